What follows belongs to an exercise in optimizing a design on an open flow for small area; a production flow would make more cautious choices.
At most, simulation tests tie the RTL to the original design; equivalence was not proved.
Runs are listed by start time; runs that overlapped did not see each other's results, and the first one shown may already differ from the original design.
Some runs may be left out. An edit can pass the tests and still lose a function that they never use.
Function not checked in runs 8 and 15: the RTL went through the layout flow alone.
Power is estimated from default activity; no workload was simulated.

==> flow/design.v <==
module reg_file #(
  parameter int DATA_WIDTH = 32,
  parameter int ADDR_WIDTH = 5,
  parameter int ZERO_REG   = 31
) (
  input  logic                  clk,
  input  logic                  rst_n,
  input  logic [ADDR_WIDTH-1:0] read_reg1,
  input  logic [ADDR_WIDTH-1:0] read_reg2,
  input  logic [ADDR_WIDTH-1:0] write_reg,
  input  logic [DATA_WIDTH-1:0] write_data,
  input  logic                  reg_write,
  output logic [DATA_WIDTH-1:0] read_data1,
  output logic [DATA_WIDTH-1:0] read_data2
);
  localparam int W     = DATA_WIDTH;
  localparam int NREGS = 31;
  logic [NREGS-1:0] we, we_n;
  always_comb begin
    for (int i = 0; i < NREGS; i++) begin
      we[i] = reg_write && (write_reg == 5'(i));
    end
  end
  assign we_n = ~we;
  logic [NREGS-1:0] valid;
  always_ff @(posedge clk or negedge rst_n) begin
    if (!rst_n) begin
      valid <= '0;
    end else begin
      valid <= valid | we;
    end
  end
  logic [NREGS-1:0][W-1:0] mem, mem_d;
  for (genvar i = 0; i < NREGS; i++) begin : g_w
    for (genvar b = 0; b < W; b++) begin : g_b
      rf_hold u_h (
        .q(mem[i][b]), .hold(we_n[i]), .d(write_data[b]), .en(we[i]),
        .y(mem_d[i][b])
      );
    end
  end
  always_ff @(posedge clk) begin
    mem <= mem_d;
  end
  logic write_live;
  assign write_live = reg_write && rst_n;
  logic [ADDR_WIDTH-1:0] rr [2];
  logic [W-1:0]          rd [2];
  assign rr[0] = read_reg1;
  assign rr[1] = read_reg2;
  for (genvar p = 0; p < 2; p++) begin : g_p
    logic        hit;
    logic [31:0] sel;
    assign hit = write_live && (write_reg == rr[p]) && (rr[p] != 5'(ZERO_REG));
    always_comb begin
      for (int i = 0; i < NREGS; i++) begin
        sel[i] = (rr[p] == 5'(i)) && valid[i] && !hit;
      end
      sel[31] = hit;
    end
    for (genvar b = 0; b < W; b++) begin : g_b
      logic [31:0] q;
      logic [9:0]  g_n;
      logic [3:0]  h;
      for (genvar i = 0; i < NREGS; i++) begin : g_q
        assign q[i] = mem[i][b];
      end
      assign q[31] = write_data[b];
      for (genvar k = 0; k < 10; k++) begin : g_g
        rf_aoi222 u_g (
          .a1(sel[3*k]),   .a2(q[3*k]),
          .b1(sel[3*k+1]), .b2(q[3*k+1]),
          .c1(sel[3*k+2]), .c2(q[3*k+2]),
          .y(g_n[k])
        );
      end
      rf_ao22  u_g10 (.a1(sel[30]), .a2(q[30]), .b1(sel[31]), .b2(q[31]), .y(h[3]));
      rf_nand4 u_h0 (.a(g_n[0]), .b(g_n[1]), .c(g_n[2]), .d(g_n[3]), .y(h[0]));
      rf_nand3 u_h1 (.a(g_n[4]), .b(g_n[5]), .c(g_n[6]), .y(h[1]));
      rf_nand3 u_h2 (.a(g_n[7]), .b(g_n[8]), .c(g_n[9]), .y(h[2]));
      rf_or4   u_o  (.a(h[0]), .b(h[1]), .c(h[2]), .d(h[3]), .y(rd[p][b]));
    end
  end
  assign read_data1 = rd[0];
  assign read_data2 = rd[1];
endmodule
module rf_hold (
  input  logic q,
  input  logic hold,
  input  logic d,
  input  logic en,
  output logic y
);
  assign y = (q & hold) | (d & en);
endmodule
module rf_aoi222 (
  input  logic a1,
  input  logic a2,
  input  logic b1,
  input  logic b2,
  input  logic c1,
  input  logic c2,
  output logic y
);
  assign y = ~((a1 & a2) | (b1 & b2) | (c1 & c2));
endmodule
module rf_ao22 (
  input  logic a1,
  input  logic a2,
  input  logic b1,
  input  logic b2,
  output logic y
);
  assign y = (a1 & a2) | (b1 & b2);
endmodule
module rf_nand4 (
  input  logic a,
  input  logic b,
  input  logic c,
  input  logic d,
  output logic y
);
  assign y = ~(a & b & c & d);
endmodule
module rf_nand3 (
  input  logic a,
  input  logic b,
  input  logic c,
  output logic y
);
  assign y = ~(a & b & c);
endmodule
module rf_or4 (
  input  logic a,
  input  logic b,
  input  logic c,
  input  logic d,
  output logic y
);
  assign y = a | b | c | d;
endmodule
==> flow/run.sh <==
#!/bin/bash
# synth_recipe.tcl (not shown) runs the flow's synth.tcl, then flattens the netlist and writes it again
# the make line also repeats each setting of config.mk as NAME=value (left out here)
make -C /OpenROAD-flow-scripts/flow DESIGN_CONFIG=/design/flow/config.mk WORK_HOME=/design/flow/orfs CLKGATE_MAP_FILE= SYNTH_SCRIPT=/design/flow/synth_recipe.tcl finish
==> flow/config.mk <==
export PLATFORM = sky130hd
export DESIGN_NAME = reg_file
export DESIGN_NICKNAME = reg_file
export VERILOG_FILES = /design/flow/design.v
export SDC_FILE = /design/flow/constraint.sdc
export NUM_CORES = 8
export LEC_CHECK = 0
export CAP_MARGIN = 20
export CORE_MARGIN = 2
export CORE_UTILIZATION = 40
export SLEW_MARGIN = 20
export SYNTH_HIERARCHICAL = 1
==> flow/constraint.sdc <==
create_clock -name core_clock -period 10.0 [get_ports {clk}]
set_input_delay 2.0000 -clock core_clock [delete_from_list [all_inputs] [get_ports {clk}]]
set_output_delay 2.0000 -clock core_clock [all_outputs]
set_load 0.01 [all_outputs]
==> impl_metrics.yaml, run 1 <==
yosys:
  synthArstFlopShare_pct: 3.030
  syn_area_per_cell_um2: 12.07
  synthesis.area_um2: 39400
  synthFlopType: "dfxtp_1"
  ys_ff_latch: 1023
  synthesis.instances: 3263
  synth_nets: 3313
  ys_types: 41
  ys_warn_count: 10
  seq_area_frac_synth_pct: 52.37
  synth-edff-count: 0
route:
  via_per_inst: 7.815
  wl_per_cell_um: 38.24
  wl_mm: 190.8
  drtPass1Iterations: 15
  ant_nets: 0
  drt_iter0_markers: 8961
  drc: 0
  via_count: 38996
floorplanning:
  die_y_um: 317.9
  fp.dieArea_um2: 101000
  rows: 115
  die_x_um: 317.9
  boundaryPins: 114
  start_util_pct: 40.21
  core_area_um2: 97990
placed_design:
  post-place-ws_ns: 1.170
  gp_congestion: 0.9398
  hpwl_mm: 108.1
  io_buffers: 113
critical_path:
  crit_fanout: 21
  cp.required_ns: 8.00
  r2r-start: "valid[27]"
  arrival_ns: 7.15
  crit_end: "read_data1[7]"
  rrSetupSlack_ns: 9.17
  critical_path_class: "primary input to output port"
  startpoint_type: "primary input"
  critPathLaunch: "read_reg1[2]"
  r2r_end: "valid[27]"
  worstRegToRegCells: 1
  cp-end-kind: "output port"
timing:
  maxSlewHeadroom_pct: 16.61
  min_period_over_period_pct: 91.46
  rsz0062_at_grt: "no"
  maxSlewViolCount: 0
  hold_viol_final: 0
  fmax_mhz: 109.3
  finalSetupViolations: 0
  final.setup_skew_ns: 0
  worst-slew-pin-transition_ns: 1.251
  fin_ws_ns: 0.8536
  min_period_ns: 9.146
  fin_setup_tns_ns: 0
finish:
  fin_nets: 3659
  utilization_pct: 48.10
  final_cell_mix: "a22o_1 (1056), dfxtp_1 (992), a222oi_1 (640)"
  synthToLayoutAreaGrowth_pct: 19.63
  fillers: 8805
  final_common_cell: "a22o_1"
  layout-drive-gt1-share_pct: 11.28
global_routing:
  grt_pass1_vias: 35985
  grt-ovfl-total: 0
  grt_max_degree: 35
  antenna_found_initial: 21
  grt_pass1_wl_mm: 266.7
  grt_usage_pct: 35.74
clock_network:
  cts.sinks: 1023
  cts_root_buffer: "clkbuf_16"
  path_clk_slew_ns: 0.06
  cts_tree: "built"
  post-cts-setup-buffers: 0
  clk_latency_ns: 0.69
  hold_buffers: 0
  htree_num_levels: 3
  max-clock-path-buffers: 3
  numCtsBuffers: 105
  cts_resized: 0
pwr:
  power_density_nw_per_um2: 238.4
  leakage_nw: 18.02
  ir_drop_mv: 0.1402
outcome:
  status: "timing/DRC/antenna clean"
worst_hold_path:
  hold_class: "flop to flop"
run:
  maxCapViolations: 0
==> metrics by stage <==
stage                     std cells  hold slack, ns  cell area, µm²  power [mW]
after floorplan                3263          0.4486           39400       6.364
after global routing           4987          0.5017           47130       11.57
final                          4990          0.4942           47140       11.24
after CTS                      4984          0.4873           47110       11.17
after global placement         4789          0.4646           43410       6.961
after detailed placement       4789          0.4725           43410       7.005
==> report_power, final <==
group | leakage (nW) | internal (mW) | switching (mW) | total (mW)
sequential | 8.61 | 4.90 | 0.658 | 5.56
clock | 1.84 | 2.48 | 1.75 | 4.23
combinational | 7.57 | 0.845 | 0.604 | 1.45
==> state kept, by name, summed over array words and instances, names as in the netlist <==
register and count:
mem 992, valid 31
==> Yosys cell counts, drive strengths merged (4+ instances only) <==
master	n	area, µm²
dfrtp	31	775.7
nand3b	5	37.54
clkbuf	10	38.78
inv	31	116.4
a222oi	640	6406
a22o	1056	9249
nand2b	31	193.9
nand3	135	675.7
nor3	48	319.1
nor2b	7	43.79
nor2	13	48.80
xnor2	4	35.03
buf	9	75.07
or4	64	480.5
nand4	67	419.2
and4	16	150.1
dfxtp	992	19860
nand2	80	300.3
xor2	4	35.03
==> routing by layer <==
metal,routed length (µm),track usage [%],part of all wire [%],vias to the layer above
li1,-,-,-,15789
met1,71670,47.76,38,19037
met2,75600,49.68,40,3517
met3,30560,12.51,16,640
met4,12850,20.22,6.7,13
met5,140,0.5201,0.073,-
==> logic make-up (layout without fill, tap and decap cells) <==
logic type	count (synthesis)	count (layout)	synth area share [%]
other	0	6	0
AO/OA/AOI/OAI	1698	1698	39.76
buffers and inverters	50	484	0.5843
flip-flops	1023	1023	52.37
AND/OR/NAND/NOR	484	484	7.101
XOR/XNOR	8	8	0.1778
==> Yosys stat by module (local to each module, per instance) <==
module	cell area, µm²	copies in the design	cells
rf_nand3	5.005	128	1
rf_hold	8.758	992	1
rf_nand4	6.256	64	1
reg_file	22220	1	1311
rf_ao22	8.758	64	1
rf_aoi222	10.01	640	1
rf_or4	7.507	64	1
==> worst min path at each step <==
| stage | from | to | slack (ns) | cells past startpoint |
|---|---|---|---|---|
| final | valid[5] | valid[5] | 0.49 | 1 |
| after detailed placement | valid[4] | valid[4] | 0.47 | 1 |
| after floorplan | valid[0] | valid[0] | 0.45 | 1 |
| after global placement | valid[4] | valid[4] | 0.46 | 1 |
| after global routing | valid[4] | valid[4] | 0.50 | 1 |
| after CTS | valid[4] | valid[4] | 0.49 | 1 |
==> worst max-delay path: stages <==
cell and delay (ns):
clkdlybuf4s50_1 0.84, xnor2_1 0.20, nand4_1 0.24, nor3_4 0.86
nor3_2 0.38, buf_4 0.37, a222oi_1 0.45, nand4_1 0.49
or4_1 0.77, clkdlybuf4s50_1 0.53
==> area by class of cell <==
cell class              instances  area [µm²]  share of cell area (%)
clock inverters                45       586.8                   1.245
flip-flops and latches       1023       20630                   43.78
repair buffers                258        2200                   4.667
well taps                    1287        1610                   3.416
inverters                      31       116.4                  0.2469
multi-input cells            2190       18860                   40.01
clock buffers                 150        3112                   6.602
diodes                          6       15.01                 0.03185
==> run 2, diff against run 1 <==
--- a/flow/design.v
+++ b/flow/design.v
@@ -49,4 +49,6 @@
   assign rr[0] = read_reg1;
   assign rr[1] = read_reg2;
+  logic [NREGS-1:0] wl;
+  assign wl = we & {NREGS{rst_n}};
   for (genvar p = 0; p < 2; p++) begin : g_p
     logic        hit;
@@ -55,5 +57,5 @@
     always_comb begin
       for (int i = 0; i < NREGS; i++) begin
-        sel[i] = (rr[p] == 5'(i)) && valid[i] && !hit;
+        sel[i] = (rr[p] == 5'(i)) && valid[i] && !wl[i];
       end
       sel[31] = hit;
==> flow/flow/run.sh (new file) <==
#!/bin/bash
# Layout flow: the standard synthesis unchanged, then the standard ORFS
# layout with small port buffers and power (area) recovery after global route.
set -uo pipefail
bash standard.sh synth > flow_synth.log 2>&1 || exit 1
bash standard.sh \
  BUFFER_PORTS_ARGS="-buffer_cell sky130_fd_sc_hd__buf_1" \
  RECOVER_POWER=100 \
  finish > flow_layout.log 2>&1 || exit 1
==> flow/standard.sh (new file) <==
#!/bin/bash
# synth_recipe.tcl (not shown) runs the flow's synth.tcl, then flattens the netlist and writes it again
# the make line also repeats each setting of config.mk as NAME=value (left out here)
make -C /OpenROAD-flow-scripts/flow DESIGN_CONFIG=/design/flow/config.mk WORK_HOME=/design/flow/orfs CLKGATE_MAP_FILE= SYNTH_SCRIPT=/design/flow/synth_recipe.tcl "${@:-finish}"
--- a/flow/config.mk
+++ b/flow/config.mk
@@ -6,7 +6,10 @@
 export NUM_CORES = 8
 export LEC_CHECK = 0
-export CAP_MARGIN = 20
+export CAP_MARGIN = 10
 export CORE_MARGIN = 2
-export CORE_UTILIZATION = 40
-export SLEW_MARGIN = 20
+export CORE_UTILIZATION = 60
+export CTS_BUF_LIST = sky130_fd_sc_hd__clkbuf_8
+export CTS_CLUSTER_DIAMETER = 50
+export CTS_CLUSTER_SIZE = 16
+export SLEW_MARGIN = 10
 export SYNTH_HIERARCHICAL = 1
removed: flow/run.sh
==> run 2 against run 1 <==
Net effect:
- the layout now fails its checks (capacitance limit, slew limit)
- final cell count is 8.9% lower
- flip-flop and latch count did not move
- critical path type unchanged
- synthesized cell count decreased by 0.43%
- largest power group unchanged
==> impl_metrics.yaml, run 2 <==
outcome:
  status: "complete, but fails checks"
  violations: "capacitance limit, slew limit"
critical_path:
  crit_chain: "clkbuf_1 > nand3_1 > and4_1 > clkbuf_1 > a222oi_1 > nand3_1 > or4_1 > buf_1"
  critical_path_class: "primary input to output port"
  arrival_ns: 6.94
  startpoint_type: "primary input"
  critPathBufInv: 3
  cp.depth: 8
  crit_family: "buffers and inverters"
  slowest_delay_ns: 1.37
  crit_fanout: 40
  r2r-start: "valid[8]"
  rrSetupSlack_ns: 9.21
  cp_slowest_cell: "clkbuf_1"
  worstRegToRegCells: 1
  cp-end-kind: "output port"
  r2r_end: "valid[8]"
  cp.required_ns: 8.00
route:
  via_count: 42126
  drtPass1Iterations: 17
  via_per_inst: 9.265
  wl_per_cell_um: 43.17
  drt_iter0_markers: 11648
  ant_nets: 0
  drc: 0
  wl_mm: 196.3
pwr:
  power_density_nw_per_um2: 223.2
  leakage_nw: 16.88
  ir_drop_mv: 0.1585
finish:
  top_register: "mem"
  layout-drive-gt1-share_pct: 8.336
  fillers: 5037
  multi_input_area_um2: 18770
  final_common_cell: "a22o_1"
  final_cell_mix: "a22o_1 (1056), dfxtp_1 (992), a222oi_1 (640)"
  largest_register_ffs: 992
  reg.largest.list: "mem (992), valid (31)"
  synthToLayoutAreaGrowth_pct: 11.84
  fin_nets: 3642
  regArea_um2: 20630
  stdcell_area_um2: 44240
floorplanning:
  core_area_um2: 65510
  rows: 94
  boundaryPins: 114
  start_util_pct: 60.38
  die_y_um: 260.8
  fp.dieArea_um2: 67990
  die_x_um: 260.8
global_routing:
  grt_usage_pct: 55.41
  grt-ovfl-total: 0
  antenna_found_initial: 20
  grt_max_degree: 41
  grt_pass1_wl_mm: 273.9
  grt_pass1_vias: 39964
yosys:
  ys_warn_count: 10
  synth-edff-count: 0
  ys_ff_latch: 1023
  synthesis.area_um2: 39550
  syn_area_per_cell_um2: 12.17
  synthArstFlopShare_pct: 3.030
  synth_area_leader_cell: "dfxtp_1"
  yosysMostFrequentCell: "a22o_1"
  ys_types: 36
  netlist.area_leader.share_pct: 50.21
  synthesis.instances: 3249
  yosys-top-cells-count: "a22o_1 (1056), dfxtp_1 (992), a222oi_1 (640)"
  synthFlopType: "dfxtp_1"
  seq_area_frac_synth_pct: 52.17
  synth_nets: 3299
  synthTopCellsByArea: "dfxtp_1 (50%), a22o_1 (23%), a222oi_1 (16%)"
timing:
  min_period_over_period_pct: 89.36
  hold_viol_final: 0
  finalSetupViolations: 0
  fin_setup_tns_ns: 0
  rsz0062_at_grt: "no"
  maxSlewHeadroom_pct: -121.2
  maxSlewViolCount: 1552
  worst-slew-pin-transition_ns: 3.317
  fmax_mhz: 111.9
  min_period_ns: 8.936
  final.setup_skew_ns: 0
clock_network:
  max-clock-path-buffers: 3
  numCtsBuffers: 101
  cts_root_buffer: "clkbuf_8"
  cts_tree: "built"
  post-cts-setup-buffers: 0
  clk_latency_ns: 0.78
  cts_resized: 0
  path_clk_slew_ns: 0.10
  htree_num_levels: 3
  hold_buffers: 0
  cts.sinks: 1023
worst_hold_path:
  hold_depth: 1
  hold_path.startpoint: "valid[1]"
  min_to: "valid[1]"
  hold_class: "flop to flop"
placed_design:
  dpl_cell_area_um2: 42190
  hpwl_mm: 106.8
  gp_congestion: 0.9750
  io_buffers: 113
run:
  maxCapViolations: 51
[run 2: area by class of cell]
class	count	area share, %
inverters	31	0.2630
clock inverters	74	1.697
well taps	864	2.444
clock buffers	108	3.360
flip-flops and latches	1023	46.65
repair buffers	262	3.083
diodes	12	0.06788
multi-input cells	2173	42.44
[run 2: cells by family (layout without fill, tap and decap cells)]
logic type             after synthesis  in the layout  synth area share, %
other                                0             12                    0
buffers and inverters               53            475               0.6073
XOR/XNOR                             8              8               0.1771
AO/OA/AOI/OAI                     1698           1698                39.60
flip-flops                        1023           1023                52.17
AND/OR/NAND/NOR                    467            467                7.443
[run 2: modules after synthesis, one instance, submodules excluded]
| module | copies in the design | cells inside | cell area (µm²) | flops+latches |
|---|---|---|---|---|
| rf_nand3 | 128 | 1 | 5.005 | 0 |
| rf_hold | 992 | 1 | 8.758 | 0 |
| rf_aoi222 | 640 | 1 | 10.01 | 0 |
| reg_file | 1 | 1297 | 22380 | 1023 |
| rf_ao22 | 64 | 1 | 8.758 | 0 |
| rf_or4 | 64 | 1 | 7.507 | 0 |
| rf_nand4 | 64 | 1 | 6.256 | 0 |
[run 2: worst max path at each step]
stage / startpoint / endpoint / slack, ns
detailed placement: write_reg[3] / read_data1[12] / 2.31
global placement: write_reg[3] / read_data1[24] / 2.43
floorplan: read_reg1[4] / read_data1[0] / 2.72
global route: rst_n / read_data1[19] / 1.03
CTS: write_reg[3] / read_data1[25] / 2.26
finish: rst_n / read_data1[19] / 1.06
[run 2: metal layers]
layer / global-route usage (%) / routed length [µm] / up-vias
met3: 29.97 / 38480 / 1556
li1: - / - / 15815
met5: 1.140 / 233 / -
met1: 65.12 / 62470 / 19931
met4: 41.68 / 19510 / 22
met2: 75.21 / 75620 / 4802
[run 2: metrics by stage]
step	util [%]	cells	setup slack, ns	power [mW]	hold slack (ns)
6_report	67.53	4547	1.064	9.872	0.4897
5_1_grt	67.50	4540	1.034	10.12	0.5027
4_1_cts	67.81	4535	2.260	9.722	0.4875
3_5_place_dp	64.40	4353	2.310	6.917	0.4596
3_3_place_gp	64.40	4353	2.433	6.795	0.4564
2_1_floorplan	-	3249	2.720	6.365	0.4413
[run 2: power by group]
part	switching (mW)	internal, mW
clock	1.69	1.24
sequential	0.662	4.89
combinational	0.608	0.779
total	2.96	6.91
==> run 3, diff against run 2 <==
==> flow/run.sh (new file) <==
#!/bin/bash
# synth_recipe.tcl (not shown) runs the flow's synth.tcl, then flattens the netlist and writes it again
# the make line also repeats each setting of config.mk as NAME=value (left out here)
make -C /OpenROAD-flow-scripts/flow DESIGN_CONFIG=/design/flow/config.mk WORK_HOME=/design/flow/orfs CLKGATE_MAP_FILE= SYNTH_SCRIPT=/design/flow/synth_recipe.tcl finish
--- a/flow/config.mk
+++ b/flow/config.mk
@@ -8,8 +8,8 @@
 export CAP_MARGIN = 10
 export CORE_MARGIN = 2
-export CORE_UTILIZATION = 60
-export CTS_BUF_LIST = sky130_fd_sc_hd__clkbuf_8
-export CTS_CLUSTER_DIAMETER = 50
-export CTS_CLUSTER_SIZE = 16
+export CORE_UTILIZATION = 40
+export CTS_BUF_LIST = sky130_fd_sc_hd__clkbuf_16
+export CTS_CLUSTER_DIAMETER = 60
+export CTS_CLUSTER_SIZE = 28
 export SLEW_MARGIN = 10
 export SYNTH_HIERARCHICAL = 1
removed: flow/flow/run.sh
removed: flow/standard.sh
==> run 3 against run 2 <==
Net effect:
- sequential share of layout area decreased by 1.7 points
- die area is 49% higher
- critical endpoint is now read_data2[27]
- register-to-register slack better by 0.07 ns
- first-iteration DRC count shrank 17%
- clock-buffer cell count down 28
- core utilization fell by 21 points
- sequential power is essentially flat
- the run now finishes clean
- worst setup slack improved by 0.44 ns
==> impl_metrics.yaml, run 3 <==
global_routing:
  grt_use_met2_pct: 48.57
  grt.met1_usage_pct: 46.99
  grt_max_degree: 45
  antenna_found_initial: 4
  top_usage_layer: "met2"
  gr-usage-met3_pct: 11.05
  grt_pass1_wl_mm: 263.2
  grt_pass1_vias: 36234
  grt-ovfl-total: 0
  grt_usage_pct: 35.00
clock_network:
  htree_num_levels: 3
  path_clk_slew_ns: 0.06
  cts_resized: 0
  numCtsBuffers: 78
  clk_latency_ns: 0.67
  post-cts-setup-buffers: 0
  cts_root_buffer: "clkbuf_16"
  cts.sinks: 1023
  cts_tree: "built"
  max-clock-path-buffers: 3
  hold_buffers: 0
placed_design:
  dp.cells: 4739
  io_buffers: 113
  gp_congestion: 0.9149
  hpwl_mm: 101.6
  post-place-ws_ns: 1.726
yosys:
  yosys-top-cells-count: "a22o_1 (1056), dfxtp_1 (992), a222oi_1 (640)"
  synthesis.instances: 3249
  yosysMostFrequentCell: "a22o_1"
  ys_ff_latch: 1023
  syn_area_per_cell_um2: 12.17
  seq_area_frac_synth_pct: 52.17
  synthFlopType: "dfxtp_1"
  synth-edff-count: 0
  ys_types: 36
  synth_nets: 3299
  synthArstFlopShare_pct: 3.030
  netlist.area_leader.share_pct: 50.21
  ys_warn_count: 10
  synth_area_leader_cell: "dfxtp_1"
  synthesis.area_um2: 39550
  synthTopCellsByArea: "dfxtp_1 (50%), a22o_1 (23%), a222oi_1 (16%)"
route:
  wl_mm: 188.6
  ant_nets: 0
  via_per_inst: 8.052
  via_count: 39344
  drc: 0
  drtPass1Iterations: 14
  wl_per_cell_um: 38.59
  drt_iter0_markers: 9637
worst_hold_path:
  hold_class: "flop to flop"
  hold_depth: 1
finish:
  largest_register_ffs: 992
  layout-drive-gt1-share_pct: 9.594
  final_cell_mix: "a22o_1 (1056), dfxtp_1 (992), a222oi_1 (640)"
  synthToLayoutAreaGrowth_pct: 16.18
  reg.largest.list: "mem (992), valid (31)"
  fin_nets: 3582
  top_register: "mem"
  finalNonFillerCells: 4886
  final_common_cell: "a22o_1"
  utilization_pct: 46.83
timing:
  hold_viol_final: 0
  min_period_over_period_pct: 84.96
  maxSlewHeadroom_pct: 11.37
  min_period_ns: 8.496
  fmax_mhz: 117.7
  final.setup_skew_ns: 0
  fin_setup_tns_ns: 0
  finalSetupViolations: 0
  maxSlewViolCount: 0
  rsz0062_at_grt: "no"
  worst-slew-pin-transition_ns: 1.329
  fin_ws_ns: 1.504
critical_path:
  cp.depth: 8
  rrSetupSlack_ns: 9.28
  arrival_ns: 6.50
  critPathBufInv: 2
  crit_top_cell: "clkdlybuf4s50_1"
  crit_chain: "clkdlybuf4s50_1 > nor2_2 > nand3_1 > and4_2 > a222oi_1 > nand4_1 > or4_1 > clkdlybuf4s50_1"
  startpoint_type: "primary input"
  worstRegToRegCells: 1
  crit_fanout: 32
  crit_family: "simple AND/OR/NAND/NOR gates"
  cp.required_ns: 8.00
  critical_path_class: "primary input to output port"
  cp-end-kind: "output port"
  slowest_delay_ns: 0.77
  cp_slowest_cell: "nor2_2"
floorplanning:
  boundaryPins: 114
  die_y_um: 318.5
  fp.dieArea_um2: 101400
  start_util_pct: 40.31
  die_x_um: 318.5
  core_area_um2: 98130
  rows: 115
pwr:
  ir_drop_mv: 0.1267
  leakage_nw: 17.28
  power_mw: 10.36
  power_density_nw_per_um2: 225.4
run:
  maxCapViolations: 0
outcome:
  status: "timing/DRC/antenna clean"
run 3: cell counts after synthesis:
Identical to the previous run, type by type.
run 3: final timing paths:
path	start	endpoint
worst max-delay path	write_reg[1]	read_data2[27]
worst min-delay path	valid[27]	valid[27]
worst max register to register	mem[337]	mem[337]
worst min register to register	valid[27]	valid[27]
max in group asynchronous	rst_n	valid[24]
min in group asynchronous	rst_n	valid[16]
run 3: power by group:
group	leakage, nW	switching (mW)	total, mW	internal (mW)
combinational	7.34	0.569	1.42	0.850
sequential	8.61	0.648	5.54	4.89
clock	1.34	1.76	3.40	1.64
run 3: cell families (layout without fill, tap and decap cells):
logic type | count (synthesis) | after routing | synth area share (%)
and+or+nand+nor | 467 | 467 | 7.443
xor gates and xnor gates | 8 | 8 | 0.1771
AOI/OAI and AO/OA | 1698 | 1698 | 39.60
other | 0 | 3 | 0
buffers and inverters | 53 | 400 | 0.6073
DFF | 1023 | 1023 | 52.17
run 3: final cells by class:
class,count,area [µm²]
diodes,3,7.507
clock buffers,80,2002
clock inverters,64,718.2
fillers,9047,52180
inverters,31,116.4
multi-input cells,2173,18900
flip-flops and latches,1023,20630
well taps,1287,1610
repair buffers,225,1967
run 3: per-stage QoR:
stage / area [µm²] / hold slack [ns]
after detailed placement: 43230 / 0.4604
after CTS: 45950 / 0.4808
after floorplan: 39550 / 0.4413
final: 45950 / 0.4793
after global placement: 43230 / 0.4591
after global routing: 45950 / 0.4885
run 3: modules after synthesis (local to each module, per instance):
module	flip-flops and latches	times used	cells
reg_file	1023	1	1297
rf_aoi222	0	640	1
rf_ao22	0	64	1
rf_hold	0	992	1
rf_or4	0	64	1
rf_nand4	0	64	1
rf_nand3	0	128	1
run 3: per-layer routing:
layer / up-vias / wire (µm)
met5: - / 25
met4: 4 / 13460
met2: 3583 / 74730
li1: 15699 / -
met3: 687 / 28270
met1: 19371 / 72090
==> run 4, diff against run 3 <==
==> flow/flow/run.sh (new file) <==
#!/bin/bash
# Layout flow: the standard synthesis unchanged, then the standard ORFS
# layout with the smallest buffer on each port (repair_design sizes them up
# where a port drives a large load).
set -uo pipefail
bash standard.sh synth > flow_synth.log 2>&1 || exit 1
bash standard.sh \
  BUFFER_PORTS_ARGS="-buffer_cell sky130_fd_sc_hd__buf_1" \
  finish > flow_layout.log 2>&1 || exit 1
==> flow/standard.sh (new file) <==
#!/bin/bash
# synth_recipe.tcl (not shown) runs the flow's synth.tcl, then flattens the netlist and writes it again
# the make line also repeats each setting of config.mk as NAME=value (left out here)
make -C /OpenROAD-flow-scripts/flow DESIGN_CONFIG=/design/flow/config.mk WORK_HOME=/design/flow/orfs CLKGATE_MAP_FILE= SYNTH_SCRIPT=/design/flow/synth_recipe.tcl "${@:-finish}"
==> flow/config.mk (replaced) <==
export PLATFORM = sky130hd
export DESIGN_NAME = reg_file
export DESIGN_NICKNAME = reg_file
export VERILOG_FILES = /design/flow/design.v
export SDC_FILE = /design/flow/constraint.sdc
export NUM_CORES = 8
export LEC_CHECK = 0
export CAP_MARGIN = 0
export CORE_MARGIN = 2
export CORE_UTILIZATION = 40
export CTS_BUF_LIST = sky130_fd_sc_hd__clkbuf_16
export CTS_CLUSTER_DIAMETER = 50
export CTS_CLUSTER_SIZE = 26
export SLEW_MARGIN = 0
export SYNTH_HIERARCHICAL = 1
removed: flow/run.sh
==> run 4 against run 3 <==
Net effect:
- still clean on timing, DRC and antenna
- wire length increased by 0.72%
- clock power increased by 23%
- non-clock buffer count decreased by 10
- synthesized area unchanged
- fmax increased by 9.4%
- via count increased by 0.16%
- critical endpoint is now read_data1[12]
- largest power group unchanged
==> impl_metrics.yaml, run 4 <==
outcome:
  status: "timing/DRC/antenna clean"
clock_network:
  cts_resized: 0
  path_clk_slew_ns: 0.06
  max-clock-path-buffers: 3
  clk_latency_ns: 0.72
  hold_buffers: 0
  numCtsBuffers: 104
  htree_num_levels: 3
  cts_tree: "built"
  cts.sinks: 1023
  post-cts-setup-buffers: 0
  cts_root_buffer: "clkbuf_16"
finish:
  largest_register_ffs: 992
  multi_input_area_um2: 18890
  regArea_um2: 20630
  reg.largest.list: "mem (992), valid (31)"
  fillers: 8966
  fin_nets: 3598
  utilization_pct: 47.06
  layout-drive-gt1-share_pct: 11.32
  final_common_cell: "a22o_1"
  finalNonFillerCells: 4927
  final_cell_mix: "a22o_1 (1056), dfxtp_1 (992), a222oi_1 (640)"
  synthToLayoutAreaGrowth_pct: 16.76
  top_register: "mem"
yosys:
  syn_area_per_cell_um2: 12.17
  yosysMostFrequentCell: "a22o_1"
  synthArstFlopShare_pct: 3.030
  ys_warn_count: 10
  ys_ff_latch: 1023
  synth_nets: 3299
  synth_area_leader_cell: "dfxtp_1"
  synth-edff-count: 0
  netlist.area_leader.share_pct: 50.21
  synthFlopType: "dfxtp_1"
  synthTopCellsByArea: "dfxtp_1 (50%), a22o_1 (23%), a222oi_1 (16%)"
  yosys-top-cells-count: "a22o_1 (1056), dfxtp_1 (992), a222oi_1 (640)"
  ys_types: 36
  synthesis.instances: 3249
  seq_area_frac_synth_pct: 52.17
  synthesis.area_um2: 39550
timing:
  fin_ws_ns: 2.236
  fin_setup_tns_ns: 0
  holdWs_ns: 0.4776
  fmax_mhz: 128.8
  final.setup_skew_ns: 0
  min_period_ns: 7.764
  hold_viol_final: 0
  maxSlewHeadroom_pct: 6.772
  maxSlewViolCount: 0
  min_period_over_period_pct: 77.64
  finalSetupViolations: 0
  worst-slew-pin-transition_ns: 1.398
  rsz0062_at_grt: "no"
floorplanning:
  rows: 115
  core_area_um2: 98130
  start_util_pct: 40.31
  die_y_um: 318.5
  die_x_um: 318.5
  fp.dieArea_um2: 101400
  boundaryPins: 114
route:
  via_count: 39408
  ant_nets: 0
  drc: 0
  via_per_inst: 7.998
  drtPass1Iterations: 15
  drt_iter0_markers: 8422
  wl_per_cell_um: 38.55
  wl_mm: 189.9
placed_design:
  gp_congestion: 0.8987
  hpwl_mm: 100.3
  dp.cells: 4729
  io_buffers: 113
  post-place-ws_ns: 2.395
global_routing:
  grt_max_degree: 35
  grt-ovfl-total: 0
  grt_pass1_wl_mm: 266.7
  antenna_found_initial: 3
  grt_usage_pct: 35.39
  grt_pass1_vias: 37646
critical_path:
  cp-end-kind: "output port"
  startpoint_type: "primary input"
  arrival_ns: 5.76
  crit_fanout: 33
  critical_path_class: "primary input to output port"
  cp.required_ns: 8.00
worst_hold_path:
  hold_class: "flop to flop"
pwr:
  power_density_nw_per_um2: 239.5
  ir_drop_mv: 0.1426
  leakage_nw: 17.50
run:
  maxCapViolations: 0
-- run 4: layer usage --
metal | global-route usage, % | part of all wire, %
met5 | 0.4728 | 0.045
met4 | 22.33 | 7.0
met3 | 13.02 | 15
met2 | 49.93 | 41
met1 | 45.44 | 37
-- run 4: metrics by stage --
stage / area [µm²] / power (mW)
after floorplan: 39550 / 6.365
after global routing: 46180 / 11.40
after CTS: 46180 / 11.00
after global placement: 42470 / 6.837
final: 46180 / 11.06
after detailed placement: 42470 / 6.885
-- run 4: cell type report --
class                   count  area share [%]
diodes                      1        0.005419
inverters                  31          0.2520
multi-input cells        2173           40.90
repair buffers            215           2.639
clock inverters            91           2.287
flip-flops and latches   1023           44.68
well taps                1287           3.487
clock buffers             106           5.744
-- run 4: final timing paths --
path / from / endpoint / slack, ns / cells after the start
min reg2reg: valid[27] / valid[27] / 0.48 / 1
min in group asynchronous: rst_n / valid[7] / 1.35 / 1
max: rst_n / read_data1[12] / 2.24 / 8
max reg2reg: valid[7] / valid[7] / 9.30 / 1
min: valid[27] / valid[27] / 0.48 / 1
max in group asynchronous: rst_n / valid[9] / 7.75 / 2
-- run 4: kinds of logic (layout without fill, tap and decap cells) --
group / count (synthesis) / count (layout) / share of synthesized area [%]
and+or+nand+nor: 467 / 467 / 7.443
DFF: 1023 / 1023 / 52.17
buffers and inverters: 53 / 443 / 0.6073
AOI/OAI and AO/OA: 1698 / 1698 / 39.60
other: 0 / 1 / 0
xor gates and xnor gates: 8 / 8 / 0.1771
-- run 4: Yosys stat by module, one instance, submodules excluded --
module / flip-flops and latches / cell area (µm²) / cells inside
rf_nand3: 0 / 5.005 / 1
rf_nand4: 0 / 6.256 / 1
rf_ao22: 0 / 8.758 / 1
reg_file: 1023 / 22380 / 1297
rf_hold: 0 / 8.758 / 1
rf_aoi222: 0 / 10.01 / 1
rf_or4: 0 / 7.507 / 1
-- run 4: worst max-delay path, cell delays in order --
cell and delay [ns]:
clkbuf_2 0.57, buf_4 0.48, nand3_1 0.14, and4_2 0.65
a222oi_1 0.61, nand4_1 0.45, or4_1 0.65, buf_1 0.15
-- run 4: report_power, final --
| part | internal [mW] | leakage, nW | switching (mW) | total (mW) |
|---|---|---|---|---|
| registers | 4.89 | 8.61 | 0.640 | 5.53 |
| logic | 0.774 | 7.07 | 0.570 | 1.34 |
| clock network | 2.16 | 1.82 | 2.02 | 4.18 |
==> run 5, diff against run 4 <==
--- a/flow/config.mk
+++ b/flow/config.mk
@@ -6,10 +6,10 @@
 export NUM_CORES = 8
 export LEC_CHECK = 0
-export CAP_MARGIN = 0
+export CAP_MARGIN = 10
 export CORE_MARGIN = 2
 export CORE_UTILIZATION = 40
 export CTS_BUF_LIST = sky130_fd_sc_hd__clkbuf_16
 export CTS_CLUSTER_DIAMETER = 50
-export CTS_CLUSTER_SIZE = 26
-export SLEW_MARGIN = 0
+export CTS_CLUSTER_SIZE = 28
+export SLEW_MARGIN = 10
 export SYNTH_HIERARCHICAL = 1
==> run 5 against run 4 <==
Net effect:
- still clean on timing, DRC and antenna
- combinational power hardly changed
- global-route usage unchanged
- fmax stayed put
- register-to-register slack about the same
- critical path type unchanged
- critical endpoint unchanged
==> impl_metrics.yaml, run 5 <==
timing:
  worst-slew-pin-transition_ns: 1.398
  hold_viol_final: 0
  fmax_mhz: 128.8
  maxSlewViolCount: 0
  min_period_over_period_pct: 77.64
  finalSetupViolations: 0
  rsz0062_at_grt: "no"
  min_period_ns: 7.764
  maxSlewHeadroom_pct: 6.772
  final.setup_skew_ns: 0
  holdWs_ns: 0.4776
  fin_setup_tns_ns: 0
floorplanning:
  die_x_um: 318.5
  start_util_pct: 40.31
  die_y_um: 318.5
  boundaryPins: 114
  fp.dieArea_um2: 101400
  rows: 115
  core_area_um2: 98130
global_routing:
  grt_pass1_vias: 37646
  grt-ovfl-total: 0
  antenna_found_initial: 3
  grt_pass1_wl_mm: 266.7
  grt_usage_pct: 35.39
  grt_max_degree: 35
critical_path:
  critical_path_class: "primary input to output port"
  crit_fanout: 33
  cp-end-kind: "output port"
  critPathLaunch: "rst_n"
  arrival_ns: 5.76
  slowest_delay_ns: 0.65
  cp.required_ns: 8.00
  cp_slowest_cell: "and4_2"
  startpoint_type: "primary input"
  r2r-start: "valid[7]"
  crit_chain: "clkbuf_2 > buf_4 > nand3_1 > and4_2 > a222oi_1 > nand4_1 > or4_1 > buf_1"
yosys:
  synthFlopType: "dfxtp_1"
  yosysMostFrequentCell: "a22o_1"
  ys_ff_latch: 1023
  synth_nets: 3299
  seq_area_frac_synth_pct: 52.17
  ys_warn_count: 10
  synthesis.instances: 3249
  yosys-top-cells-count: "a22o_1 (1056), dfxtp_1 (992), a222oi_1 (640)"
  syn_area_per_cell_um2: 12.17
  synth_area_leader_cell: "dfxtp_1"
  synth-edff-count: 0
  synthesis.area_um2: 39550
  netlist.area_leader.share_pct: 50.21
  synthArstFlopShare_pct: 3.030
  ys_types: 36
  synthTopCellsByArea: "dfxtp_1 (50%), a22o_1 (23%), a222oi_1 (16%)"
clock_network:
  cts.sinks: 1023
  path_clk_slew_ns: 0.06
  hold_buffers: 0
  cts_resized: 0
  numCtsBuffers: 104
  cts_tree: "built"
  cts_root_buffer: "clkbuf_16"
  max-clock-path-buffers: 3
  post-cts-setup-buffers: 0
  htree_num_levels: 3
  clk_latency_ns: 0.72
outcome:
  status: "timing/DRC/antenna clean"
route:
  drc: 0
  drt_iter0_markers: 8422
  via_count: 39408
  via_per_inst: 7.998
  drtPass1Iterations: 15
  wl_mm: 189.9
  wl_per_cell_um: 38.55
  ant_nets: 0
finish:
  final_common_cell: "a22o_1"
  top_register: "mem"
  fin_nets: 3598
  layout-drive-gt1-share_pct: 11.32
  final_cell_mix: "a22o_1 (1056), dfxtp_1 (992), a222oi_1 (640)"
  synthToLayoutAreaGrowth_pct: 16.76
  largest_register_ffs: 992
  stdcell_area_um2: 46180
  reg.largest.list: "mem (992), valid (31)"
pwr:
  ir_drop_mv: 0.1426
  leakage_nw: 17.50
  power_density_nw_per_um2: 239.5
placed_design:
  hpwl_mm: 100.3
  dpl_cell_area_um2: 42470
  io_buffers: 113
  gp_congestion: 0.8987
worst_hold_path:
  hold_class: "flop to flop"
  hold_path.startpoint: "valid[27]"
run:
  maxCapViolations: 0
## run 5: cell counts after synthesis
Identical to the previous run, type by type.
## run 5: routing by layer
layer	up-vias	track usage [%]	wire length, µm	share of wire (%)
met3	738	13.02	28980	15
met5	-	0.4728	86	0.045
met1	19224	45.44	70580	37
met2	3652	49.93	76970	41
met4	4	22.33	13330	7.0
li1	15790	-	-	-
## run 5: kinds of logic (layout without fill, tap and decap cells)
kind of cell / after synthesis / count (layout) / share of synthesized area (%)
flip-flops: 1023 / 1023 / 52.17
AND/OR/NAND/NOR: 467 / 467 / 7.443
AO/OA/AOI/OAI: 1698 / 1698 / 39.60
buffers and inverters: 53 / 443 / 0.6073
other: 0 / 1 / 0
XOR/XNOR: 8 / 8 / 0.1771
## run 5: critical path: cells and delay by family
family,cells,cell delay (ns)
buffers and inverters,3,1.20
AOI/OAI and AO/OA,1,0.61
and+or+nand+nor,4,1.89
## run 5: cell type report
cell class,instances,area [µm²]
Clock buffer,106,2653
Antenna cell,1,2.502
Timing Repair Buffer,215,1219
Multi-Input combinational cell,2173,18890
Clock inverter,91,1056
Fill cell,8966,51950
Inverter,31,116.4
Tap cell,1287,1610
Sequential cell,1023,20630
## run 5: Yosys stat by module (local to each module, per instance), excerpt
module     cells  copies in the design  cell area [µm²]
reg_file    1297                     1            22380
rf_aoi222      1                   640            10.01
rf_nand4       1                    64            6.256
rf_or4         1                    64            7.507
rf_nand3       1                   128            5.005
rf_hold        1                   992            8.758
## run 5: stage by stage
step           cells  util [%]  setup slack, ns  total power, mW
4_1_cts         4926     47.06            2.385            11.00
2_1_floorplan   3249         -            2.720            6.365
3_5_place_dp    4729     43.28            2.395            6.885
6_report        4927     47.06            2.236            11.06
5_1_grt         4926     47.06            2.213            11.40
3_3_place_gp    4729     43.28            2.363            6.837
## run 5: report_power, final
group | switching [mW] | internal (mW) | total [mW] | leakage, nW
Sequential | 0.640 | 4.89 | 5.53 | 8.61
Combinational | 0.570 | 0.774 | 1.34 | 7.07
Clock | 2.02 | 2.16 | 4.18 | 1.82
Total | 3.23 | 7.83 | 11.1 | 17.5
## run 5: final timing paths
check,end,slack [ns],depth (start not counted)
max,read_data1[12],2.24,8
min,valid[27],0.48,1
max reg2reg,valid[7],9.30,1
min reg2reg,valid[27],0.48,1
max in group asynchronous,valid[9],7.75,2
min in group asynchronous,valid[7],1.35,1
==> run 6, diff against run 5 <==
--- a/flow/config.mk
+++ b/flow/config.mk
@@ -10,6 +10,6 @@
 export CORE_UTILIZATION = 40
 export CTS_BUF_LIST = sky130_fd_sc_hd__clkbuf_16
-export CTS_CLUSTER_DIAMETER = 50
-export CTS_CLUSTER_SIZE = 28
+export CTS_CLUSTER_DIAMETER = 60
+export CTS_CLUSTER_SIZE = 32
 export SLEW_MARGIN = 10
 export SYNTH_HIERARCHICAL = 1
==> run 6 against run 5 <==
Net effect:
- via count down 0.97%
- sequential share of layout area up 1.1 points
- cell area down 2.3%
- wire length about the same
- largest power group unchanged
- die area unchanged
- global-route usage down 0.084 points
- core utilization down 1.1 points
- hold slack better by 0.0061 ns
- critical path type unchanged
==> impl_metrics.yaml, run 6 <==
critical_path:
  critical_path_class: "primary input to output port"
  slowest_delay_ns: 0.66
  rrSetupSlack_ns: 9.29
  crit_family: "simple AND/OR/NAND/NOR gates"
  r2r_end: "valid[7]"
  critPathBufInv: 3
  r2r-start: "valid[7]"
  cp_slowest_cell: "and4_2"
  cp.depth: 8
  crit_fanout: 33
  cp.required_ns: 8.00
  crit_chain: "clkbuf_2 > buf_4 > nand3_1 > and4_2 > a222oi_1 > nand4_1 > or4_1 > buf_1"
  crit_end: "read_data1[12]"
  cp-end-kind: "output port"
  critPathLaunch: "rst_n"
  worstRegToRegCells: 1
  startpoint_type: "primary input"
  arrival_ns: 5.77
route:
  drtPass1Iterations: 13
  wl_met2_mm: 77.01
  wl_met3_mm: 28.71
  ant_nets: 0
  wl_per_cell_um: 38.99
  drc: 0
  top_layer_used: "met5"
  via_per_inst: 8.017
  drt_iter0_markers: 8750
  via_count: 39026
  m1WireLength_mm: 70.65
  wl_mm: 189.8
yosys:
  ys_types: 36
  synthesis.instances: 3249
  ys_ff_latch: 1023
  seq_area_frac_synth_pct: 52.17
  synthFlopType: "dfxtp_1"
  ys_warn_count: 10
  synth_area_leader_cell: "dfxtp_1"
  synthArstFlopShare_pct: 3.030
  synthesis.area_um2: 39550
  syn_area_per_cell_um2: 12.17
  yosys-top-cells-count: "a22o_1 (1056), dfxtp_1 (992), a222oi_1 (640)"
  synth-edff-count: 0
  synth_nets: 3299
  yosysMostFrequentCell: "a22o_1"
  netlist.area_leader.share_pct: 50.21
  synthTopCellsByArea: "dfxtp_1 (50%), a22o_1 (23%), a222oi_1 (16%)"
pwr:
  p_comb_share_pct: 13.1
  swShare_pct: 28.63
  p_clk_share_pct: 32.8
  ir_drop_mv: 0.1231
  p_int_mw: 7.300
  p_sw_mw: 2.928
  power_mw: 10.23
  power_density_nw_per_um2: 226.8
  pwr-share-seq_pct: 54.1
  leakage_nw: 16.98
clock_network:
  post-cts-setup-buffers: 0
  path_clk_slew_ns: 0.07
  cts.sinks: 1023
  numCtsBuffers: 72
  max-clock-path-buffers: 3
  cts_resized: 0
  clk_latency_ns: 0.68
  cts_tree: "built"
  htree_num_levels: 3
  hold_buffers: 0
  cts_root_buffer: "clkbuf_16"
floorplanning:
  die_y_um: 318.5
  fp.dieArea_um2: 101400
  boundaryPins: 114
  rows: 115
  start_util_pct: 40.31
  core_area_um2: 98130
  die_x_um: 318.5
timing:
  holdWs_ns: 0.4836
  finalSetupViolations: 0
  final.setup_skew_ns: 0
  fmax_mhz: 128.7
  fin_setup_tns_ns: 0
  hold_viol_final: 0
  maxSlewViolCount: 0
  maxSlewHeadroom_pct: 7.007
  rsz0062_at_grt: "no"
  min_period_ns: 7.772
  min_period_over_period_pct: 77.72
  worst-slew-pin-transition_ns: 1.395
finish:
  final_cell_mix: "a22o_1 (1056), dfxtp_1 (992), a222oi_1 (640)"
  fin_nets: 3566
  reg.largest.list: "mem (992), valid (31)"
  final_common_cell: "a22o_1"
  layout-drive-gt1-share_pct: 9.622
  multi_input_area_um2: 18890
  stdcell_area_um2: 45110
  top_register: "mem"
  synthToLayoutAreaGrowth_pct: 14.04
  fillers: 9050
  largest_register_ffs: 992
  utilization_pct: 45.97
  regArea_um2: 20630
outcome:
  status: "timing/DRC/antenna clean"
global_routing:
  grt_max_degree: 35
  grt_pass1_wl_mm: 265.9
  grt_pass1_vias: 37122
  antenna_found_initial: 3
  grt_usage_pct: 35.31
  grt-ovfl-total: 0
placed_design:
  hpwl_mm: 100.3
  dpl_cell_area_um2: 42470
  gp_congestion: 0.8987
  io_buffers: 113
worst_hold_path:
  hold_class: "flop to flop"
  hold_path.startpoint: "valid[27]"
  hold_depth: 1
run:
  maxCapViolations: 0
==> run 6: final cells by class <==
type / instances / area share [%]
diodes: 6 / 0.03329
clock buffers: 76 / 4.216
clock inverters: 57 / 1.598
inverters: 31 / 0.2580
multi-input cells: 2173 / 41.88
flip-flops and latches: 1023 / 45.75
well taps: 1287 / 3.570
repair buffers: 215 / 2.702
==> run 6: per-stage QoR <==
stage	setup slack, ns	std cells
finish	2.228	4868
global route	2.104	4862
CTS	2.387	4862
detailed placement	2.395	4729
global placement	2.363	4729
floorplan	2.720	3249
==> run 6: how the worst min path moves through the flow <==
stage	slack [ns]	end
floorplan	0.44	valid[0]
global placement	0.46	valid[3]
detailed placement	0.47	valid[27]
CTS	0.48	valid[27]
global route	0.50	valid[27]
finish	0.48	valid[27]
==> run 6: Yosys stat by module, one instance, submodules excluded <==
module,cell area (µm²),times used,flops+latches
rf_aoi222,10.01,640,0
rf_nand3,5.005,128,0
reg_file,22380,1,1023
rf_or4,7.507,64,0
rf_hold,8.758,992,0
rf_nand4,6.256,64,0
rf_ao22,8.758,64,0
==> run 6: power by group through the flow <==
stage | Sequential (mW) | Clock, mW | Combinational [mW]
2_1_floorplan | 5.42 | 0 | 0.950
3_3_place_gp | 5.56 | 0 | 1.28
3_5_place_dp | 5.57 | 0 | 1.31
4_1_cts | 5.49 | 3.36 | 1.31
5_1_grt | 5.62 | 3.51 | 1.41
6_report | 5.53 | 3.35 | 1.34
==> run 6: cells by family (layout without fill, tap and decap cells) <==
family	count (synthesis)	in the layout	synth area share [%]
AO/OA/AOI/OAI	1698	1698	39.60
flip-flops	1023	1023	52.17
AND/OR/NAND/NOR	467	467	7.443
buffers and inverters	53	379	0.6073
XOR/XNOR	8	8	0.1771
other	0	6	0
==> run 6: metal layers <==
metal | vias to the layer above | GRT usage (%)
li1 | 15667 | -
met1 | 19109 | 45.73
met2 | 3510 | 50.03
met3 | 736 | 12.31
met4 | 4 | 21.85
met5 | - | 0.4728
==> run 7, diff against run 6 <==
--- a/flow/config.mk
+++ b/flow/config.mk
@@ -10,6 +10,6 @@
 export CORE_UTILIZATION = 40
 export CTS_BUF_LIST = sky130_fd_sc_hd__clkbuf_16
-export CTS_CLUSTER_DIAMETER = 60
-export CTS_CLUSTER_SIZE = 32
+export CTS_CLUSTER_DIAMETER = 70
+export CTS_CLUSTER_SIZE = 24
 export SLEW_MARGIN = 10
 export SYNTH_HIERARCHICAL = 1
==> run 7 against run 6 <==
Net effect:
- first-iteration DRC count is 0.32% higher
- flip-flop and latch count stayed put
- critical path type unchanged
- final cell count is 1.0% lower
- via count is 0.14% higher
- core utilization is 0.95 points lower
- fmax is 0.16% lower
==> impl_metrics.yaml, run 7 <==
outcome:
  status: "timing/DRC/antenna clean"
yosys:
  seq_area_frac_synth_pct: 52.17
  synth_nets: 3299
  netlist.area_leader.share_pct: 50.21
  synthTopCellsByArea: "dfxtp_1 (50%), a22o_1 (23%), a222oi_1 (16%)"
  synthFlopType: "dfxtp_1"
  synthesis.area_um2: 39550
  syn_area_per_cell_um2: 12.17
  ys_warn_count: 10
  yosys-top-cells-count: "a22o_1 (1056), dfxtp_1 (992), a222oi_1 (640)"
  ys_types: 36
  synthesis.instances: 3249
  ys_ff_latch: 1023
  synth-edff-count: 0
  synth_area_leader_cell: "dfxtp_1"
  yosysMostFrequentCell: "a22o_1"
  synthArstFlopShare_pct: 3.030
clock_network:
  path_clk_slew_ns: 0.08
  htree_num_levels: 2
  numCtsBuffers: 55
  cts_root_buffer: "clkbuf_16"
  hold_buffers: 0
  cts_resized: 0
  clk_latency_ns: 0.68
  cts.sinks: 1023
  max-clock-path-buffers: 3
  post-cts-setup-buffers: 0
  cts_tree: "built"
critical_path:
  slowest_delay_ns: 0.74
  startpoint_type: "primary input"
  cp_slowest_cell: "or4_1"
  critical_path_class: "primary input to output port"
  arrival_ns: 5.78
  cp-end-kind: "output port"
  crit_chain: "clkbuf_2 > buf_4 > nand3_1 > and4_2 > a222oi_1 > nand4_1 > or4_1 > buf_1"
  cp.required_ns: 8.00
  crit_fanout: 33
route:
  via_per_inst: 8.113
  ant_nets: 0
  via_count: 39079
  drc: 0
  drtPass1Iterations: 13
  drt_iter0_markers: 8778
  wl_per_cell_um: 39.36
  wl_mm: 189.6
run:
  maxCapViolations: 0
timing:
  rsz0062_at_grt: "no"
  fin_setup_tns_ns: 0
  maxSlewViolCount: 0
  fin_ws_ns: 2.216
  fmax_mhz: 128.5
  worst-slew-pin-transition_ns: 1.403
  min_period_ns: 7.784
  finalSetupViolations: 0
  min_period_over_period_pct: 77.84
  maxSlewHeadroom_pct: 6.443
  holdWs_ns: 0.4833
  final.setup_skew_ns: 0
  hold_viol_final: 0
global_routing:
  antenna_found_initial: 2
  grt_max_degree: 35
  grt_pass1_vias: 37022
  grt-ovfl-total: 0
  grt_pass1_wl_mm: 265.0
  grt_usage_pct: 35.15
finish:
  layout-drive-gt1-share_pct: 8.480
  reg.largest.list: "mem (992), valid (31)"
  fin_nets: 3549
  final_common_cell: "a22o_1"
  largest_register_ffs: 992
  fillers: 9140
  final_cell_mix: "a22o_1 (1056), dfxtp_1 (992), a222oi_1 (640)"
  top_register: "mem"
  synthToLayoutAreaGrowth_pct: 11.68
worst_hold_path:
  hold_class: "flop to flop"
floorplanning:
  fp.dieArea_um2: 101400
  die_y_um: 318.5
  start_util_pct: 40.31
  core_area_um2: 98130
  boundaryPins: 114
  die_x_um: 318.5
  rows: 115
pwr:
  power_density_nw_per_um2: 214.2
  leakage_nw: 16.52
  ir_drop_mv: 0.1281
  power_mw: 9.464
placed_design:
  io_buffers: 113
  gp_congestion: 0.8987
  post-place-ws_ns: 2.395
  hpwl_mm: 100.3
[run 7: where the power goes]
group	total [mW]	leakage (nW)	internal (mW)	switching [mW]
Clock	2.59	0.842	1.09	1.49
Combinational	1.34	7.07	0.774	0.570
Sequential	5.53	8.61	4.89	0.641
Total	9.46	16.5	6.76	2.70
[run 7: area by class of cell]
cell class | count | area (µm²) | share of cell area [%]
inverter | 31 | 116.4 | 0.2634
tap | 1287 | 1610 | 3.645
clock buffer | 57 | 1426 | 3.229
clock inverter | 27 | 265.3 | 0.6005
multi-input combinational | 2173 | 18890 | 42.77
sequential | 1023 | 20630 | 46.71
antenna | 4 | 10.01 | 0.02266
timing repair buffer | 215 | 1219 | 2.759
[run 7: critical path: cells and delay by family]
kind	cells	cell delay, ns
AOI/OAI and AO/OA	1	0.51
buffers and inverters	3	1.20
and+or+nand+nor	4	2.00
[run 7: layer usage]
layer | vias up | track usage, % | part of all wire (%)
li1 | 15573 | - | -
met1 | 19288 | 45.60 | 37
met2 | 3497 | 49.95 | 41
met3 | 713 | 12.03 | 15
met4 | 8 | 21.58 | 6.9
met5 | - | 0.9456 | 0.076
[run 7: kinds of logic (layout without fill, tap and decap cells)]
group	Yosys count	after routing	synth area share [%]
xor gates and xnor gates	8	8	0.1771
DFF	1023	1023	52.17
buffers and inverters	53	330	0.6073
other	0	4	0
and+or+nand+nor	467	467	7.443
AOI/OAI and AO/OA	1698	1698	39.60
[run 7: through the flow]
stage          cells  util, %  area, µm²
3_5_place_dp    4729    43.28      42470
2_1_floorplan   3249        -      39550
5_1_grt         4813    45.00      44160
3_3_place_gp    4729    43.28      42470
6_report        4817    45.01      44170
4_1_cts         4813    45.00      44160
[run 7: worst paths after layout]
kind                       slack [ns]  cells past startpoint       from        endpoint
setup / recovery                 2.22                      8      rst_n  read_data2[19]
hold / removal                   0.48                      1  valid[27]       valid[27]
setup reg to reg                 9.29                      1   mem[274]        mem[274]
hold reg to reg                  0.48                      1  valid[27]       valid[27]
max in group asynchronous        7.74                      2      rst_n        valid[9]
min in group asynchronous        1.36                      1      rst_n        valid[7]
[run 7: modules after synthesis (local to each module, per instance)]
| module | cell area (µm²) | cells inside |
|---|---|---|
| reg_file | 22380 | 1297 |
| rf_hold | 8.758 | 1 |
| rf_nand4 | 6.256 | 1 |
| rf_aoi222 | 10.01 | 1 |
| rf_or4 | 7.507 | 1 |
| rf_nand3 | 5.005 | 1 |
| rf_ao22 | 8.758 | 1 |
==> run 8, diff against run 7 <==
--- a/flow/design.v
+++ b/flow/design.v
@@ -23,4 +23,8 @@
   end
   assign we_n = ~we;
+  logic [NREGS-1:0] st_en, st_hold;
+  rf_wdec u_wdec (
+    .write_reg(write_reg), .reg_write(reg_write), .en(st_en), .hold(st_hold)
+  );
   logic [NREGS-1:0] valid;
   always_ff @(posedge clk or negedge rst_n) begin
@@ -35,5 +39,5 @@
     for (genvar b = 0; b < W; b++) begin : g_b
       rf_hold u_h (
-        .q(mem[i][b]), .hold(we_n[i]), .d(write_data[b]), .en(we[i]),
+        .q(mem[i][b]), .hold(st_hold[i]), .d(write_data[b]), .en(st_en[i]),
         .y(mem_d[i][b])
       );
@@ -86,4 +90,17 @@
   assign read_data1 = rd[0];
   assign read_data2 = rd[1];
+endmodule
+module rf_wdec (
+  input  logic [4:0]  write_reg,
+  input  logic        reg_write,
+  output logic [30:0] en,
+  output logic [30:0] hold
+);
+  always_comb begin
+    for (int i = 0; i < 31; i++) begin
+      en[i]   = reg_write && (write_reg == 5'(i));
+      hold[i] = !en[i];
+    end
+  end
 endmodule
 module rf_hold (
==> run 8 against run 7 <==
Net effect:
- clock power grew 3%
- synthesized cell count increased by 1.5%
- final cell count rose by 1.7%
- clock-buffer cell count unchanged
- core utilization grew 0.73 points
- sequential share of layout area is 0.88 points lower
- fmax is 3.3% lower
- critical path type unchanged
- largest cell class unchanged
- largest power group unchanged
- highest routed layer unchanged
==> impl_metrics.yaml, run 8 <==
finish:
  fin_nets: 3628
  layout-drive-gt1-share_pct: 10.39
  final_common_cell: "a22o_1"
  final_cell_mix: "a22o_1 (1056), dfxtp_1 (992), a222oi_1 (640)"
  reg.largest.list: "mem (992), valid (31)"
  fillers: 9142
  top_register: "mem"
  synthToLayoutAreaGrowth_pct: 13.46
  largest_register_ffs: 992
route:
  drt_iter0_markers: 8730
  via_count: 40033
  drtPass1Iterations: 12
  drc: 0
  wl_per_cell_um: 40.59
  ant_nets: 0
  via_per_inst: 8.168
  wl_mm: 198.9
worst_hold_path:
  min_to: "valid[17]"
  hold_class: "flop to flop"
  hold_depth: 1
  hold_path.startpoint: "valid[17]"
critical_path:
  r2r-start: "valid[27]"
  slowest_delay_ns: 0.79
  crit_fanout: 32
  startpoint_type: "primary input"
  cp-end-kind: "output port"
  cp_slowest_cell: "o41ai_1"
  rrSetupSlack_ns: 9.26
  crit_family: "simple AND/OR/NAND/NOR gates"
  critical_path_class: "primary input to output port"
  r2r_end: "valid[27]"
  critPathBufInv: 3
  cp.required_ns: 8.00
  arrival_ns: 6.05
  crit_chain: "clkbuf_2 > nand3_1 > o41ai_1 > nor3_2 > buf_4 > a222oi_1 > nand4_1 > or4_1 > buf_1"
  worstRegToRegCells: 1
yosys:
  seq_area_frac_synth_pct: 52.00
  synth_area_leader_cell: "dfxtp_1"
  yosysMostFrequentCell: "a22o_1"
  ys_ff_latch: 1023
  netlist.area_leader.share_pct: 50.05
  synthArstFlopShare_pct: 3.030
  synthTopCellsByArea: "dfxtp_1 (50%), a22o_1 (23%), a222oi_1 (16%)"
  ys_types: 43
  yosys-top-cells-count: "a22o_1 (1056), dfxtp_1 (992), a222oi_1 (640)"
  synthFlopType: "dfxtp_1"
  synth_nets: 3349
  synthesis.area_um2: 39680
  synth-edff-count: 0
  synthesis.instances: 3299
  ys_warn_count: 11
  syn_area_per_cell_um2: 12.03
clock_network:
  numCtsBuffers: 55
  hold_buffers: 0
  cts_tree: "built"
  path_clk_slew_ns: 0.09
  post-cts-setup-buffers: 0
  htree_num_levels: 2
  cts.sinks: 1023
  clk_latency_ns: 0.68
  max-clock-path-buffers: 3
  cts_root_buffer: "clkbuf_16"
  cts_resized: 0
floorplanning:
  boundaryPins: 114
  rows: 115
  core_area_um2: 98420
  fp.dieArea_um2: 101700
  die_x_um: 319.0
  start_util_pct: 40.32
  die_y_um: 319.0
global_routing:
  grt_pass1_vias: 36717
  grt-ovfl-total: 0
  antenna_found_initial: 14
  grt_max_degree: 36
  grt_pass1_wl_mm: 275.3
  grt_usage_pct: 36.80
placed_design:
  io_buffers: 113
  gp_congestion: 0.9348
  hpwl_mm: 111.9
timing:
  fin_setup_tns_ns: 0
  min_period_ns: 8.047
  final.setup_skew_ns: 0
  maxSlewHeadroom_pct: 4.958
  fmax_mhz: 124.3
  min_period_over_period_pct: 80.47
  hold_viol_final: 0
  rsz0062_at_grt: "no"
  worst-slew-pin-transition_ns: 1.422
  finalSetupViolations: 0
  maxSlewViolCount: 0
pwr:
  power_density_nw_per_um2: 213.8
  power_mw: 9.625
  ir_drop_mv: 0.1508
  leakage_nw: 16.55
outcome:
  status: "timing/DRC/antenna clean"
run:
  maxCapViolations: 0
run 8: cell families after synthesis:
logic type,count (synthesis),share of synthesized area (%)
flops,1023,52.00
buf+inv,38,0.4320
compound gates,1760,40.62
xor+xnor,8,0.1766
simple gates,470,6.770
run 8: Yosys stat by module, one instance, submodules excluded:
module,flip-flops and latches,copies in the design,cells inside
rf_aoi222,0,640,1
rf_ao22,0,64,1
reg_file,1023,1,1251
rf_nand3,0,128,1
rf_wdec,0,1,96
rf_nand4,0,64,1
rf_hold,0,992,1
rf_or4,0,64,1
run 8: final cells by class:
cell class | count | area (µm²) | share of cell area, %
inverter | 2 | 7.507 | 0.01667
tap | 1287 | 1610 | 3.577
sequential | 1023 | 20630 | 45.83
timing repair buffer | 258 | 1554 | 3.452
clock buffer | 57 | 1426 | 3.168
multi-input combinational | 2238 | 19440 | 43.17
antenna | 5 | 12.51 | 0.02779
clock inverter | 31 | 341.6 | 0.7587
run 8: routing by layer:
| metal | global-route usage [%] | vias to the layer above | share of wire [%] |
|---|---|---|---|
| met3 | 13.55 | 812 | 16 |
| met2 | 51.66 | 3646 | 40 |
| li1 | - | 15816 | - |
| met5 | 0 | - | 0.046 |
| met1 | 47.62 | 19745 | 36 |
| met4 | 22.91 | 14 | 7.5 |
run 8: how the worst max path moves through the flow:
| stage | endpoint | start | cells past startpoint | slack, ns |
|---|---|---|---|---|
| global placement | read_data2[19] | rst_n | 9 | 2.27 |
| floorplan | read_data1[0] | read_reg1[4] | 6 | 2.72 |
| finish | read_data2[22] | rst_n | 9 | 1.95 |
| detailed placement | read_data2[19] | rst_n | 9 | 2.23 |
| global route | read_data2[22] | rst_n | 9 | 1.96 |
| CTS | read_data2[19] | rst_n | 9 | 2.25 |
run 8: power by group:
group / internal, mW / total (mW) / switching [mW]
combinational: 0.792 / 1.43 / 0.641
clock: 1.17 / 2.66 / 1.50
sequential: 4.89 / 5.53 / 0.637
run 8: metrics by stage:
step                      hold slack, ns  instance area (µm²)  setup WS (ns)  utilization, %  std cells
after floorplan                   0.4274                39680          2.716               -       3299
after global placement            0.4517                43240          2.266           43.94       4808
after detailed placement          0.4543                43240          2.232           43.94       4808
after CTS                         0.4795                45010          2.249           45.73       4896
after global routing              0.4912                45010          1.960           45.73       4896
final                             0.4785                45020          1.953           45.75       4901
==> run 9, diff against run 8 <==
--- a/flow/design.v
+++ b/flow/design.v
@@ -23,8 +23,4 @@
   end
   assign we_n = ~we;
-  logic [NREGS-1:0] st_en, st_hold;
-  rf_wdec u_wdec (
-    .write_reg(write_reg), .reg_write(reg_write), .en(st_en), .hold(st_hold)
-  );
   logic [NREGS-1:0] valid;
   always_ff @(posedge clk or negedge rst_n) begin
@@ -39,5 +35,5 @@
     for (genvar b = 0; b < W; b++) begin : g_b
       rf_hold u_h (
-        .q(mem[i][b]), .hold(st_hold[i]), .d(write_data[b]), .en(st_en[i]),
+        .q(mem[i][b]), .hold(we_n[i]), .d(write_data[b]), .en(we[i]),
         .y(mem_d[i][b])
       );
@@ -90,17 +86,4 @@
   assign read_data1 = rd[0];
   assign read_data2 = rd[1];
-endmodule
-module rf_wdec (
-  input  logic [4:0]  write_reg,
-  input  logic        reg_write,
-  output logic [30:0] en,
-  output logic [30:0] hold
-);
-  always_comb begin
-    for (int i = 0; i < 31; i++) begin
-      en[i]   = reg_write && (write_reg == 5'(i));
-      hold[i] = !en[i];
-    end
-  end
 endmodule
 module rf_hold (
--- a/flow/config.mk
+++ b/flow/config.mk
@@ -9,7 +9,7 @@
 export CORE_MARGIN = 2
 export CORE_UTILIZATION = 40
-export CTS_BUF_LIST = sky130_fd_sc_hd__clkbuf_16
+export CTS_BUF_LIST = sky130_fd_sc_hd__clkbuf_8
 export CTS_CLUSTER_DIAMETER = 70
-export CTS_CLUSTER_SIZE = 24
+export CTS_CLUSTER_SIZE = 14
 export SLEW_MARGIN = 10
 export SYNTH_HIERARCHICAL = 1
==> run 9 against run 8 <==
Net effect:
- critical path type unchanged
- largest cell class unchanged
- non-clock buffer count down 43
- hold slack better by 0.0092 ns
- sequential power about the same
- largest power group unchanged
- register-to-register slack better by 0.03 ns
- critical path depth down 1
==> impl_metrics.yaml, run 9 <==
clock_network:
  htree_num_levels: 3
  cts_tree: "built"
  numCtsBuffers: 84
  post-cts-setup-buffers: 0
  cts_resized: 0
  cts_root_buffer: "clkbuf_8"
  clk_latency_ns: 0.79
  cts.sinks: 1023
  max-clock-path-buffers: 3
  path_clk_slew_ns: 0.09
  hold_buffers: 0
timing:
  finalSetupViolations: 0
  maxSlewHeadroom_pct: 7.983
  final.setup_skew_ns: 0
  fin_setup_tns_ns: 0
  min_period_over_period_pct: 77.83
  hold_viol_final: 0
  holdWs_ns: 0.4877
  worst-slew-pin-transition_ns: 1.380
  fmax_mhz: 128.5
  min_period_ns: 7.783
  rsz0062_at_grt: "no"
  maxSlewViolCount: 0
yosys:
  synth_nets: 3299
  synthArstFlopShare_pct: 3.030
  ys_types: 36
  yosysMostFrequentCell: "a22o_1"
  ys_ff_latch: 1023
  netlist.area_leader.share_pct: 50.21
  synth-edff-count: 0
  synth_area_leader_cell: "dfxtp_1"
  synthesis.area_um2: 39550
  ys_warn_count: 10
  synthesis.instances: 3249
  seq_area_frac_synth_pct: 52.17
  synthTopCellsByArea: "dfxtp_1 (50%), a22o_1 (23%), a222oi_1 (16%)"
  yosys-top-cells-count: "a22o_1 (1056), dfxtp_1 (992), a222oi_1 (640)"
  syn_area_per_cell_um2: 12.17
  synthFlopType: "dfxtp_1"
finish:
  fin_nets: 3578
  reg.largest.list: "mem (992), valid (31)"
  largest_register_ffs: 992
  top_register: "mem"
  layout-drive-gt1-share_pct: 8.970
  stdcell_area_um2: 43770
  fillers: 9221
  synthToLayoutAreaGrowth_pct: 10.67
  final_cell_mix: "a22o_1 (1056), dfxtp_1 (992), a222oi_1 (640)"
  final_common_cell: "a22o_1"
global_routing:
  grt_max_degree: 35
  grt_usage_pct: 35.36
  antenna_found_initial: 10
  grt_pass1_wl_mm: 266.3
  grt-ovfl-total: 0
  grt_pass1_vias: 37318
floorplanning:
  start_util_pct: 40.31
  rows: 115
  fp.dieArea_um2: 101400
  boundaryPins: 114
  die_y_um: 318.5
  core_area_um2: 98130
  die_x_um: 318.5
route:
  via_per_inst: 8.096
  drtPass1Iterations: 14
  wl_per_cell_um: 39.21
  drc: 0
  ant_nets: 0
  drt_iter0_markers: 8244
  via_count: 39167
  wl_mm: 189.7
critical_path:
  crit_family: "simple AND/OR/NAND/NOR gates"
  critical_path_class: "primary input to output port"
  critPathLaunch: "rst_n"
  critPathBufInv: 3
  cp-end-kind: "output port"
  crit_chain: "clkbuf_2 > buf_4 > nand3_1 > and4_2 > a222oi_1 > nand4_1 > or4_1 > buf_1"
  startpoint_type: "primary input"
  cp.required_ns: 8.00
  r2r-start: "valid[24]"
  cp_slowest_cell: "or4_1"
  crit_fanout: 33
  slowest_delay_ns: 0.73
  arrival_ns: 5.78
placed_design:
  dpl_cell_area_um2: 42470
  io_buffers: 113
  hpwl_mm: 100.3
  gp_congestion: 0.8987
pwr:
  power_density_nw_per_um2: 207.5
  ir_drop_mv: 0.08174
  leakage_nw: 16.35
worst_hold_path:
  hold_class: "flop to flop"
  hold_path.startpoint: "valid[27]"
outcome:
  status: "timing/DRC/antenna clean"
run:
  maxCapViolations: 0
## run 9: changes by cell type after synthesis, moves of 7 or more
| cell | before | now |
|---|---|---|
| buf_1 | 7 | 0 |
| o31ai_1 | 11 | 0 |
| o21bai_1 | 27 | 0 |
| nand2b_1 | 11 | 33 |
| nor3_1 | 63 | 2 |
| nor2_1 | 38 | 17 |
| inv_1 | 2 | 28 |
| nand3_1 | 135 | 161 |
| o21ai_0 | 11 | 0 |
| clkbuf_1 | 16 | 4 |
| and4_1 | 1 | 63 |
| nand3b_1 | 9 | 0 |
| nand2_1 | 42 | 19 |
## run 9: layout make-up
cell class	count	area [µm²]	area share, %
sequential	1023	20630	47.14
timing repair buffer	215	1219	2.784
clock buffer	84	1156	2.641
tap	1287	1610	3.679
clock inverter	19	132.6	0.3030
inverter	31	116.4	0.2658
multi-input combinational	2173	18890	43.15
antenna	6	15.01	0.03430
## run 9: power breakdown
group	internal, mW	total [mW]	switching (mW)
logic	0.774	1.34	0.568
registers	4.89	5.53	0.640
clock network	0.774	2.21	1.44
total	6.44	9.09	2.65
## run 9: logic make-up after synthesis
group	Yosys count	share of synthesized area (%)
AOI/OAI and AO/OA	1698	39.60
xor gates and xnor gates	8	0.1771
buffers and inverters	53	0.6073
DFF	1023	52.17
and+or+nand+nor	467	7.443
## run 9: metal layers
metal / routed length, µm / up-vias / GRT usage (%)
met2: 77050 / 3528 / 49.82
met1: 70850 / 19292 / 45.68
met5: 50 / - / 0.09456
li1: - / 15616 / -
met3: 28670 / 723 / 12.77
met4: 13100 / 8 / 22.17
## run 9: Yosys stat by module (local to each module, per instance)
module,flip-flops and latches,cells inside,cell area (µm²),times used
reg_file,1023,1297,22380,1
rf_aoi222,0,1,10.01,640
rf_ao22,0,1,8.758,64
rf_hold,0,1,8.758,992
rf_or4,0,1,7.507,64
rf_nand4,0,1,6.256,64
rf_nand3,0,1,5.005,128
## run 9: stage by stage
step	std cells	utilization (%)	worst slack (ns)	total power [mW]
floorplan	3249	-	2.720	6.365
global placement	4729	43.28	2.363	6.837
detailed placement	4729	43.28	2.395	6.885
CTS	4832	44.59	2.387	9.013
global route	4835	44.60	2.152	9.406
finish	4838	44.61	2.217	9.085
## run 9: path summary, 6_finish.rpt
check	slack, ns	end	cells after the start
worst max-delay path	2.22	read_data1[19]	8
worst min-delay path	0.49	valid[27]	1
worst max register to register	9.29	valid[24]	1
worst min register to register	0.49	valid[27]	1
max in group asynchronous	7.82	valid[11]	2
min in group asynchronous	1.28	valid[20]	1
==> run 10, diff against run 9 <==
==> flow/flow/run.sh (replaced) <==
#!/bin/bash
# Layout flow: the standard synthesis unchanged, then the standard ORFS
# layout with two changes:
# * the smallest buffer on each port (repair_design sizes up where needed);
# * during floorplan and placement, the resizer may only use cells of drive
#   strength 2 or less, so that it fixes long nets with small buffers and
#   small upsizes rather than large ones. CTS and later steps use the
#   platform's usual cell set.
set -uo pipefail
LIB=$FLOW_HOME/platforms/sky130hd/lib/sky130_fd_sc_hd__tt_025C_1v80.lib
PLATFORM_DU="sky130_fd_sc_hd__probe_p_8 sky130_fd_sc_hd__probec_p_8 sky130_fd_sc_hd__lpflow_bleeder_1 sky130_fd_sc_hd__lpflow_clkbufkapwr_1 sky130_fd_sc_hd__lpflow_clkbufkapwr_16 sky130_fd_sc_hd__lpflow_clkbufkapwr_2 sky130_fd_sc_hd__lpflow_clkbufkapwr_4 sky130_fd_sc_hd__lpflow_clkbufkapwr_8 sky130_fd_sc_hd__lpflow_clkinvkapwr_1 sky130_fd_sc_hd__lpflow_clkinvkapwr_16 sky130_fd_sc_hd__lpflow_clkinvkapwr_2 sky130_fd_sc_hd__lpflow_clkinvkapwr_4 sky130_fd_sc_hd__lpflow_clkinvkapwr_8 sky130_fd_sc_hd__lpflow_decapkapwr_12 sky130_fd_sc_hd__lpflow_decapkapwr_3 sky130_fd_sc_hd__lpflow_decapkapwr_4 sky130_fd_sc_hd__lpflow_decapkapwr_6 sky130_fd_sc_hd__lpflow_decapkapwr_8 sky130_fd_sc_hd__lpflow_inputiso0n_1 sky130_fd_sc_hd__lpflow_inputiso0p_1 sky130_fd_sc_hd__lpflow_inputiso1n_1 sky130_fd_sc_hd__lpflow_inputiso1p_1 sky130_fd_sc_hd__lpflow_inputisolatch_1 sky130_fd_sc_hd__lpflow_isobufsrc_1 sky130_fd_sc_hd__lpflow_isobufsrc_16 sky130_fd_sc_hd__lpflow_isobufsrc_2 sky130_fd_sc_hd__lpflow_isobufsrc_4 sky130_fd_sc_hd__lpflow_isobufsrc_8 sky130_fd_sc_hd__lpflow_isobufsrckapwr_16 sky130_fd_sc_hd__lpflow_lsbuf_lh_hl_isowell_tap_1 sky130_fd_sc_hd__lpflow_lsbuf_lh_hl_isowell_tap_2 sky130_fd_sc_hd__lpflow_lsbuf_lh_hl_isowell_tap_4 sky130_fd_sc_hd__lpflow_lsbuf_lh_isowell_4 sky130_fd_sc_hd__lpflow_lsbuf_lh_isowell_tap_1 sky130_fd_sc_hd__lpflow_lsbuf_lh_isowell_tap_2 sky130_fd_sc_hd__lpflow_lsbuf_lh_isowell_tap_4"
BIG=$(grep -o 'cell *( *"sky130_fd_sc_hd__[a-z0-9_]*_\(4\|6\|8\|12\|16\)")' "$LIB" | sed 's/.*"\(.*\)".*/\1/' | grep -v -E 'tap|fill|decap' | tr '\n' ' ')
PORTS="BUFFER_PORTS_ARGS=-buffer_cell sky130_fd_sc_hd__buf_1"
bash standard.sh synth > flow_synth.log 2>&1 || exit 1
bash standard.sh "$PORTS" DONT_USE_CELLS="$PLATFORM_DU $BIG" place > flow_place.log 2>&1 || exit 1
bash standard.sh "$PORTS" finish > flow_finish.log 2>&1 || exit 1
--- a/flow/config.mk
+++ b/flow/config.mk
@@ -9,7 +9,7 @@
 export CORE_MARGIN = 2
 export CORE_UTILIZATION = 40
-export CTS_BUF_LIST = sky130_fd_sc_hd__clkbuf_8
+export CTS_BUF_LIST = sky130_fd_sc_hd__clkbuf_16
 export CTS_CLUSTER_DIAMETER = 70
-export CTS_CLUSTER_SIZE = 14
+export CTS_CLUSTER_SIZE = 24
 export SLEW_MARGIN = 10
 export SYNTH_HIERARCHICAL = 1
==> run 10 against run 9 <==
Net effect:
- first-iteration DRC count increased by 14%
- fmax decreased by 7.1%
- sequential share of layout area decreased by 0.10 points
- synthesized area unchanged
- clock skew unchanged
- cell area increased by 0.21%
- critical path type unchanged
- die area unchanged
- core utilization increased by 0.094 points
- still clean
- combinational power about the same
- hold slack improved by 0.0016 ns
- power increased by 4.0%
==> impl_metrics.yaml, run 10 <==
pwr:
  swShare_pct: 28.88
  p_comb_share_pct: 14.2
  leakage_nw: 16.30
  p_int_mw: 6.722
  power_density_nw_per_um2: 215.5
  p_clk_share_pct: 27.1
  pwr-share-seq_pct: 58.7
  power_mw: 9.452
  p_sw_mw: 2.730
  ir_drop_mv: 0.1315
route:
  wl_per_cell_um: 39.22
  drtPass1Iterations: 17
  wl_mm: 190.0
  via_count: 39515
  ant_nets: 0
  drt_iter0_markers: 9388
  drc: 0
  via_per_inst: 8.156
timing:
  finalSetupViolations: 0
  hold_viol_final: 0
  fin_setup_tns_ns: 0
  maxSlewHeadroom_pct: 9.929
  maxSlewViolCount: 0
  rsz0062_at_grt: "no"
  fmax_mhz: 119.4
  holdWs_ns: 0.4892
  min_period_over_period_pct: 83.73
  min_period_ns: 8.373
  final.setup_skew_ns: 0
  worst-slew-pin-transition_ns: 1.350
  fin_ws_ns: 1.627
yosys:
  ys_warn_count: 10
  netlist.area_leader.share_pct: 50.21
  seq_area_frac_synth_pct: 52.17
  yosys-top-cells-count: "a22o_1 (1056), dfxtp_1 (992), a222oi_1 (640)"
  synth_area_leader_cell: "dfxtp_1"
  synth_compound_area_share_pct: 39.60
  synthXorXnorAreaFrac_pct: 0.1771
  synthArstFlopShare_pct: 3.030
  synth-edff-count: 0
  synth_adder_area_share_pct: 0
  synth_comb_area_leader: "compound AO/OA/AOI/OAI gates"
  synthMuxAreaShare_pct: 0
  synth-simple-area-share_pct: 7.443
  ys_types: 36
  synthTopCellsByArea: "dfxtp_1 (50%), a22o_1 (23%), a222oi_1 (16%)"
  synthesis.instances: 3249
  synthesis.area_um2: 39550
  synthFlopType: "dfxtp_1"
  synth_nets: 3299
  syn_area_per_cell_um2: 12.17
  yosysMostFrequentCell: "a22o_1"
  ys_ff_latch: 1023
placed_design:
  io_buffers: 113
  dpl_cell_area_um2: 42190
  hpwl_mm: 114.7
  gp_congestion: 0.9356
  post-place-ws_ns: 1.893
clock_network:
  clk_latency_ns: 0.66
  cts.sinks: 1023
  path_clk_slew_ns: 0.09
  max-clock-path-buffers: 3
  hold_buffers: 0
  post-cts-setup-buffers: 0
  numCtsBuffers: 55
  cts_root_buffer: "clkbuf_16"
  htree_num_levels: 2
  cts_resized: 0
  cts_tree: "built"
worst_hold_path:
  hold_class: "flop to flop"
global_routing:
  grt.met1_usage_pct: 46.87
  gr-usage-met3_pct: 10.60
  grt_max_degree: 35
  grt_use_met2_pct: 50.09
  grt_usage_pct: 35.33
  antenna_found_initial: 4
  grt_pass1_vias: 36793
  top_usage_layer: "met2"
  grt-ovfl-total: 0
  grt_pass1_wl_mm: 267.3
critical_path:
  startpoint_type: "primary input"
  cp-end-kind: "output port"
  cp.required_ns: 8.00
  rrSetupSlack_ns: 9.26
  critical_path_class: "primary input to output port"
  crit_fanout: 17
  arrival_ns: 6.37
finish:
  final_common_cell: "a22o_1"
  reg.largest.list: "mem (992), valid (31)"
  fin_nets: 3576
  largest_register_ffs: 992
  top_register: "mem"
  stdcell_area_um2: 43870
  final_cell_mix: "a22o_1 (1056), dfxtp_1 (992), a222oi_1 (640)"
  layout-drive-gt1-share_pct: 6.920
  synthToLayoutAreaGrowth_pct: 10.90
outcome:
  status: "timing/DRC/antenna clean"
floorplanning:
  fp.dieArea_um2: 101400
  core_area_um2: 98130
  start_util_pct: 40.31
  rows: 115
  die_y_um: 318.5
  die_x_um: 318.5
  boundaryPins: 114
run:
  maxCapViolations: 0
==> run 10: cell count changes in the layout (fill, tap and decap cells not counted), sizes merged <==
cell | previous run | this run
clkbuf | 107 | 81
inv | 39 | 45
buf | 192 | 216
diode | 6 | 3
clkinvlp | 7 | 4
clkinv | 4 | 12
bufinv | 0 | 1
==> run 10: area by class of cell <==
cell class | instances | area (µm²)
inverters | 31 | 116.4
diodes | 3 | 7.507
repair buffers | 242 | 998.5
multi-input cells | 2173 | 18840
clock buffers | 55 | 1376
well taps | 1287 | 1610
clock inverters | 31 | 285.3
fillers | 9191 | 54260
flip-flops and latches | 1023 | 20630
==> run 10: logic make-up after synthesis <==
group | count (synthesis)
AND/OR/NAND/NOR | 467
buffers and inverters | 53
flip-flops | 1023
AO/OA/AOI/OAI | 1698
XOR/XNOR | 8
==> run 10: final timing paths <==
path / cells past startpoint / end / from
max in group asynchronous: 3 / valid[25] / rst_n
worst max-delay path: 10 / read_data1[1] / write_reg[3]
worst min register to register: 1 / valid[0] / valid[0]
worst max register to register: 1 / valid[24] / valid[24]
min in group asynchronous: 1 / valid[11] / rst_n
worst min-delay path: 1 / valid[0] / valid[0]
==> run 10: routing by layer <==
| layer | share of wire, % | wire length (µm) |
|---|---|---|
| met3 | 15 | 27580 |
| met2 | 41 | 77120 |
| met1 | 38 | 71600 |
| met5 | 0.045 | 86 |
| met4 | 7.2 | 13640 |
==> run 10: critical path, cell delays in order <==
cell and delay, ns:
buf_1 0.46, nor4bb_1 0.26, buf_1 0.36, nand3_1 0.14
and4_1 0.63, buf_1 0.66, a222oi_1 0.56, nand4_1 0.44
or4_1 0.67, buf_1 0.15
==> run 10: power groups by stage <==
stage | Sequential, mW | Combinational [mW] | Clock [mW]
global placement | 5.58 | 1.27 | 0
finish | 5.55 | 1.34 | 2.56
floorplan | 5.42 | 0.950 | 0
detailed placement | 5.59 | 1.31 | 0
global route | 5.63 | 1.41 | 2.71
CTS | 5.51 | 1.31 | 2.57
==> run 10: Yosys stat by module, one instance, submodules excluded <==
module | copies in the design | cells | cell area, µm²
rf_or4 | 64 | 1 | 7.507
reg_file | 1 | 1297 | 22380
rf_nand3 | 128 | 1 | 5.005
rf_hold | 992 | 1 | 8.758
rf_aoi222 | 640 | 1 | 10.01
rf_nand4 | 64 | 1 | 6.256
rf_ao22 | 64 | 1 | 8.758
==> run 10: per-stage QoR <==
step / utilization (%) / cells
4_1_cts: 44.68 / 4842
6_report: 44.70 / 4845
5_1_grt: 44.70 / 4843
3_5_place_dp: 42.99 / 4756
3_3_place_gp: 42.99 / 4756
2_1_floorplan: - / 3249
==> run 11, diff against run 10 <==
==> flow/config.mk (replaced) <==
export PLATFORM = sky130hd
export DESIGN_NAME = reg_file
export DESIGN_NICKNAME = reg_file
export VERILOG_FILES = /design/flow/design.v
export SDC_FILE = /design/flow/constraint.sdc
export NUM_CORES = 8
export LEC_CHECK = 0
export CAP_MARGIN = 25
export CORE_MARGIN = 2
export CORE_UTILIZATION = 40
export CTS_BUF_LIST = sky130_fd_sc_hd__clkbuf_8
export CTS_CLUSTER_DIAMETER = 70
export CTS_CLUSTER_SIZE = 14
export GPL_TIMING_DRIVEN = 0
export SLEW_MARGIN = 25
export SYNTH_HIERARCHICAL = 1
==> run 11 against run 10 <==
Net effect:
- largest cell class unchanged
- clock skew unchanged
- worst setup slack improved by 0.34 ns
- wire length down 2.0%
- critical path depth is the same
- critical endpoint is now read_data1[20]
- clock-buffer cell count increased by 34
- non-clock buffer count up 62
- combinational power about the same
- sequential share of layout area is 0.13 points lower
- final cell count is 1.7% higher
- fmax is 4.2% higher
- hold slack worse by 0.0087 ns
==> impl_metrics.yaml, run 11 <==
outcome:
  status: "timing/DRC/antenna clean"
clock_network:
  path_clk_slew_ns: 0.09
  htree_num_levels: 3
  cts_tree: "built"
  hold_buffers: 0
  post-cts-setup-buffers: 0
  cts_root_buffer: "clkbuf_8"
  clk_latency_ns: 0.77
  cts_resized: 0
  cts.sinks: 1023
  max-clock-path-buffers: 3
  numCtsBuffers: 84
timing:
  min_period_ns: 8.033
  fmax_mhz: 124.5
  hold_viol_final: 0
  rsz0062_at_grt: "no"
  finalSetupViolations: 0
  fin_setup_tns_ns: 0
  min_period_over_period_pct: 80.33
  maxSlewHeadroom_pct: 31.22
  final.setup_skew_ns: 0
  worst-slew-pin-transition_ns: 1.032
  maxSlewViolCount: 0
route:
  wl_met3_mm: 28.72
  via_count: 39211
  wl_met2_mm: 73.92
  drt_iter0_markers: 8496
  via_per_inst: 7.958
  drtPass1Iterations: 14
  m1WireLength_mm: 72.10
  wl_per_cell_um: 37.79
  ant_nets: 0
  drc: 0
  top_layer_used: "met5"
  wl_mm: 186.2
floorplanning:
  boundaryPins: 114
  die_x_um: 318.5
  die_y_um: 318.5
  core_area_um2: 98130
  rows: 115
  start_util_pct: 40.31
  fp.dieArea_um2: 101400
run:
  maxCapViolations: 0
critical_path:
  r2r_end: "valid[26]"
  cp_slowest_cell: "or4_1"
  critical_path_class: "primary input to output port"
  startpoint_type: "primary input"
  rrSetupSlack_ns: 9.27
  crit_fanout: 20
  cp-end-kind: "output port"
  arrival_ns: 6.03
  worstRegToRegCells: 1
  crit_top_cell: "buf_2"
  r2r-start: "valid[26]"
  slowest_delay_ns: 0.72
  crit_chain: "buf_2 > buf_2 > buf_2 > nand3_1 > and4_2 > buf_2 > a222oi_1 > nand4_1 > or4_1 > buf_1"
  cp.required_ns: 8.00
yosys:
  synthesis.instances: 3249
  yosysMostFrequentCell: "a22o_1"
  ys_ff_latch: 1023
  ys_types: 36
  synth_nets: 3299
  ys_warn_count: 10
  syn_area_per_cell_um2: 12.17
  synth_area_leader_cell: "dfxtp_1"
  synthTopCellsByArea: "dfxtp_1 (50%), a22o_1 (23%), a222oi_1 (16%)"
  synthFlopType: "dfxtp_1"
  synth-edff-count: 0
  synthesis.area_um2: 39550
  synthArstFlopShare_pct: 3.030
  netlist.area_leader.share_pct: 50.21
  seq_area_frac_synth_pct: 52.17
  yosys-top-cells-count: "a22o_1 (1056), dfxtp_1 (992), a222oi_1 (640)"
worst_hold_path:
  min_to: "valid[11]"
  hold_class: "flop to flop"
  hold_depth: 1
  hold_path.startpoint: "valid[11]"
finish:
  final_cell_mix: "a22o_1 (1056), dfxtp_1 (992), a222oi_1 (640)"
  layout-drive-gt1-share_pct: 12.60
  fin_nets: 3667
  reg.largest.list: "mem (992), valid (31)"
  largest_register_ffs: 992
  final_common_cell: "a22o_1"
  utilization_pct: 44.83
  finalNonFillerCells: 4927
  synthToLayoutAreaGrowth_pct: 11.22
  stdcell_area_um2: 43990
  top_register: "mem"
pwr:
  power_density_nw_per_um2: 207.5
  ir_drop_mv: 0.09734
  leakage_nw: 16.83
  power_mw: 9.130
placed_design:
  gp_congestion: 0.8770
  io_buffers: 105
  hpwl_mm: 124.8
  dpl_cell_area_um2: 42650
  dp.cells: 4818
global_routing:
  grt_pass1_vias: 36502
  antenna_found_initial: 8
  grt_max_degree: 34
  grt_pass1_wl_mm: 260.9
  grt_usage_pct: 34.59
  grt-ovfl-total: 0
-- run 11: cell counts after synthesis --
No cell type changed its count.
-- run 11: area by class of cell --
type                       count  area, µm²
tap                         1287       1610
clock buffer                  89       1225
buffer                        22      123.9
timing repair buffer         282       1321
clock inverter                15      108.9
fill                        9342      54140
antenna                        5      12.51
sequential                  1023      20630
inverter                      31      116.4
multi-input combinational   2173      18840
-- run 11: stage by stage --
stage | setup slack, ns | hold WS, ns
after detailed placement | 2.137 | 0.4647
after global routing | 1.792 | 0.5042
after CTS | 2.137 | 0.4864
after floorplan | 2.720 | 0.4413
final | 1.967 | 0.4805
after global placement | -4.003 | 0.4592
-- run 11: cell families (layout without fill, tap and decap cells) --
logic type	after synthesis	in the layout	share of synthesized area [%]
AOI/OAI and AO/OA	1698	1698	39.60
DFF	1023	1023	52.17
and+or+nand+nor	467	467	7.443
buffers and inverters	53	439	0.6073
xor gates and xnor gates	8	8	0.1771
other	0	5	0
-- run 11: where the power goes --
part / total [mW] / switching [mW] / leakage (nW) / internal, mW
clock: 2.27 / 1.43 / 0.720 / 0.834
combinational: 1.35 / 0.570 / 7.49 / 0.776
sequential: 5.52 / 0.625 / 8.61 / 4.89
-- run 11: worst max-delay path by stage --
stage / startpoint / end / slack, ns / cells past startpoint
floorplan: read_reg1[4] / read_data1[0] / 2.72 / 6
global placement: rst_n / read_data2[14] / -4.00 / 7
detailed placement: rst_n / read_data1[17] / 2.14 / 10
CTS: rst_n / read_data1[17] / 2.14 / 10
global route: rst_n / read_data1[12] / 1.79 / 10
finish: rst_n / read_data1[20] / 1.97 / 10
-- run 11: critical path, delay by kind of cell --
kind	cells	cell delay, ns
AND/OR/NAND/NOR	4	1.78
buffers and inverters	5	1.77
AO/OA/AOI/OAI	1	0.45
-- run 11: modules after synthesis, one instance, submodules excluded --
module | cells inside | cell area (µm²) | times used | flops+latches
rf_nand4 | 1 | 6.256 | 64 | 0
rf_nand3 | 1 | 5.005 | 128 | 0
rf_hold | 1 | 8.758 | 992 | 0
rf_ao22 | 1 | 8.758 | 64 | 0
rf_or4 | 1 | 7.507 | 64 | 0
reg_file | 1297 | 22380 | 1 | 1023
rf_aoi222 | 1 | 10.01 | 640 | 0
-- run 11: layer usage --
metal  track usage (%)  vias up
met3             12.30      613
met1             46.86    19322
met4             18.74        4
li1                  -    15797
met5            0.7092        -
met2             47.54     3475
==> run 12, diff against run 11 <==
--- a/flow/config.mk
+++ b/flow/config.mk
@@ -12,5 +12,4 @@
 export CTS_CLUSTER_DIAMETER = 70
 export CTS_CLUSTER_SIZE = 14
-export GPL_TIMING_DRIVEN = 0
 export SLEW_MARGIN = 25
 export SYNTH_HIERARCHICAL = 1
==> run 12 against run 11 <==
Net effect:
- still clean on timing, DRC and antenna
- register-to-register slack about the same
- hold slack better by 0.0032 ns
- clock skew is the same
- clock-buffer cell count shrank 2
- critical endpoint is now read_data1[4]
==> impl_metrics.yaml, run 12 <==
outcome:
  status: "timing/DRC/antenna clean"
clock_network:
  htree_num_levels: 3
  post-cts-setup-buffers: 0
  cts.sinks: 1023
  cts_root_buffer: "clkbuf_8"
  numCtsBuffers: 83
  cts_resized: 0
  hold_buffers: 0
  max-clock-path-buffers: 3
  cts_tree: "built"
  clk_latency_ns: 0.75
  path_clk_slew_ns: 0.09
yosys:
  synthArstFlopShare_pct: 3.030
  yosysMostFrequentCell: "a22o_1"
  synth_adder_area_share_pct: 0
  synthesis.area_um2: 39550
  synth_area_leader_cell: "dfxtp_1"
  synthTopCellsByArea: "dfxtp_1 (50%), a22o_1 (23%), a222oi_1 (16%)"
  seq_area_frac_synth_pct: 52.17
  synth_compound_area_share_pct: 39.60
  ys_types: 36
  synth-simple-area-share_pct: 7.443
  synthMuxAreaShare_pct: 0
  synth_nets: 3299
  syn_area_per_cell_um2: 12.17
  yosys-top-cells-count: "a22o_1 (1056), dfxtp_1 (992), a222oi_1 (640)"
  ys_ff_latch: 1023
  netlist.area_leader.share_pct: 50.21
  synth_comb_area_leader: "compound AO/OA/AOI/OAI gates"
  synthXorXnorAreaFrac_pct: 0.1771
  synthesis.instances: 3249
  synthFlopType: "dfxtp_1"
  synth-edff-count: 0
  ys_warn_count: 10
global_routing:
  grt_pass1_wl_mm: 268.0
  grt_max_degree: 35
  grt_pass1_vias: 37181
  antenna_found_initial: 12
  grt-ovfl-total: 0
  grt_usage_pct: 35.50
critical_path:
  crit_chain: "buf_1 > nor2b_1 > buf_1 > nand3_1 > and4_2 > buf_1 > a222oi_1 > nand3_1 > or4_1 > buf_1"
  slowest_delay_ns: 0.81
  critPathBufInv: 4
  worstRegToRegCells: 1
  startpoint_type: "primary input"
  crit_fanout: 20
  arrival_ns: 6.27
  cp_slowest_cell: "a222oi_1"
  cp.required_ns: 8.00
  r2r-start: "valid[27]"
  crit_top_cell: "buf_1"
  critical_path_class: "primary input to output port"
  r2r_end: "valid[27]"
  crit_family: "simple AND/OR/NAND/NOR gates"
  cp-end-kind: "output port"
  rrSetupSlack_ns: 9.26
finish:
  fillers: 9208
  layout-drive-gt1-share_pct: 8.035
  fin_nets: 3612
  top_register: "mem"
  synthToLayoutAreaGrowth_pct: 10.17
  final_cell_mix: "a22o_1 (1056), dfxtp_1 (992), a222oi_1 (640)"
  reg.largest.list: "mem (992), valid (31)"
  final_common_cell: "a22o_1"
  largest_register_ffs: 992
route:
  ant_nets: 0
  drtPass1Iterations: 14
  via_per_inst: 8.162
  wl_mm: 190.6
  wl_per_cell_um: 39.19
  drt_iter0_markers: 9436
  drc: 0
  via_count: 39685
worst_hold_path:
  min_to: "valid[6]"
  hold_path.startpoint: "valid[6]"
  hold_class: "flop to flop"
  hold_depth: 1
floorplanning:
  die_y_um: 318.5
  core_area_um2: 98130
  boundaryPins: 114
  start_util_pct: 40.31
  fp.dieArea_um2: 101400
  die_x_um: 318.5
  rows: 115
timing:
  hold_viol_final: 0
  final.setup_skew_ns: 0
  rsz0062_at_grt: "no"
  maxSlewViolCount: 0
  fmax_mhz: 121.0
  holdWs_ns: 0.4838
  worst-slew-pin-transition_ns: 1.228
  maxSlewHeadroom_pct: 18.16
  fin_setup_tns_ns: 0
  finalSetupViolations: 0
  min_period_over_period_pct: 82.67
  min_period_ns: 8.267
pwr:
  leakage_nw: 16.25
  power_density_nw_per_um2: 208.4
  ir_drop_mv: 0.09190
placed_design:
  gp_congestion: 0.9356
  hpwl_mm: 115.1
  io_buffers: 113
run:
  maxCapViolations: 0
run 12: cell counts after synthesis:
No cell type changed its count.
run 12: logic make-up (layout without fill, tap and decap cells):
family / after synthesis / after routing
DFF: 1023 / 1023
other: 0 / 3
AOI/OAI and AO/OA: 1698 / 1698
and+or+nand+nor: 467 / 467
xor gates and xnor gates: 8 / 8
buffers and inverters: 53 / 376
run 12: worst max-delay path by stage:
stage,startpoint,to,cells after the start
floorplan,read_reg1[4],read_data1[0],6
global placement,write_reg[3],read_data2[12],10
detailed placement,write_reg[3],read_data1[17],10
CTS,write_reg[3],read_data1[17],10
global route,write_reg[0],read_data1[4],10
finish,write_reg[0],read_data1[4],10
run 12: Yosys stat by module, one instance, submodules excluded:
module | times used | flops+latches | area [µm²] | cells
rf_nand4 | 64 | 0 | 6.256 | 1
rf_ao22 | 64 | 0 | 8.758 | 1
rf_or4 | 64 | 0 | 7.507 | 1
rf_aoi222 | 640 | 0 | 10.01 | 1
rf_nand3 | 128 | 0 | 5.005 | 1
reg_file | 1 | 1023 | 22380 | 1297
rf_hold | 992 | 0 | 8.758 | 1
run 12: routing by layer:
metal  GRT usage [%]  vias to the layer above  routed length [µm]
met1           46.85                    19563               71610
met2           50.25                     3655               77590
met5               0                        -                  44
li1                -                    15683                   -
met3           10.97                      778               27620
met4           22.24                        6               13690
run 12: layout make-up:
type / count / area, µm² / share of cell area, %
Sequential cell: 1023 / 20630 / 47.35
Multi-Input combinational cell: 2173 / 18830 / 43.22
Clock buffer: 87 / 1197 / 2.748
Timing Repair Buffer: 250 / 1132 / 2.598
Inverter: 31 / 116.4 / 0.2670
Clock inverter: 8 / 45.04 / 0.1034
Tap cell: 1287 / 1610 / 3.695
Antenna cell: 3 / 7.507 / 0.01723
run 12: per-stage QoR:
| stage | util [%] | power, mW | setup slack, ns | instance area, µm² | cells |
|---|---|---|---|---|---|
| floorplan | - | 6.365 | 2.720 | 39550 | 3249 |
| global placement | 42.99 | 6.854 | 1.926 | 42190 | 4756 |
| detailed placement | 43.03 | 6.898 | 1.955 | 42230 | 4761 |
| CTS | 44.30 | 9.000 | 1.946 | 43470 | 4856 |
| global route | 44.41 | 9.374 | 1.769 | 43580 | 4861 |
| finish | 44.41 | 9.082 | 1.733 | 43580 | 4862 |
run 12: where the power goes:
part	internal (mW)	switching, mW
clock	0.784	1.41
combinational	0.770	0.568
sequential	4.89	0.657
total	6.45	2.64
==> run 13, diff against run 12 <==
--- a/flow/config.mk
+++ b/flow/config.mk
@@ -12,4 +12,5 @@
 export CTS_CLUSTER_DIAMETER = 70
 export CTS_CLUSTER_SIZE = 14
+export PLACE_DENSITY = 0.75
 export SLEW_MARGIN = 25
 export SYNTH_HIERARCHICAL = 1
==> run 13 against run 12 <==
Net effect:
- still clean
- clock power about the same
- worst setup slack better by 0.0056 ns
- sequential share of layout area about the same
- synthesized area unchanged
- flip-flop and latch count unchanged
- critical path depth unchanged
- hold slack better by 0.0036 ns
- combinational power about the same
- clock skew unchanged
- sequential power about the same
- via count up 1.2%
- critical endpoint is now read_data2[28]
- largest power group unchanged
==> impl_metrics.yaml, run 13 <==
finish:
  largest_register_ffs: 992
  fin_nets: 3649
  top_register: "mem"
  stdcell_area_um2: 43620
  multi_input_area_um2: 18750
  regArea_um2: 20630
  layout-drive-gt1-share_pct: 6.809
  utilization_pct: 44.45
  reg.largest.list: "mem (992), valid (31)"
  final_cell_mix: "a22o_1 (1056), dfxtp_1 (992), a222oi_1 (640)"
  synthToLayoutAreaGrowth_pct: 10.29
  fillers: 9159
  final_common_cell: "a22o_1"
route:
  drc: 0
  wl_mm: 177.5
  drtPass1Iterations: 14
  drt_iter0_markers: 10201
  via_per_inst: 8.191
  ant_nets: 0
  via_count: 40179
  wl_per_cell_um: 36.18
global_routing:
  grt_pass1_wl_mm: 254.5
  grt_max_degree: 35
  grt_pass1_vias: 37421
  grt_usage_pct: 32.98
  grt-ovfl-total: 0
  antenna_found_initial: 16
timing:
  min_period_over_period_pct: 82.61
  min_period_ns: 8.261
  fin_ws_ns: 1.739
  finalSetupViolations: 0
  rsz0062_at_grt: "no"
  worst-slew-pin-transition_ns: 1.276
  final.setup_skew_ns: 0
  fmax_mhz: 121.1
  fin_setup_tns_ns: 0
  maxSlewHeadroom_pct: 14.96
  hold_viol_final: 0
  maxSlewViolCount: 0
outcome:
  status: "timing/DRC/antenna clean"
yosys:
  seq_area_frac_synth_pct: 52.17
  ys_ff_latch: 1023
  ys_types: 36
  syn_area_per_cell_um2: 12.17
  yosysMostFrequentCell: "a22o_1"
  synthFlopType: "dfxtp_1"
  synthesis.instances: 3249
  synthArstFlopShare_pct: 3.030
  ys_warn_count: 10
  yosys-top-cells-count: "a22o_1 (1056), dfxtp_1 (992), a222oi_1 (640)"
  netlist.area_leader.share_pct: 50.21
  synth_nets: 3299
  synthTopCellsByArea: "dfxtp_1 (50%), a22o_1 (23%), a222oi_1 (16%)"
  synth-edff-count: 0
  synth_area_leader_cell: "dfxtp_1"
  synthesis.area_um2: 39550
placed_design:
  io_buffers: 113
  dpl_cell_area_um2: 42300
  hpwl_mm: 108.6
  gp_congestion: 0.9722
  post-place-ws_ns: 1.998
clock_network:
  path_clk_slew_ns: 0.09
  cts_resized: 0
  max-clock-path-buffers: 3
  clk_latency_ns: 0.75
  cts_root_buffer: "clkbuf_8"
  hold_buffers: 0
  numCtsBuffers: 83
  cts.sinks: 1023
  post-cts-setup-buffers: 0
  cts_tree: "built"
  htree_num_levels: 3
floorplanning:
  die_x_um: 318.5
  die_y_um: 318.5
  boundaryPins: 114
  start_util_pct: 40.31
  fp.dieArea_um2: 101400
  core_area_um2: 98130
  rows: 115
critical_path:
  crit_fanout: 16
  cp.required_ns: 8.00
  cp-end-kind: "output port"
  critical_path_class: "primary input to output port"
  startpoint_type: "primary input"
  arrival_ns: 6.26
pwr:
  leakage_nw: 16.34
  ir_drop_mv: 0.08843
  power_density_nw_per_um2: 208.3
  power_mw: 9.087
run:
  maxCapViolations: 0
worst_hold_path:
  hold_class: "flop to flop"
run 13: cell counts after synthesis:
Identical to the previous run, type by type.
run 13: layout make-up:
| class | instances | share of cell area, % |
|---|---|---|
| sequential | 1023 | 47.30 |
| inverter | 31 | 0.2667 |
| antenna | 5 | 0.02868 |
| clock inverter | 15 | 0.2524 |
| multi-input combinational | 2173 | 42.99 |
| clock buffer | 84 | 2.650 |
| tap | 1287 | 3.691 |
| timing repair buffer | 287 | 2.817 |
run 13: modules after synthesis, one instance, submodules excluded, excerpt:
module / flops+latches / cells inside
rf_aoi222: 0 / 1
rf_nand4: 0 / 1
rf_hold: 0 / 1
rf_or4: 0 / 1
reg_file: 1023 / 1297
rf_nand3: 0 / 1
run 13: cell families after synthesis:
| logic type | count (synthesis) | synth area share [%] |
|---|---|---|
| compound gates | 1698 | 39.60 |
| xor+xnor | 8 | 0.1771 |
| buf+inv | 53 | 0.6073 |
| flops | 1023 | 52.17 |
| simple gates | 467 | 7.443 |
run 13: layer usage:
layer	global-route usage, %	part of all wire [%]	up-vias
li1	-	-	15772
met3	12.18	18	978
met5	0.5201	0.042	-
met2	45.47	39	4252
met4	21.44	8.1	10
met1	42.96	35	19167
run 13: critical path: stages:
cell and delay [ns]:
buf_1 0.47, nor4bb_1 0.37, buf_1 0.35, nand3_1 0.17, and4_1 0.43, buf_1 0.48
a222oi_1 0.91, nand4_1 0.29, or4_1 0.62, buf_1 0.17
run 13: final timing paths:
path / start / end / slack, ns / depth (start not counted)
setup / recovery: write_reg[3] / read_data2[28] / 1.74 / 10
hold / removal: valid[19] / valid[19] / 0.49 / 1
setup reg to reg: valid[30] / valid[30] / 9.26 / 1
hold reg to reg: valid[19] / valid[19] / 0.49 / 1
max in group asynchronous: rst_n / valid[13] / 7.85 / 2
min in group asynchronous: rst_n / valid[1] / 1.33 / 1
run 13: report_power, final:
part           internal (mW)  switching [mW]
logic                  0.772           0.573
registers               4.89           0.661
clock network          0.792            1.40
total                   6.45            2.63
run 13: through the flow:
step / hold slack (ns) / std cells
global placement: 0.4569 / 4798
floorplan: 0.4413 / 3249
detailed placement: 0.4603 / 4800
finish: 0.4874 / 4905
global route: 0.4976 / 4902
CTS: 0.4858 / 4899
==> run 14, diff against run 13 <==
--- a/flow/config.mk
+++ b/flow/config.mk
@@ -11,6 +11,5 @@
 export CTS_BUF_LIST = sky130_fd_sc_hd__clkbuf_8
 export CTS_CLUSTER_DIAMETER = 70
-export CTS_CLUSTER_SIZE = 14
-export PLACE_DENSITY = 0.75
+export CTS_CLUSTER_SIZE = 16
 export SLEW_MARGIN = 25
 export SYNTH_HIERARCHICAL = 1
==> run 14 against run 13 <==
Net effect:
- sequential power barely moved
- core utilization about the same
- synthesized area stayed put
- via count fell by 1.3%
- clock power about the same
- clock skew unchanged
- critical endpoint is now read_data1[4]
==> impl_metrics.yaml, run 14 <==
pwr:
  pwr-share-seq_pct: 61.1
  swShare_pct: 29.19
  power_mw: 9.082
  p_comb_share_pct: 14.7
  power_density_nw_per_um2: 208.2
  p_int_mw: 6.431
  p_sw_mw: 2.651
  p_clk_share_pct: 24.2
  leakage_nw: 16.25
  ir_drop_mv: 0.1022
global_routing:
  grt_pass1_vias: 36842
  antenna_found_initial: 11
  grt_pass1_wl_mm: 267.9
  grt-ovfl-total: 0
  grt_usage_pct: 35.50
  grt_max_degree: 35
route:
  via_count: 39660
  ant_nets: 0
  wl_per_cell_um: 39.14
  drtPass1Iterations: 15
  wl_mm: 190.4
  drt_iter0_markers: 9473
  via_per_inst: 8.154
  drc: 0
finish:
  largest_register_ffs: 992
  regArea_um2: 20630
  fillers: 9204
  final_cell_mix: "a22o_1 (1056), dfxtp_1 (992), a222oi_1 (640)"
  synthToLayoutAreaGrowth_pct: 10.30
  utilization_pct: 44.46
  fin_nets: 3607
  final_common_cell: "a22o_1"
  layout-drive-gt1-share_pct: 8.037
  reg.largest.list: "mem (992), valid (31)"
  top_register: "mem"
  multi_input_area_um2: 18830
yosys:
  ys_types: 36
  ys_warn_count: 10
  synthesis.area_um2: 39550
  netlist.area_leader.share_pct: 50.21
  synthesis.instances: 3249
  syn_area_per_cell_um2: 12.17
  yosys-top-cells-count: "a22o_1 (1056), dfxtp_1 (992), a222oi_1 (640)"
  synthTopCellsByArea: "dfxtp_1 (50%), a22o_1 (23%), a222oi_1 (16%)"
  synthFlopType: "dfxtp_1"
  synthArstFlopShare_pct: 3.030
  synth_area_leader_cell: "dfxtp_1"
  synth_nets: 3299
  seq_area_frac_synth_pct: 52.17
  yosysMostFrequentCell: "a22o_1"
  ys_ff_latch: 1023
  synth-edff-count: 0
clock_network:
  cts_tree: "built"
  cts_root_buffer: "clkbuf_8"
  htree_num_levels: 3
  max-clock-path-buffers: 3
  path_clk_slew_ns: 0.11
  numCtsBuffers: 75
  cts_resized: 0
  clk_latency_ns: 0.76
  post-cts-setup-buffers: 0
  cts.sinks: 1023
  hold_buffers: 0
critical_path:
  crit_fanout: 20
  worstRegToRegCells: 1
  r2r-start: "valid[27]"
  critPathLaunch: "write_reg[0]"
  rrSetupSlack_ns: 9.25
  cp.required_ns: 8.00
  crit_end: "read_data1[4]"
  arrival_ns: 6.22
  r2r_end: "valid[27]"
  startpoint_type: "primary input"
  critical_path_class: "primary input to output port"
  cp-end-kind: "output port"
timing:
  finalSetupViolations: 0
  hold_viol_final: 0
  min_period_ns: 8.222
  fin_setup_tns_ns: 0
  final.setup_skew_ns: 0
  min_period_over_period_pct: 82.22
  rsz0062_at_grt: "no"
  maxSlewHeadroom_pct: 18.19
  fmax_mhz: 121.6
  fin_ws_ns: 1.778
  maxSlewViolCount: 0
  worst-slew-pin-transition_ns: 1.227
placed_design:
  post-place-ws_ns: 1.955
  hpwl_mm: 115.1
  io_buffers: 113
  gp_congestion: 0.9356
run:
  maxCapViolations: 0
floorplanning:
  core_area_um2: 98130
  rows: 115
  boundaryPins: 114
  die_x_um: 318.5
  start_util_pct: 40.31
  fp.dieArea_um2: 101400
  die_y_um: 318.5
worst_hold_path:
  hold_class: "flop to flop"
outcome:
  status: "timing/DRC/antenna clean"
## run 14: cell counts after synthesis
Identical to the previous run, type by type.
## run 14: critical path, stage by stage
cell and delay, ns:
buf_1 0.36, nor2b_1 0.40, buf_1 0.50, nand3_1 0.16, and4_2 0.55, buf_1 0.53, a222oi_1 0.75, nand3_1 0.25
or4_1 0.53, buf_1 0.17
## run 14: Yosys stat by module (local to each module, per instance)
module	area, µm²	copies in the design	cells
rf_ao22	8.758	64	1
rf_nand3	5.005	128	1
reg_file	22380	1	1297
rf_or4	7.507	64	1
rf_hold	8.758	992	1
rf_nand4	6.256	64	1
rf_aoi222	10.01	640	1
## run 14: worst min path at each step
stage,start,endpoint,slack [ns],cells past startpoint
finish,valid[6],valid[6],0.49,1
floorplan,valid[0],valid[0],0.44,1
detailed placement,valid[6],valid[6],0.46,1
global route,valid[10],valid[10],0.50,1
CTS,valid[6],valid[6],0.49,1
global placement,valid[6],valid[6],0.46,1
## run 14: routing by layer
layer  share of wire, %  vias up  global-route usage [%]
met5              0.018        -                  0.1418
met4                7.0        6                   21.12
met3                 15      736                   10.54
met2                 41     3689                   50.39
met1                 38    19546                   47.42
li1                   -    15683                       -
## run 14: logic make-up after synthesis
kind of cell	after synthesis	synth area share, %
compound gates	1698	39.60
xor+xnor	8	0.1771
buf+inv	53	0.6073
flops	1023	52.17
simple gates	467	7.443
## run 14: area by class of cell
cell class / instances / area share, %
sequential: 1023 / 47.30
multi-input combinational: 2173 / 43.17
tap: 1287 / 3.691
timing repair buffer: 253 / 2.739
clock buffer: 78 / 2.461
clock inverter: 13 / 0.3384
inverter: 31 / 0.2667
antenna: 6 / 0.03442
## run 14: power groups by stage
stage / Clock [mW] / Sequential [mW] / Combinational [mW]
floorplan: 0 / 5.42 / 0.950
global placement: 0 / 5.58 / 1.27
detailed placement: 0 / 5.59 / 1.31
CTS: 2.19 / 5.51 / 1.31
global route: 2.33 / 5.63 / 1.41
finish: 2.20 / 5.55 / 1.34
## run 14: metrics by stage
stage               area (µm²)  std cells  hold WS [ns]
floorplan                39550       3249        0.4413
global placement         42190       4756        0.4556
detailed placement       42230       4761        0.4590
CTS                      43450       4852        0.4896
global route             43610       4859        0.5003
finish                   43630       4864        0.4869
==> run 15, diff against run 14 <==
--- a/flow/design.v
+++ b/flow/design.v
@@ -49,6 +49,4 @@
   assign rr[0] = read_reg1;
   assign rr[1] = read_reg2;
-  logic [NREGS-1:0] wl;
-  assign wl = we & {NREGS{rst_n}};
   for (genvar p = 0; p < 2; p++) begin : g_p
     logic        hit;
@@ -57,5 +55,5 @@
     always_comb begin
       for (int i = 0; i < NREGS; i++) begin
-        sel[i] = (rr[p] == 5'(i)) && valid[i] && !wl[i];
+        sel[i] = (rr[p] == 5'(i)) && valid[i] && we_n[i];
       end
       sel[31] = hit;
--- a/flow/config.mk
+++ b/flow/config.mk
@@ -11,5 +11,5 @@
 export CTS_BUF_LIST = sky130_fd_sc_hd__clkbuf_8
 export CTS_CLUSTER_DIAMETER = 70
-export CTS_CLUSTER_SIZE = 16
+export CTS_CLUSTER_SIZE = 14
 export SLEW_MARGIN = 25
 export SYNTH_HIERARCHICAL = 1
==> run 15 against run 14 <==
Net effect:
- wire length decreased by 1.2%
- sequential share of layout area fell by 0.12 points
- flip-flop and latch count stayed put
- die area is 0.67% lower
- final cell count rose by 0.53%
- critical path depth shrank 1
- critical endpoint is now read_data1[15]
==> impl_metrics.yaml, run 15 <==
outcome:
  status: "timing/DRC/antenna clean"
critical_path:
  startpoint_type: "primary input"
  r2r-start: "valid[11]"
  cp.required_ns: 8.00
  rrSetupSlack_ns: 9.17
  r2r_end: "valid[11]"
  cp-end-kind: "output port"
  worstRegToRegCells: 1
  arrival_ns: 6.28
  critical_path_class: "primary input to output port"
  crit_fanout: 24
yosys:
  synth_compound_area_share_pct: 40.31
  synthTopCellsByArea: "dfxtp_1 (51%), a22o_1 (24%), a222oi_1 (16%)"
  seq_area_frac_synth_pct: 52.52
  synth-edff-count: 0
  synthFlopType: "dfxtp_1"
  synth_comb_area_leader: "compound AO/OA/AOI/OAI gates"
  synthesis.area_um2: 39290
  synth_area_leader_cell: "dfxtp_1"
  synthMuxAreaShare_pct: 0
  synth_adder_area_share_pct: 0
  synth_nets: 3299
  synthesis.instances: 3249
  ys_ff_latch: 1023
  synthXorXnorAreaFrac_pct: 0.1783
  ys_warn_count: 10
  ys_types: 35
  synth-simple-area-share_pct: 6.370
  synthArstFlopShare_pct: 3.030
  syn_area_per_cell_um2: 12.09
  netlist.area_leader.share_pct: 50.55
  yosysMostFrequentCell: "a22o_1"
  yosys-top-cells-count: "a22o_1 (1056), dfxtp_1 (992), a222oi_1 (640)"
route:
  via_count: 39003
  drtPass1Iterations: 14
  wl_per_cell_um: 38.46
  ant_nets: 0
  drc: 0
  via_per_inst: 7.976
  wl_mm: 188.1
  drt_iter0_markers: 9394
timing:
  hold_viol_final: 0
  fmax_mhz: 120.7
  final.setup_skew_ns: 0
  holdWs_ns: 0.4703
  min_period_ns: 8.284
  min_period_over_period_pct: 82.84
  maxSlewViolCount: 0
  maxSlewHeadroom_pct: 21.66
  finalSetupViolations: 0
  fin_setup_tns_ns: 0
  rsz0062_at_grt: "no"
  worst-slew-pin-transition_ns: 1.174
placed_design:
  io_buffers: 113
  hpwl_mm: 115.3
  gp_congestion: 0.9254
  dpl_cell_area_um2: 42380
clock_network:
  numCtsBuffers: 83
  hold_buffers: 0
  clk_latency_ns: 0.77
  post-cts-setup-buffers: 0
  cts_resized: 0
  htree_num_levels: 3
  cts_tree: "built"
  max-clock-path-buffers: 3
  cts_root_buffer: "clkbuf_8"
  path_clk_slew_ns: 0.10
  cts.sinks: 1023
worst_hold_path:
  hold_path.startpoint: "valid[14]"
  hold_class: "flop to flop"
  hold_depth: 1
  min_to: "valid[14]"
finish:
  largest_register_ffs: 992
  final_common_cell: "a22o_1"
  top_register: "mem"
  reg.largest.list: "mem (992), valid (31)"
  fillers: 9053
  final_cell_mix: "a22o_1 (1056), dfxtp_1 (992), a222oi_1 (640)"
  synthToLayoutAreaGrowth_pct: 11.33
  layout-drive-gt1-share_pct: 10.03
  stdcell_area_um2: 43740
  fin_nets: 3641
pwr:
  power_mw: 9.211
  p_sw_mw: 2.727
  leakage_nw: 16.22
  power_density_nw_per_um2: 210.6
  swShare_pct: 29.61
  p_clk_share_pct: 24.5
  pwr-share-seq_pct: 60.3
  p_comb_share_pct: 15.2
  ir_drop_mv: 0.1129
  p_int_mw: 6.484
global_routing:
  antenna_found_initial: 14
  grt_usage_pct: 35.84
  grt_pass1_vias: 35405
  grt_max_degree: 35
  grt-ovfl-total: 0
  grt_pass1_wl_mm: 265.5
floorplanning:
  start_util_pct: 40.50
  die_y_um: 317.4
  die_x_um: 317.4
  boundaryPins: 114
  rows: 114
  core_area_um2: 96990
  fp.dieArea_um2: 100700
run:
  maxCapViolations: 0
-- run 15: layout make-up --
cell class	instances	area, µm²	share of cell area [%]
flip-flops and latches	1023	20630	47.18
inverters	33	123.9	0.2832
clock inverters	15	107.6	0.2460
repair buffers	281	1240	2.835
multi-input cells	2169	18820	43.04
diodes	6	15.01	0.03433
clock buffers	87	1197	2.738
well taps	1276	1597	3.650
-- run 15: critical path: stages --
cell	delay [ns]
buf_1	0.36
nand2_1	0.63
o21ai_0	0.55
nor3_2	0.22
buf_2	0.44
a222oi_1	0.43
nand4_1	0.71
or4_1	0.76
buf_1	0.17
-- run 15: how the worst max path moves through the flow --
stage | startpoint | to | slack (ns)
finish | write_reg[1] | read_data1[15] | 1.72
global route | write_reg[3] | read_data1[15] | 1.73
CTS | write_reg[3] | read_data1[23] | 2.22
detailed placement | write_reg[3] | read_data1[23] | 2.22
global placement | write_reg[0] | read_data2[0] | 2.16
floorplan | write_reg[0] | read_data2[0] | 2.64
-- run 15: stage by stage --
step                worst slack, ns  instances  utilization [%]
global route                  1.726       4887            45.09
floorplan                     2.644       3249                -
CTS                           2.215       4884            45.04
finish                        1.716       4890            45.09
detailed placement            2.219       4782            43.70
global placement              2.161       4778            43.66
-- run 15: kinds of logic (layout without fill, tap and decap cells) --
family,Yosys count,after routing
AOI/OAI and AO/OA,1729,1729
xor gates and xnor gates,8,8
buffers and inverters,57,416
DFF,1023,1023
other,0,6
and+or+nand+nor,432,432
-- run 15: per-layer routing --
metal | share of wire [%] | up-vias | global-route usage, %
met5 | 0.030 | - | 0
met4 | 7.2 | 8 | 21.14
met3 | 15 | 653 | 11.19
met2 | 39 | 3516 | 48.64
met1 | 38 | 19168 | 49.54
li1 | - | 15658 | -
-- run 15: Yosys stat by module, one instance, submodules excluded --
module | cell area (µm²) | cells | times used | flops+latches
rf_nand3 | 5.005 | 1 | 128 | 0
rf_nand4 | 6.256 | 1 | 64 | 0
rf_hold | 8.758 | 1 | 992 | 0
reg_file | 22110 | 1297 | 1 | 1023
rf_ao22 | 8.758 | 1 | 64 | 0
rf_or4 | 7.507 | 1 | 64 | 0
rf_aoi222 | 10.01 | 1 | 640 | 0
-- run 15: power by group through the flow --
stage / combinational [mW] / clock, mW / sequential, mW
after floorplan: 0.968 / 0 / 5.41
after global placement: 1.33 / 0 / 5.59
after detailed placement: 1.37 / 0 / 5.60
after CTS: 1.37 / 2.25 / 5.52
after global routing: 1.48 / 2.40 / 5.65
final: 1.40 / 2.25 / 5.56
==> run 16, diff against run 15 <==
--- a/flow/design.v
+++ b/flow/design.v
@@ -53,10 +53,14 @@
     logic [31:0] sel;
     assign hit = write_live && (write_reg == rr[p]) && (rr[p] != 5'(ZERO_REG));
+    logic [3:0] hi;
+    logic [7:0] lo;
     always_comb begin
-      for (int i = 0; i < NREGS; i++) begin
-        sel[i] = (rr[p] == 5'(i)) && valid[i] && we_n[i];
-      end
-      sel[31] = hit;
+      for (int k = 0; k < 4; k++) hi[k] = (rr[p][4:3] == 2'(k));
+      for (int j = 0; j < 8; j++) lo[j] = (rr[p][2:0] == 3'(j));
     end
+    for (genvar i = 0; i < NREGS; i++) begin : g_s
+      rf_and4 u_s (.a(hi[i/8]), .b(lo[i%8]), .c(valid[i]), .d(we_n[i]), .y(sel[i]));
+    end
+    assign sel[31] = hit;
     for (genvar b = 0; b < W; b++) begin : g_b
       logic [31:0] q;
@@ -114,4 +118,13 @@
   assign y = (a1 & a2) | (b1 & b2);
 endmodule
+module rf_and4 (
+  input  logic a,
+  input  logic b,
+  input  logic c,
+  input  logic d,
+  output logic y
+);
+  assign y = a & b & c & d;
+endmodule
 module rf_nand4 (
   input  logic a,
==> run 16 against run 15 <==
Net effect:
- hold slack better by 0.016 ns
- register-to-register slack improved by 0.09 ns
- core utilization decreased by 0.83 points
- synthesized cell count shrank 1.5%
- synthesized area up 0.25%
==> impl_metrics.yaml, run 16 <==
finish:
  stdcell_area_um2: 43370
  top_register: "mem"
  final_common_cell: "a22o_1"
  reg.largest.list: "mem (992), valid (31)"
  synthToLayoutAreaGrowth_pct: 10.11
  utilization_pct: 44.26
  final_cell_mix: "a22o_1 (1056), dfxtp_1 (992), a222oi_1 (640)"
  largest_register_ffs: 992
  fin_nets: 3561
  layout-drive-gt1-share_pct: 8.146
yosys:
  ys_warn_count: 10
  seq_area_frac_synth_pct: 52.39
  synthesis.instances: 3201
  yosysMostFrequentCell: "a22o_1"
  netlist.area_leader.share_pct: 50.42
  ys_ff_latch: 1023
  syn_area_per_cell_um2: 12.30
  synth_nets: 3251
  synthesis.area_um2: 39390
  synth-edff-count: 0
  yosys-top-cells-count: "a22o_1 (1056), dfxtp_1 (992), a222oi_1 (640)"
  synthArstFlopShare_pct: 3.030
  synthFlopType: "dfxtp_1"
  synthTopCellsByArea: "dfxtp_1 (50%), a22o_1 (23%), a222oi_1 (16%)"
  ys_types: 34
  synth_area_leader_cell: "dfxtp_1"
floorplanning:
  boundaryPins: 114
  die_x_um: 317.8
  die_y_um: 317.8
  start_util_pct: 40.20
  fp.dieArea_um2: 101000
  core_area_um2: 97990
  rows: 115
route:
  ant_nets: 0
  drtPass1Iterations: 13
  via_count: 39156
  drt_iter0_markers: 8939
  drc: 0
  wl_mm: 189.2
  wl_per_cell_um: 39.29
  via_per_inst: 8.130
timing:
  min_period_over_period_pct: 87.10
  hold_viol_final: 0
  finalSetupViolations: 0
  rsz0062_at_grt: "no"
  maxSlewHeadroom_pct: 18.80
  fmax_mhz: 114.8
  maxSlewViolCount: 0
  worst-slew-pin-transition_ns: 1.217
  fin_ws_ns: 1.290
  min_period_ns: 8.710
  final.setup_skew_ns: 0
  fin_setup_tns_ns: 0
critical_path:
  cp.required_ns: 8.00
  arrival_ns: 6.71
  cp_slowest_cell: "and4_1"
  r2r_end: "mem[40]"
  crit_top_cell: "buf_1"
  worstRegToRegCells: 1
  cp-end-kind: "output port"
  crit_fanout: 19
  slowest_delay_ns: 1.01
  critPathLaunch: "write_reg[0]"
  r2r-start: "mem[40]"
  crit_chain: "buf_1 > nand4b_1 > nor2_2 > clkinv_1 > and4_1 > clkbuf_2 > a222oi_1 > nand3_1 > or4_1 > buf_1"
  critical_path_class: "primary input to output port"
  rrSetupSlack_ns: 9.26
  startpoint_type: "primary input"
  crit_end: "read_data1[26]"
placed_design:
  dpl_cell_area_um2: 42050
  io_buffers: 113
  post-place-ws_ns: 1.678
  hpwl_mm: 116.9
  gp_congestion: 0.9507
pwr:
  ir_drop_mv: 0.1051
  power_density_nw_per_um2: 210.7
  leakage_nw: 16.36
clock_network:
  htree_num_levels: 3
  cts.sinks: 1023
  cts_root_buffer: "clkbuf_8"
  post-cts-setup-buffers: 0
  numCtsBuffers: 84
  cts_tree: "built"
  clk_latency_ns: 0.75
  cts_resized: 0
  hold_buffers: 0
  path_clk_slew_ns: 0.08
  max-clock-path-buffers: 3
outcome:
  status: "timing/DRC/antenna clean"
global_routing:
  grt_pass1_vias: 36123
  grt_pass1_wl_mm: 265.7
  antenna_found_initial: 5
  grt_usage_pct: 35.36
  grt_max_degree: 37
  grt-ovfl-total: 0
worst_hold_path:
  hold_class: "flop to flop"
run:
  maxCapViolations: 0
## run 16: per-module statistics from Yosys (local to each module, per instance), excerpt
module	flops+latches	cells
rf_ao22	0	1
rf_and4	0	1
reg_file	1023	1187
rf_hold	0	1
rf_or4	0	1
rf_aoi222	0	1
rf_nand3	0	1
## run 16: how the worst min path moves through the flow
stage	from	endpoint	slack, ns	cells after the start
after floorplan	valid[15]	valid[15]	0.44	1
after global placement	valid[18]	valid[18]	0.46	1
after detailed placement	valid[18]	valid[18]	0.46	1
after CTS	valid[24]	valid[24]	0.49	1
after global routing	valid[11]	valid[11]	0.51	1
final	valid[24]	valid[24]	0.49	1
## run 16: kinds of logic after synthesis
group                  Yosys count  share of synthesized area (%)
buffers and inverters           43                         0.4924
XOR/XNOR                        10                         0.2224
AO/OA/AOI/OAI                 1698                          39.82
AND/OR/NAND/NOR                427                          7.071
flip-flops                    1023                          52.39
## run 16: per-layer routing
layer,global-route usage (%),vias to the layer above,part of all wire [%]
li1,-,15522,-
met1,46.95,19257,38
met2,49.82,3674,41
met3,11.41,700,15
met4,20.86,3,6.9
met5,1.702,-,0.030
## run 16: critical path, delay by kind of cell
family	cells	cell delay, ns
buffers and inverters	4	2.13
AOI/OAI and AO/OA	1	0.44
and+or+nand+nor	5	2.10
## run 16: report_power, final
| part | total, mW | switching (mW) | leakage, nW | internal (mW) |
|---|---|---|---|---|
| Clock | 2.24 | 1.43 | 0.690 | 0.815 |
| Combinational | 1.34 | 0.570 | 7.06 | 0.769 |
| Sequential | 5.56 | 0.668 | 8.61 | 4.89 |
## run 16: area by class of cell
class                           count  area, µm²
Clock inverter                     11      91.34
Clock buffer                       87       1197
Tap cell                         1287       1610
Inverter                           31      116.4
Antenna cell                        6      15.01
Timing Repair Buffer              236       1011
Multi-Input combinational cell   2135      18690
Fill cell                        9161      54620
Sequential cell                  1023      20630
## run 16: through the flow
stage	cells	hold slack, ns	total power, mW
6_report	4816	0.4866	9.139
5_1_grt	4814	0.5054	9.436
4_1_cts	4810	0.4882	9.068
3_5_place_dp	4712	0.4636	6.910
3_3_place_gp	4709	0.4562	6.865
2_1_floorplan	3201	0.4417	6.362

==> separate check: timing with driven ports <==
How much do the figures lean on ideal ports? The routed layouts below were timed once more, with nothing changed but the port constraints. Step 1 (the two cells are an assumption about what drives the block):
set clk [get_ports {clk}]
set_driving_cell -lib_cell sky130_fd_sc_hd__clkbuf_16 $clk
set_driving_cell -lib_cell sky130_fd_sc_hd__buf_2 [delete_from_list [all_inputs] $clk]
Step 2 times the ports against the registers' clock, not the clock port: input delays grow and output delays shrink by t, the midpoint of the rising clock arrivals with the driver on. Slacks: ideal / step 1 / step 2; pairs: ideal / step 1.
| run | t, ns | setup slack, ns | worst hold slack (ns) | worst slew at a driven data input, ns |
|---|---|---|---|---|
| run 1 | 0.768 | 0.854 / 0.728 / 0.728 | 0.494 / 0.494 / 0.494 | 0.12 |
| run 2 | 0.847 | 1.064 / 1.023 / 1.023 | 0.490 / 0.490 / 0.490 | 0.16 |
| run 3 | 0.728 | 1.504 / 1.479 / 1.479 | 0.479 / 0.479 / 0.479 | 0.04 |
| run 4 | 0.782 | 2.236 / 2.213 / 2.213 | 0.478 / 0.478 / 0.478 | 0.05 |
| run 5 | 0.782 | 2.236 / 2.213 / 2.213 | 0.478 / 0.478 / 0.478 | 0.05 |
| run 6 | 0.728 | 2.228 / 2.205 / 2.205 | 0.484 / 0.484 / 0.484 | 0.06 |
| run 7 | 0.746 | 2.216 / 2.193 / 2.193 | 0.483 / 0.483 / 0.483 | 0.05 |
| run 8 | 0.748 | 1.953 / 1.925 / 1.925 | 0.478 / 0.478 / 0.478 | 0.11 |
| run 9 | 0.839 | 2.217 / 2.194 / 2.194 | 0.488 / 0.488 / 0.488 | 0.05 |
| run 10 | 0.744 | 1.627 / 1.602 / 1.602 | 0.489 / 0.489 / 0.489 | 0.07 |
| run 11 | 0.831 | 1.967 / 1.937 / 1.937 | 0.481 / 0.481 / 0.481 | 0.06 |
| run 12 | 0.830 | 1.733 / 1.710 / 1.710 | 0.484 / 0.484 / 0.484 | 0.07 |
| run 13 | 0.810 | 1.739 / 1.714 / 1.714 | 0.487 / 0.487 / 0.487 | 0.12 |
| run 14 | 0.837 | 1.778 / 1.753 / 1.753 | 0.487 / 0.487 / 0.487 | 0.07 |
| run 15 | 0.834 | 1.716 / 1.685 / 1.685 | 0.470 / 0.470 / 0.470 | 0.16 |
| run 16 | 0.805 | 1.290 / 1.262 / 1.262 | 0.487 / 0.487 / 0.487 | 0.08 |
For run 1, which loses most, drivers alone change the setup slack by -0.126 ns; drivers and shift together by -0.126 ns.
